Context: an optimization exercise on an open-source flow, tuned for small area, a short achievable clock period and few clock cycles per item. The choices shown serve that exercise and are no tape-out recipe.
RTL that was checked went through simulation tests only; none was proved equivalent to the original.
Runs are listed by start time; runs that overlapped did not see each other's results, and the first one shown may already differ from the original design.
Not every run is shown, and edits may drop behaviour that the tests do not exercise.
Function not checked in runs 3 and 4: the RTL went through the layout flow alone.
Power and IR drop assume default switching activity.

$ cat design/flow/design.v
`default_nettype none
module rar_gcd #(
  parameter int WIDTH = 62
) (
  input  logic             clk,
  input  logic             rst,
  input  logic             start,
  input  logic [WIDTH-1:0] x,
  input  logic [WIDTH-1:0] y,
  output logic             done,
  output logic [WIDTH-1:0] result
);
  localparam int KW = (WIDTH > 1) ? $clog2(WIDTH) : 1;
  typedef enum logic [1:0] {G_IDLE, G_RUN, G_RESTORE} gcd_state_t;
  gcd_state_t       state;
  logic [WIDTH-1:0] u;
  logic [WIDTH-1:0] v;
  logic [KW-1:0]    k;
  logic [WIDTH:0]   diff_uv;
  logic [WIDTH:0]   diff_vu;
  assign diff_uv = {1'b0, u} - {1'b0, v};
  assign diff_vu = {1'b0, v} - {1'b0, u};
  assign result  = v;
  always_ff @(posedge clk) begin
    if (rst) begin
      state <= G_IDLE;
      done  <= 1'b0;
    end else begin
      done <= 1'b0;
      case (state)
        G_IDLE: begin
          if (start) begin
            u     <= x;
            v     <= y;
            k     <= '0;
            state <= G_RUN;
          end
        end
        G_RUN: begin
          if (u == '0) begin
            state <= G_RESTORE;
          end else if (!u[0] && !v[0]) begin
            u <= u >> 1;
            v <= v >> 1;
            k <= k + 1'b1;
          end else if (!u[0]) begin
            u <= u >> 1;
          end else if (!v[0]) begin
            v <= v >> 1;
          end else if (!diff_uv[WIDTH]) begin
            u <= {1'b0, diff_uv[WIDTH-1:1]};
          end else begin
            v <= {1'b0, diff_vu[WIDTH-1:1]};
          end
        end
        G_RESTORE: begin
          if (k == '0) begin
            done  <= 1'b1;
            state <= G_IDLE;
          end else begin
            v <= v << 1;
            k <= k - 1'b1;
          end
        end
        default: state <= G_IDLE;
      endcase
    end
  end
endmodule
`default_nettype wire
`default_nettype none
module rar_divider #(
  parameter int WIDTH = 62
) (
  input  logic             clk,
  input  logic             rst,
  input  logic             start,
  input  logic [WIDTH-1:0] dividend,
  input  logic [WIDTH-1:0] divisor,
  output logic             done,
  output logic [WIDTH-1:0] quotient,
  output logic [WIDTH-1:0] remainder
);
  localparam int CW = (WIDTH > 1) ? $clog2(WIDTH) : 1;
  logic             busy;
  logic [CW-1:0]    count;
  logic [WIDTH-1:0] dvs;
  logic [WIDTH:0]   trial;
  logic [WIDTH:0]   diff;
  assign trial = {remainder, quotient[WIDTH-1]};
  assign diff  = trial - {1'b0, dvs};
  always_ff @(posedge clk) begin
    if (rst) begin
      busy <= 1'b0;
      done <= 1'b0;
    end else begin
      done <= 1'b0;
      if (start) begin
        busy      <= 1'b1;
        count     <= CW'(WIDTH - 1);
        quotient  <= dividend;
        remainder <= '0;
        dvs       <= divisor;
      end else if (busy) begin
        if (diff[WIDTH]) begin
          remainder <= trial[WIDTH-1:0];
        end else begin
          remainder <= diff[WIDTH-1:0];
        end
        quotient <= {quotient[WIDTH-2:0], ~diff[WIDTH]};
        if (count == '0) begin
          busy <= 1'b0;
          done <= 1'b1;
        end else begin
          count <= count - 1'b1;
        end
      end
    end
  end
endmodule
`default_nettype wire
`default_nettype none
module rational_arith_reduce_top #(
  parameter int OPERAND_BITS = 31
) (
  input  logic        clk,
  input  logic        rst,
  input  logic        req_valid,
  output logic        req_ready,
  input  logic [2:0]  req_kind,
  input  logic [30:0] req_num_a,
  input  logic [30:0] req_den_a,
  input  logic [30:0] req_num_b,
  input  logic [30:0] req_den_b,
  output logic        res_valid,
  input  logic        res_ready,
  output logic        res_divide_by_zero,
  output logic        res_negative,
  output logic [61:0] res_whole_part,
  output logic [61:0] res_frac_numerator,
  output logic [61:0] res_frac_denominator
);
  localparam int KIND_BITS = 3;
  localparam int OUT_BITS  = 62;
  localparam logic [KIND_BITS-1:0] KIND_ADD    = 3'd0;
  localparam logic [KIND_BITS-1:0] KIND_SUB    = 3'd1;
  localparam logic [KIND_BITS-1:0] KIND_MUL    = 3'd2;
  localparam logic [KIND_BITS-1:0] KIND_DIV    = 3'd3;
  localparam logic [KIND_BITS-1:0] KIND_REDUCE = 3'd4;
  localparam int W  = OPERAND_BITS;
  localparam int PW = 2 * OPERAND_BITS;
  localparam int NW = PW + 1;
  typedef enum logic [2:0] {
    S_IDLE, S_MUL, S_COMB, S_MAG, S_GCD, S_DIV_N, S_DIV_D, S_DIV_W
  } state_t;
  state_t               state;
  logic                 done_pend;
  logic [1:0]           step;
  logic [KIND_BITS-1:0] op_kind;
  logic signed [W-1:0]  op_a;
  logic signed [W-1:0]  op_da;
  logic signed [W-1:0]  op_b;
  logic signed [W-1:0]  op_db;
  logic signed [W-1:0]  mul_x;
  logic signed [W-1:0]  mul_y;
  logic signed [PW-1:0] product;
  logic signed [PW-1:0] p_nx;
  logic signed [PW-1:0] p_ny;
  logic signed [PW-1:0] p_d;
  logic signed [NW-1:0] n_next;
  logic signed [PW-1:0] d_next;
  logic signed [NW-1:0] n_val;
  logic signed [PW-1:0] d_val;
  logic [NW-1:0]        n_abs;
  logic [PW-1:0]        d_abs;
  logic [PW-1:0]        mag_n;
  logic [PW-1:0]        mag_d;
  logic [PW-1:0]        whole;
  logic [PW-1:0]        rem;
  logic                 res_dbz;
  logic                 res_neg;
  logic                 gcd_start;
  logic                 gcd_done;
  logic [PW-1:0]        gcd_val;
  logic                 div_start;
  logic                 div_done;
  logic [PW-1:0]        div_x;
  logic [PW-1:0]        div_y;
  logic [PW-1:0]        div_q;
  logic [PW-1:0]        div_r;
  assign req_ready = (state == S_IDLE) && !done_pend;
  always_comb begin
    case (step)
      2'd0: begin
        mul_x = op_a;
        mul_y = (op_kind == KIND_MUL) ? op_b : op_db;
      end
      2'd1: begin
        mul_x = op_b;
        mul_y = op_da;
      end
      default: begin
        mul_x = op_da;
        mul_y = (op_kind == KIND_DIV) ? op_b : op_db;
      end
    endcase
  end
  assign product = mul_x * mul_y;
  always_comb begin
    case (op_kind)
      KIND_ADD: begin
        n_next = NW'(p_nx) + NW'(p_ny);
        d_next = p_d;
      end
      KIND_SUB: begin
        n_next = NW'(p_nx) - NW'(p_ny);
        d_next = p_d;
      end
      KIND_MUL, KIND_DIV: begin
        n_next = NW'(p_nx);
        d_next = p_d;
      end
      default: begin
        n_next = NW'(op_a);
        d_next = PW'(op_da);
      end
    endcase
  end
  assign n_abs = n_val[NW-1] ? -n_val : n_val;
  assign d_abs = d_val[PW-1] ? -d_val : d_val;
  rar_gcd #(.WIDTH(PW)) u_gcd (
    .clk    (clk),
    .rst    (rst),
    .start  (gcd_start),
    .x      (mag_n),
    .y      (mag_d),
    .done   (gcd_done),
    .result (gcd_val)
  );
  rar_divider #(.WIDTH(PW)) u_div (
    .clk       (clk),
    .rst       (rst),
    .start     (div_start),
    .dividend  (div_x),
    .divisor   (div_y),
    .done      (div_done),
    .quotient  (div_q),
    .remainder (div_r)
  );
  always_ff @(posedge clk) begin
    if (rst) begin
      state     <= S_IDLE;
      done_pend <= 1'b0;
      gcd_start <= 1'b0;
      div_start <= 1'b0;
      res_valid <= 1'b0;
    end else begin
      gcd_start <= 1'b0;
      div_start <= 1'b0;
      if (res_valid && res_ready) begin
        res_valid <= 1'b0;
      end
      if (done_pend && (!res_valid || res_ready)) begin
        res_valid            <= 1'b1;
        res_divide_by_zero   <= res_dbz;
        res_negative         <= res_neg;
        res_whole_part       <= OUT_BITS'(whole);
        res_frac_numerator   <= OUT_BITS'(rem);
        res_frac_denominator <= OUT_BITS'(mag_d);
        done_pend            <= 1'b0;
      end
      case (state)
        S_IDLE: begin
          if (req_valid && !done_pend) begin
            op_kind <= req_kind;
            op_a    <= req_num_a[W-1:0];
            op_da   <= req_den_a[W-1:0];
            op_b    <= req_num_b[W-1:0];
            op_db   <= req_den_b[W-1:0];
            step    <= 2'd0;
            state   <= S_MUL;
          end
        end
        S_MUL: begin
          case (step)
            2'd0:    p_nx <= product;
            2'd1:    p_ny <= product;
            default: p_d  <= product;
          endcase
          if (step == 2'd2) begin
            state <= S_COMB;
          end else begin
            step <= step + 2'd1;
          end
        end
        S_COMB: begin
          n_val <= n_next;
          d_val <= d_next;
          if (d_next == '0) begin
            res_dbz   <= 1'b1;
            res_neg   <= 1'b0;
            whole     <= '0;
            rem       <= '0;
            mag_d     <= '0;
            done_pend <= 1'b1;
            state     <= S_IDLE;
          end else begin
            res_dbz <= 1'b0;
            state   <= S_MAG;
          end
        end
        S_MAG: begin
          mag_n     <= n_abs[PW-1:0];
          mag_d     <= d_abs;
          res_neg   <= (n_val != '0) && (n_val[NW-1] != d_val[PW-1]);
          gcd_start <= 1'b1;
          state     <= S_GCD;
        end
        S_GCD: begin
          if (gcd_done) begin
            div_x     <= mag_n;
            div_y     <= gcd_val;
            div_start <= 1'b1;
            state     <= S_DIV_N;
          end
        end
        S_DIV_N: begin
          if (div_done) begin
            mag_n     <= div_q;
            div_x     <= mag_d;
            div_start <= 1'b1;
            state     <= S_DIV_D;
          end
        end
        S_DIV_D: begin
          if (div_done) begin
            mag_d     <= div_q;
            div_x     <= mag_n;
            div_y     <= div_q;
            div_start <= 1'b1;
            state     <= S_DIV_W;
          end
        end
        S_DIV_W: begin
          if (div_done) begin
            whole     <= div_q;
            rem       <= div_r;
            done_pend <= 1'b1;
            state     <= S_IDLE;
          end
        end
        default: state <= S_IDLE;
      endcase
    end
  end
endmodule
`default_nettype wire
$ cat design/flow/constraint.sdc
create_clock -name core_clock -period 11.0 [get_ports {clk}]
set_input_delay 2.2000 -clock core_clock [delete_from_list [all_inputs] [get_ports {clk}]]
set_output_delay 2.2000 -clock core_clock [all_outputs]
set_load 0.01 [all_outputs]
$ cat design/flow/run.sh
#!/bin/bash
# synth_recipe.tcl (not shown) runs the flow's synth.tcl, then flattens the netlist and writes it again
# the make line also repeats each setting of config.mk as NAME=value (left out here)
make -C /OpenROAD-flow-scripts/flow DESIGN_CONFIG=/design/flow/config.mk WORK_HOME=/design/flow/orfs CLKGATE_MAP_FILE= SYNTH_SCRIPT=/design/flow/synth_recipe.tcl finish
$ cat design/flow/config.mk
export PLATFORM = sky130hd
export DESIGN_NAME = rational_arith_reduce_top
export DESIGN_NICKNAME = rational_arith_reduce_top
export VERILOG_FILES = /design/flow/design.v
export SDC_FILE = /design/flow/constraint.sdc
export NUM_CORES = 4
export LEC_CHECK = 0
export CAP_MARGIN = 20
export CORE_MARGIN = 2
export CORE_UTILIZATION = 40
export SETUP_SLACK_MARGIN = 0.2
export SLEW_MARGIN = 20
==> results of run 1 <==
final timing paths:
kind | startpoint | to | cells past startpoint
worst max register to register | step[0]$_SDFFCE_PN0P_ | p_d[58]$_DFFE_PP_ | 37
worst min-delay path | div_y[42]$_DFFE_PP_ | u_div.dvs[42]$_DFFE_PP_ | 0
worst max-delay path | step[0]$_SDFFCE_PN0P_ | p_d[58]$_DFFE_PP_ | 37
worst min register to register | div_y[42]$_DFFE_PP_ | u_div.dvs[42]$_DFFE_PP_ | 0
cells in the final DEF, fill, tap and decap left out, types with 44 or more instances in the layout:
| cell | instances |
|---|---|
| a211oi_1 | 44 |
| a21o_1 | 187 |
| a21oi_1 | 594 |
| and2_1 | 156 |
| buf_4 | 306 |
| clkbuf_16 | 154 |
| clkdlybuf4s50_1 | 319 |
| edfxtp_1 | 1324 |
| fa_1 | 1023 |
| ha_1 | 438 |
| inv_1 | 1370 |
| mux2_2 | 109 |
| mux2i_1 | 138 |
| nand2_1 | 1130 |
| nand2b_1 | 63 |
| nand3_1 | 94 |
| nand4_1 | 62 |
| nor2_1 | 833 |
| nor2b_1 | 49 |
| nor3_1 | 69 |
| nor4_1 | 45 |
| o21a_1 | 94 |
| o21ai_0 | 513 |
| o21bai_1 | 58 |
| o221ai_1 | 57 |
| o31ai_1 | 62 |
| or3_1 | 45 |
| xnor2_1 | 233 |
| xor2_1 | 247 |
through the flow:
stage	instances	hold slack, ns	setup slack, ns	util [%]
after global routing	13900	0.371	0.233	45.5
after global placement	13600	0.401	0.127	43.5
after floorplan	10100	0.400	0.475	-
after CTS	13900	0.347	0.226	45.5
after detailed placement	13600	0.405	0.119	43.5
final	13900	0.365	0.613	45.5
worst max-delay path, delay by kind of cell, from the launching register on:
family	cells	cell delay [ns]
and+or+nand+nor	3	0.44
DFF	1	0.47
xor gates and xnor gates	1	0.19
adders and majority gates	10	4.52
AOI/OAI and AO/OA	11	2.76
buffers and inverters	12	1.59
repair_timing:
action,4_1_cts,5_1_grt
setup buffers,0,3
pin swaps,0,2
hold endpoints to repair,0,0
setup endpoints to repair,18,30
gates resized for setup,1,8
gates cloned,0,1
layer usage:
| layer | share of wire, % | global-route usage, % | vias to the layer above |
|---|---|---|---|
| li1 | - | - | 34600 |
| met1 | 38 | 36.1 | 40000 |
| met2 | 50 | 53.7 | 3126 |
| met3 | 5.4 | 4.26 | 863 |
| met4 | 6.8 | 17.3 | 12 |
| met5 | 0.023 | 0 | - |
final cells by class:
class	instances	share of cell area, %
sequential	1336	33.9
clock inverter	102	1.08
antenna	12	0.0254
inverter	1373	4.36
timing repair buffer	645	4.97
tap	3402	3.60
clock buffer	181	3.36
multi-input combinational	6880	48.7
cell families (layout without fill, tap and decap cells):
logic type                 Yosys count  after routing  synth area share [%]
AOI/OAI and AO/OA                 1982           1982                  11.8
muxes                              247            247                  2.50
adders and majority gates         1466           1466                  25.0
xor gates and xnor gates           480            480                  4.03
and+or+nand+nor                   2704           2705                  11.5
buffers and inverters             1885           2301                  6.79
DFF                               1336           1336                  38.4
other                                0             12                     0
==> flow_metrics.py, run 1 <==
metrics = {
    "clock_network": {
        "numClockSinks": 1336,
        "cts_hold_buffers": 0,
        "path_clk_slew_ns": 0.08,
        "root_buffer": "clkbuf_16",
        "cts_tree": "built",
        "clk_latency_ns": 0.85,
        "cts_buffers": 154,
        "htree_levels": 4,
        "clockBufferDepth": 3,
    },
    "logic_synthesis": {
        "yosys-top-cells-area": "edfxtp_1 38%, fa_1 20%, ha_1 5.3%",
        "ys_ff_latch": 1336,
        "ys_warn_count": 3,
        "syn_area_per_cell_um2": 10.3,
        "seq_area_frac_synth_pct": 38.4,
        "synth_top_cell_by_area": "edfxtp_1",
        "yosysMostFrequentCell": "inv_1",
        "syn_area_um2": 104000,
        "syn_nets": 11700,
        "synth_cells": 10100,
        "synth-edff-count": 1324,
        "ys.flop_type": "edfxtp_1",
        "ys_async_sr_fraction_pct": 0,
        "synth_cell_types": 88,
        "synth_common_cells": "1,371 x inv_1, 1,324 x edfxtp_1, 1,131 x nand2_1",
        "yosysTopAreaCellShare_pct": 38.1,
    },
    "route": {
        "drt_wl_total_um": 410000,
        "drt_iter0_drc": 6977,
        "drt_first_pass_iters": 6,
        "dr_total_vias": 78500,
        "drc": 0,
        "wl_per_cell_um": 29.4,
        "vias_per_cell": 5.64,
        "final_antenna_net_count": 0,
    },
    "setup_path": {
        "cp_max_fo": 28,
        "rrSetupSlack_ns": 0.61,
        "cp_common_cell": "fa_1",
        "slowest_delay_ns": 0.54,
        "critPathKind": "reg -> reg",
        "start_kind": "register",
        "endpoint_kind": "register",
        "arrival_ns": 10.90,
        "crit_slowest_cell": "fa_1",
        "critPathRequiredTime_ns": 11.51,
    },
    "global_route": {
        "grt_usage_pct": 30.7,
        "grt_overflow": 0,
        "grt_pass1_vias": 80800,
        "grt_pass1_wl_um": 582000,
        "grt_max_degree": 131,
        "antenna_found_initial": 36,
    },
    "cells_and_area": {
        "design_area_um2": 118000,
        "largest_register": "n_val",
        "largest_reg_flops": 63,
        "num-nets-final": 12000,
        "fillers": 24300,
        "synthToLayoutAreaGrowth_pct": 13.3,
        "seqCellArea_um2": 40000,
        "drive_gt1_share_pct": 7.63,
        "multi_input_area_um2": 57600,
    },
    "placement": {
        "placed_cell_area_um2": 113000,
        "port_buffers": 320,
        "place_hpwl_um": 332000,
        "routabilityCongestion": 1.03,
    },
    "die": {
        "die_h_um": 514,
        "io_pins": 321,
        "rows": 187,
        "core_area_um2": 259000,
        "start_util_pct": 40.2,
        "die_w_um": 514,
        "dieArea_um2": 265000,
    },
    "timing": {
        "hold_violations": 0,
        "rsz0062_at_grt": "no",
        "setup_viol_count_final": 0,
        "fin_worst_skew_ns": 0.0803,
        "fin_crit_sh_pct": 94.4,
        "finalMaxSlewViolations": 0,
        "tns_ns": 0,
        "max_slew_margin_pct": 15.2,
        "fin_crit_ns": 10.39,
        "max_freq_mhz": 96.3,
        "worstMarginPinSlew_ns": 1.27,
    },
    "run_status": {
        "status": "finished clean",
    },
    "flow_run": {
        "maxCapViolCount": 0,
    },
    "worst_hold_path": {
        "hold_path.class": "reg -> reg",
    },
}
Testbench counts, summed over its fixed seeds: cycles 89,509, items 384.
Power of run 1 is not shown: default switching activity piles up to over one toggle a cycle in this logic, so the estimate is an artifact.
==> inputs of run 2 (changes only) <==
==> design/flow/design.v (replaced) <==
`default_nettype none
module rar_gcd #(
  parameter int WIDTH = 62
) (
  input  logic             clk,
  input  logic             rst,
  input  logic             start,
  input  logic [WIDTH-1:0] x,
  input  logic [WIDTH-1:0] y,
  output logic             done,
  output logic [WIDTH-1:0] result
);
  localparam int KW = (WIDTH > 1) ? $clog2(WIDTH) : 1;
  typedef enum logic [1:0] {G_IDLE, G_RUN, G_RESTORE} gcd_state_t;
  gcd_state_t       state;
  logic [WIDTH-1:0] u;
  logic [WIDTH-1:0] v;
  logic [KW-1:0]    k;
  logic [WIDTH:0]   diff_uv;
  logic [WIDTH:0]   diff_vu;
  assign diff_uv = {1'b0, u} - {1'b0, v};
  assign diff_vu = {1'b0, v} - {1'b0, u};
  assign result  = v;
  always_ff @(posedge clk) begin
    if (rst) begin
      state <= G_IDLE;
      done  <= 1'b0;
    end else begin
      done <= 1'b0;
      case (state)
        G_IDLE: begin
          if (start) begin
            u     <= x;
            v     <= y;
            k     <= '0;
            state <= G_RUN;
          end
        end
        G_RUN: begin
          if (u == '0) begin
            state <= G_RESTORE;
          end else if (!u[0] && !v[0]) begin
            u <= u >> 1;
            v <= v >> 1;
            k <= k + 1'b1;
          end else if (!u[0]) begin
            u <= u >> 1;
          end else if (!v[0]) begin
            v <= v >> 1;
          end else if (!diff_uv[WIDTH]) begin
            u <= {1'b0, diff_uv[WIDTH-1:1]};
          end else begin
            v <= {1'b0, diff_vu[WIDTH-1:1]};
          end
        end
        G_RESTORE: begin
          if (k == '0) begin
            done  <= 1'b1;
            state <= G_IDLE;
          end else begin
            v <= v << 1;
            k <= k - 1'b1;
          end
        end
        default: state <= G_IDLE;
      endcase
    end
  end
endmodule
`default_nettype wire
`default_nettype none
module rar_divider #(
  parameter int WIDTH = 62
) (
  input  logic             clk,
  input  logic             rst,
  input  logic             start,
  input  logic [WIDTH-1:0] dividend,
  input  logic [WIDTH-1:0] divisor,
  output logic             done,
  output logic [WIDTH-1:0] quotient,
  output logic [WIDTH-1:0] remainder
);
  localparam int CW = (WIDTH > 1) ? $clog2(WIDTH) : 1;
  logic             busy;
  logic [CW-1:0]    count;
  logic [WIDTH-1:0] dvs;
  logic [WIDTH:0]   trial;
  logic [WIDTH:0]   diff;
  assign trial = {remainder, quotient[WIDTH-1]};
  assign diff  = trial - {1'b0, dvs};
  always_ff @(posedge clk) begin
    if (rst) begin
      busy <= 1'b0;
      done <= 1'b0;
    end else begin
      done <= 1'b0;
      if (start) begin
        busy      <= 1'b1;
        count     <= CW'(WIDTH - 1);
        quotient  <= dividend;
        remainder <= '0;
        dvs       <= divisor;
      end else if (busy) begin
        if (diff[WIDTH]) begin
          remainder <= trial[WIDTH-1:0];
        end else begin
          remainder <= diff[WIDTH-1:0];
        end
        quotient <= {quotient[WIDTH-2:0], ~diff[WIDTH]};
        if (count == '0) begin
          busy <= 1'b0;
          done <= 1'b1;
        end else begin
          count <= count - 1'b1;
        end
      end
    end
  end
endmodule
`default_nettype wire
`default_nettype none
module rational_arith_reduce_top #(
  parameter int OPERAND_BITS = 31
) (
  input  logic        clk,
  input  logic        rst,
  input  logic        req_valid,
  output logic        req_ready,
  input  logic [2:0]  req_kind,
  input  logic [30:0] req_num_a,
  input  logic [30:0] req_den_a,
  input  logic [30:0] req_num_b,
  input  logic [30:0] req_den_b,
  output logic        res_valid,
  input  logic        res_ready,
  output logic        res_divide_by_zero,
  output logic        res_negative,
  output logic [61:0] res_whole_part,
  output logic [61:0] res_frac_numerator,
  output logic [61:0] res_frac_denominator
);
  localparam int W  = OPERAND_BITS;    
  localparam int PW = 2 * W;           
  localparam int AW = PW + 1;          
  typedef enum logic [3:0] {
    S_IDLE, S_MUL, S_CHK, S_W0, S_W1, S_W2, S_G1, S_G2, S_GL, S_E, S_ES, S_OUT
  } state_t;
  state_t          state;
  logic [1:0]      prod;        
  logic [AW-1:0]   ra;          
  logic [PW-1:0]   rb;          
  logic [PW-1:0]   rw;          
  logic [PW-1:0]   ru;          
  logic [PW-1:0]   rv;          
  logic [W-1:0]    rv_lo;
  logic            yprev;       
  logic            pneg;        
  logic            is_addsub;
  logic            dneg;        
  logic            nneg;        
  logic [5:0]      cnt;         
  logic [5:0]      kk;          
  logic [5:0]      tt;          
  logic            xsel;        
  logic            neg_r;
  logic            dbz_r;
  logic [W-1:0] px, py;
  logic         p_last;
  logic         p_negate;
  logic         k_addsub, k_sub, k_mul, k_div;
  assign rv_lo    = rv[W-1:0];
  assign k_addsub = (req_kind == 3'd0) || (req_kind == 3'd1);
  assign k_sub    = (req_kind == 3'd1);
  assign k_mul    = (req_kind == 3'd2);
  assign k_div    = (req_kind == 3'd3);
  logic [1:0] lp;
  logic       cur_last;
  assign lp       = (state == S_MUL) ? prod + 2'd1 : 2'd0;
  assign cur_last = (prod == 2'd2) || (prod == 2'd1 && !is_addsub);
  always_comb begin
    px       = req_den_a;
    py       = req_den_b;
    p_last   = 1'b0;
    p_negate = 1'b0;
    case (lp)
      2'd0: begin  
        px       = req_den_a;
        py       = k_div ? req_num_b : ((k_addsub || k_mul) ? req_den_b : W'(1));
        p_negate = px[W-1] ^ py[W-1];
      end
      2'd1: begin  
        px       = req_num_a;
        py       = k_mul ? req_num_b : ((k_addsub || k_div) ? req_den_b : W'(1));
        p_last   = !k_addsub;
        p_negate = !k_addsub && (px[W-1] ^ py[W-1]);
      end
      default: begin  
        px       = req_num_b;
        py       = req_den_a;
        p_last   = 1'b1;
        p_negate = k_sub;
      end
    endcase
  end
  logic [W-1:0] mx_mag, my_mag;
  logic         p_swap;
  logic [W-1:0] mcand, mplier;
  assign mx_mag = px ^ {W{px[W-1]}};
  assign my_mag = py ^ {W{py[W-1]}};
  assign p_swap = my_mag > mx_mag;
  assign mcand  = p_swap ? py : px;
  assign mplier = p_swap ? px : py;
  logic       b_zero, b_two, b_neg;
  logic       mul_done;
  always_comb begin
    case ({rv_lo[1:0], yprev})
      3'b000, 3'b111: begin b_zero = 1'b1; b_two = 1'b0; b_neg = 1'b0; end
      3'b001, 3'b010: begin b_zero = 1'b0; b_two = 1'b0; b_neg = 1'b0; end
      3'b011:         begin b_zero = 1'b0; b_two = 1'b1; b_neg = 1'b0; end
      3'b100:         begin b_zero = 1'b0; b_two = 1'b1; b_neg = 1'b1; end
      default:        begin b_zero = 1'b0; b_two = 1'b0; b_neg = 1'b1; end
    endcase
  end
  assign mul_done = ((rv_lo == '0) && !yprev) || ((rv_lo == '1) && yprev);
  logic do_load;
  assign do_load   = ((state == S_IDLE) && req_valid) ||
                     ((state == S_MUL) && mul_done && !cur_last) ||
                     ((state == S_OUT) && res_ready && req_valid);
  assign req_ready = (state == S_MUL) && mul_done && !cur_last && p_last;
  logic [AW-1:0] add_a, add_b, add_bx, sum;
  logic          add_sub;
  logic [PW-1:0] w2_a;         
  logic [PW-1:0] xreg;         
  assign w2_a = {rw[PW-2:0], ra[PW-1]};
  assign xreg = xsel ? rb : rw;
  always_comb begin
    add_a   = '0;
    add_b   = '0;
    add_sub = 1'b0;
    case (state)
      S_MUL: begin
        add_a   = ra;
        add_b   = b_zero ? '0 : (b_two ? {ru, 1'b0} : {ru[PW-1], ru});
        add_sub = b_neg ^ pneg;
      end
      S_CHK: begin
        add_a   = '0;
        add_b   = ra;
        add_sub = 1'b1;
      end
      S_W1:    add_a = ra;
      S_W2: begin
        add_a   = {1'b0, w2_a};
        add_b   = {1'b0, rb};
        add_sub = 1'b1;
      end
      S_G1:    add_a = {1'b0, rw};
      S_G2:    add_a = {1'b0, rb};
      S_GL: begin
        add_a   = {1'b0, ru};
        add_b   = {1'b0, rv};
        add_sub = 1'b1;
      end
      S_E: begin
        add_a   = {1'b0, xreg};
        add_b   = xreg[0] ? {1'b0, rv} : '0;
        add_sub = 1'b1;
      end
      S_ES:    add_a = {1'b0, xreg};
      default: ;
    endcase
  end
  assign add_bx = add_b ^ {AW{add_sub}};
  assign sum    = add_a + add_bx + AW'(add_sub);
  logic [PW-1:0] dx;
  logic [5:0]    ctz;
  logic          dx_zero;
  assign dx      = add_a[PW-1:0] ^ add_b[PW-1:0];
  assign dx_zero = (dx == '0);
  always_comb begin
    ctz = 6'd63;
    for (int i = PW - 1; i >= 0; i--) begin
      if (dx[i]) ctz = 6'(i);
    end
  end
  logic          gl_neg;
  logic [PW-1:0] rot_in, rot_out;
  logic [5:0]    rot_amt;
  logic          rot_mode;      
  logic [6:0]    e_end;         
  logic          e_final;
  logic [5:0]    e_famt;
  assign gl_neg  = sum[AW-1];
  assign e_end   = 7'(ctz) + 7'(tt);
  assign e_final = xreg[0] && (dx_zero || e_end >= 7'd62);
  assign e_famt  = 6'd62 - tt + kk;
  always_comb begin
    rot_in   = sum[PW-1:0];
    rot_amt  = ctz;
    rot_mode = 1'b0;
    case (state)
      S_W1: begin
        rot_amt  = cnt + 6'd1;
        rot_mode = 1'b1;
      end
      S_GL: rot_in = sum[PW-1:0] ^ {PW{gl_neg}};
      S_E: begin
        rot_in   = sum[PW-1:0] | PW'(xreg[0]);
        rot_mode = 1'b1;
        if (e_final) rot_amt = e_famt;
      end
      S_ES: rot_amt = kk;
      default: ;
    endcase
  end
  always_comb begin
    logic [PW-1:0] t;
    t = rot_in;
    for (int l = 0; l < 6; l++) begin
      if (rot_amt[l]) begin
        logic [PW-1:0] n;
        for (int i = 0; i < PW; i++) begin
          if (i + (1 << l) < PW) n[i] = t[i + (1 << l)];
          else                   n[i] = rot_mode & t[i + (1 << l) - PW];
        end
        t = n;
      end
    end
    rot_out = t;
  end
  logic [PW-1:0] w_mask;
  always_comb begin
    for (int i = 0; i < PW; i++) w_mask[i] = (7'(i) < (7'd61 - 7'(cnt)));
  end
  logic [5:0] lz_a, lz_b;
  always_comb begin
    lz_a = 6'd62;
    for (int i = 0; i < PW; i++) if (ra[i]) lz_a = 6'(PW - 1 - i);
    lz_b = 6'd62;
    for (int i = 0; i < PW; i++) if (rb[i]) lz_b = 6'(PW - 1 - i);
  end
  logic ra_zero, rb_zero, rw_zero, rv_one;
  assign ra_zero = (ra == '0);
  assign rb_zero = (rb == '0);
  assign rw_zero = (rw == '0);
  assign rv_one  = (rv == PW'(1));
  assign res_whole_part       = ra[PW-1:0];
  assign res_frac_numerator   = rw;
  assign res_frac_denominator = rb;
  assign res_negative         = neg_r;
  assign res_divide_by_zero   = dbz_r;
  always_ff @(posedge clk) begin
    if (rst) begin
      state     <= S_IDLE;
      res_valid <= 1'b0;
    end else begin
      if (do_load) begin
        logic [1:0] np;
        np = lp;
        prod  <= np;
        ru    <= {{(PW-W){mcand[W-1]}}, mcand};
        rv[W-1:0] <= mplier;
        yprev <= 1'b0;
        state <= S_MUL;
        ra    <= '0;
        if (state == S_MUL) begin
          if (np == 2'd1) rb <= ra[PW-1:0];
          if (np == 2'd2) ra <= ra;
        end
      end
      case (state)
        S_IDLE: ;
        S_MUL: begin
          if (!mul_done) begin
            ra    <= sum;
            ru    <= {ru[PW-3:0], 2'b00};
            rv[W-1:0] <= {{2{rv_lo[W-1]}}, rv_lo[W-1:2]};
            yprev <= rv_lo[1];
          end else if (!do_load) begin
            state <= S_CHK;
          end
        end
        S_CHK: begin
          if (rb_zero) begin
            dbz_r <= 1'b1;
            neg_r <= 1'b0;
            ra    <= '0;
            rw    <= '0;
            state <= S_OUT;
            res_valid <= 1'b1;
          end else begin
            dbz_r <= 1'b0;
            if (ra_zero) begin
              neg_r <= 1'b0;
              rw    <= '0;
              rb    <= PW'(1);
              state <= S_OUT;
              res_valid <= 1'b1;
            end else begin
              if (is_addsub) begin
                neg_r <= ra[AW-1] ^ dneg;
                if (ra[AW-1]) ra <= sum;
              end else begin
                neg_r <= nneg ^ dneg;
              end
              state <= S_W0;
            end
          end
        end
        S_W0: begin
          if (lz_a > lz_b) begin
            rw    <= ra[PW-1:0];
            ra    <= '0;
            state <= S_G1;
          end else begin
            cnt   <= lz_b - lz_a;
            state <= S_W1;
          end
        end
        S_W1: begin
          rw    <= rot_out & w_mask;
          ra    <= {1'b0, rot_out & ~w_mask};
          state <= S_W2;
        end
        S_W2: begin
          if (!sum[AW-1]) rw <= sum[PW-1:0];
          else            rw <= w2_a;
          ra <= {1'b0, ra[PW-2:0], !sum[AW-1]};
          cnt <= cnt - 6'd1;
          if (cnt == 6'd0) state <= S_G1;
        end
        S_G1: begin
          if (rw_zero) begin
            rb        <= PW'(1);
            state     <= S_OUT;
            res_valid <= 1'b1;
          end else begin
            ru    <= rot_out;
            kk    <= ctz;
            state <= S_G2;
          end
        end
        S_G2: begin
          rv    <= rot_out;
          if (ctz < kk) kk <= ctz;
          state <= S_GL;
        end
        S_GL: begin
          if (dx_zero) begin
            xsel  <= 1'b0;
            tt    <= '0;
            state <= rv_one ? S_ES : S_E;
          end else if (gl_neg) begin
            rv <= rot_out | PW'(1);
          end else begin
            ru <= rot_out | PW'(1);
          end
        end
        S_E: begin
          if (xsel) rb <= rot_out;
          else      rw <= rot_out;
          tt <= tt + ctz;
          if (e_final) begin
            tt   <= '0;
            xsel <= 1'b1;
            if (xsel) begin
              state     <= S_OUT;
              res_valid <= 1'b1;
            end
          end
        end
        S_ES: begin
          if (xsel) rb <= rot_out;
          else      rw <= rot_out;
          xsel <= 1'b1;
          if (xsel) begin
            state     <= S_OUT;
            res_valid <= 1'b1;
          end
        end
        S_OUT: begin
          if (res_ready) begin
            res_valid <= 1'b0;
            if (!do_load) state <= S_IDLE;
          end
        end
        default: state <= S_IDLE;
      endcase
      if (do_load) begin
        if (state != S_MUL) begin
          is_addsub <= k_addsub;
          dneg      <= p_negate;
        end
        pneg <= p_negate;
        if (lp == 2'd1) nneg <= p_negate;
      end
    end
  end
endmodule
`default_nettype wire
==> flow_metrics.py, run 2 <==
metrics = {
    "clock_network": {
        "cts_tree": "built",
        "path_clk_slew_ns": 0.06,
        "clk_latency_ns": 0.69,
        "clockBufferDepth": 3,
        "numClockSinks": 344,
        "cts_hold_buffers": 0,
        "cts_buffers": 45,
        "root_buffer": "clkbuf_16",
        "htree_levels": 2,
    },
    "setup_path": {
        "cp_top_family": "compound AO/OA/AOI/OAI gates",
        "crit_slowest_cell": "a222oi_1",
        "critPathRequiredTime_ns": 11.41,
        "start_kind": "register",
        "critPathKind": "reg -> reg",
        "endpoint_kind": "register",
        "cp_max_fo": 24,
        "cp_common_cell": "buf_4",
        "arrival_ns": 11.11,
        "worstPathBufferInverterCount": 6,
        "slowest_delay_ns": 0.80,
    },
    "route": {
        "vias_per_cell": 7.53,
        "dr_total_vias": 57800,
        "drc": 0,
        "wl_per_cell_um": 41.2,
        "drt_wl_total_um": 316000,
        "drt_first_pass_iters": 15,
        "drt_iter0_drc": 12000,
        "final_antenna_net_count": 0,
    },
    "cells_and_area": {
        "drive_gt1_share_pct": 15.6,
        "largest_reg_flops": 63,
        "largest_register": "ra",
        "final_common_cell": "buf_4",
        "num-nets-final": 6411,
        "fillers": 10900,
        "multi_input_area_um2": 31700,
        "final_cell_mix": "624 x buf_4, 483 x a21oi_1, 471 x nor2_1",
        "synthToLayoutAreaGrowth_pct": 22.7,
        "finalNonFillerCells": 7683,
        "seqCellArea_um2": 10300,
    },
    "global_route": {
        "antenna_found_initial": 12,
        "grt_max_degree": 105,
        "grt_pass1_wl_um": 426000,
        "grt_overflow": 0,
        "grt_usage_pct": 52.2,
        "grt_pass1_vias": 52400,
    },
    "placement": {
        "routabilityCongestion": 1.15,
        "place_inst": 7559,
        "place_hpwl_um": 243000,
        "port_buffers": 320,
    },
    "power_and_ir_drop": {
        "finalPower_mw": 13.2,
        "p_per_area_nw_per_um2": 241,
        "p_leak_nw": 21.0,
        "worst_ir_drop_vdd_mv": 0.239,
    },
    "logic_synthesis": {
        "seq_area_frac_synth_pct": 23.0,
        "synth_top_cell_by_area": "edfxtp_1",
        "yosys-top-cells-area": "edfxtp_1 23%, mux2i_1 6.4%, a21oi_1 5.5%",
        "synth-edff-count": 339,
        "syn_area_um2": 44700,
        "ys.flop_type": "edfxtp_1",
        "yosysTopAreaCellShare_pct": 22.8,
        "syn_area_per_cell_um2": 7.85,
        "ys_warn_count": 1,
        "ys_async_sr_fraction_pct": 0,
        "synth_common_cells": "489 x a21oi_1, 477 x nor2_1, 454 x nand2_1",
        "synth_cell_types": 106,
        "yosysMostFrequentCell": "a21oi_1",
        "syn_nets": 5948,
        "synth_cells": 5687,
        "ys_ff_latch": 344,
    },
    "timing": {
        "worstMarginPinSlew_ns": 1.30,
        "max_slew_margin_pct": 12.6,
        "worst_hold_slack_ns": 0.522,
        "fin_crit_sh_pct": 97.3,
        "fin_crit_ns": 10.71,
        "rsz0062_at_grt": "no",
        "finalMaxSlewViolations": 0,
        "max_freq_mhz": 93.4,
        "hold_violations": 0,
        "setup_viol_count_final": 0,
        "fin_worst_skew_ns": 0.0749,
        "tns_ns": 0,
    },
    "die": {
        "io_pins": 321,
        "die_w_um": 338,
        "core_area_um2": 111000,
        "rows": 122,
        "die_h_um": 338,
        "dieArea_um2": 114000,
        "start_util_pct": 40.4,
    },
    "flow_run": {
        "maxCapViolCount": 0,
    },
    "run_status": {
        "status": "finished clean",
    },
    "worst_hold_path": {
        "hold_path.class": "reg -> reg",
    },
}
run 2: final timing paths:
kind,startpoint,end,slack (ns),cells after the start
setup / recovery,state[3]$_SDFF_PP0_,ru[43]$_DFFE_PN_,0.29,34
hold / removal,res_valid$_SDFFE_PP0P_,res_valid$_SDFFE_PP0P_,0.52,2
setup reg to reg,state[3]$_SDFF_PP0_,ru[43]$_DFFE_PN_,0.29,34
hold reg to reg,res_valid$_SDFFE_PP0P_,res_valid$_SDFFE_PP0P_,0.52,2
run 2: final cells by class:
| class | instances | share of cell area (%) |
|---|---|---|
| diodes | 12 | 0.0548 |
| flip-flops and latches | 344 | 18.8 |
| repair buffers | 984 | 15.8 |
| inverters | 185 | 1.28 |
| multi-input cells | 4590 | 57.9 |
| clock buffers | 52 | 2.10 |
| well taps | 1488 | 3.40 |
| clock inverters | 28 | 0.708 |
run 2: report_power, final:
group	leakage, nW	internal, mW	switching (mW)
Combinational	17.0	3.43	6.16
Clock	0.730	0.925	0.733
Sequential	3.33	1.63	0.334
run 2: what timing repair did:
action / CTS / global route
gates cloned: 1 / 2
setup buffers: 1 / 27
gates resized for setup: 3 / 32
pin swaps: 2 / 21
endpoints found under the setup margin: 1 / 122
run 2: metrics by stage:
stage / worst slack, ns / cell area, um2 / utilization [%]
CTS: 0.224 / 54300 / 49.1
global route: 0.190 / 54800 / 49.5
floorplan: 0.399 / 44700 / -
detailed placement: 0.135 / 52800 / 47.7
finish: 0.294 / 54800 / 49.5
global placement: 0.0841 / 52800 / 47.7
run 2: worst min-delay path, stage by stage, from the launching register on:
cell,delay (ns)
dfxtp_1,0.32
nor2_1,0.10
a311oi_1,0.05
run 2: cell families after synthesis:
family / count (synthesis) / share of synthesized area, %
buffers and inverters: 756 / 7.21
adders and majority gates: 132 / 3.75
xor gates and xnor gates: 334 / 6.57
DFF: 344 / 23.0
muxes: 384 / 9.09
AOI/OAI and AO/OA: 2158 / 33.6
and+or+nand+nor: 1579 / 16.7
run 2: layer usage:
| metal | track usage (%) | wire, um | up-vias |
|---|---|---|---|
| met5 | 1.88 | 729 | - |
| met4 | 36.5 | 29300 | 30 |
| met3 | 26.7 | 54300 | 1461 |
| met2 | 71.5 | 121000 | 5581 |
| met1 | 62.4 | 111000 | 27700 |
| li1 | - | - | 23000 |
Testbench counts for the RTL of run 2, summed over its fixed seeds: cycles 18,421, items 384.
==> inputs of run 3 (changes only) <==
==> design/flow/design.v (replaced) <==
`default_nettype none
module rar_lzc #(
  parameter int WIDTH = 62,
  parameter int CW    = 6
) (
  input  logic [WIDTH-1:0] x,
  output logic [CW-1:0]    count
);
  localparam int L = 1 << CW;    
  logic [L-1:0]      v  [CW+1];
  logic [CW-1:0]     c  [CW+1][L];
  logic [L-1:0]      xp;
  assign xp = {x, {(L-WIDTH){1'b1}}};
  always_comb begin
    for (int i = 0; i < L; i++) begin
      v[0][i] = xp[i];
      c[0][i] = '0;
    end
    for (int l = 1; l <= CW; l++) begin
      for (int i = 0; i < (L >> l); i++) begin
        v[l][i] = v[l-1][2*i+1] | v[l-1][2*i];
        if (v[l-1][2*i+1]) c[l][i] = c[l-1][2*i+1];
        else               c[l][i] = c[l-1][2*i] | CW'(1 << (l - 1));
      end
      for (int i = (L >> l); i < L; i++) begin
        v[l][i] = 1'b0;
        c[l][i] = '0;
      end
    end
    count = c[CW][0];
  end
endmodule
module rar_ctz #(
  parameter int WIDTH = 62,
  parameter int CW    = 6
) (
  input  logic [WIDTH-1:0] x,
  output logic [CW-1:0]    count
);
  logic [WIDTH-1:0] r;
  always_comb begin
    for (int i = 0; i < WIDTH; i++) r[i] = x[WIDTH-1-i];
  end
  rar_lzc #(.WIDTH(WIDTH), .CW(CW)) u_lzc (.x(r), .count(count));
endmodule
`default_nettype wire
`default_nettype none
module rational_arith_reduce_top #(
  parameter int OPERAND_BITS = 31
) (
  input  logic        clk,
  input  logic        rst,
  input  logic        req_valid,
  output logic        req_ready,
  input  logic [2:0]  req_kind,
  input  logic [30:0] req_num_a,
  input  logic [30:0] req_den_a,
  input  logic [30:0] req_num_b,
  input  logic [30:0] req_den_b,
  output logic        res_valid,
  input  logic        res_ready,
  output logic        res_divide_by_zero,
  output logic        res_negative,
  output logic [61:0] res_whole_part,
  output logic [61:0] res_frac_numerator,
  output logic [61:0] res_frac_denominator
);
  localparam int W  = OPERAND_BITS;    
  localparam int PW = 2 * W;           
  localparam int AW = PW + 1;          
  localparam int SHL    = 4;                
  localparam int SHMAX  = (1 << SHL) - 1;   
  localparam int M_IDLE = 0;    
  localparam int M_RUN  = 1;    
  localparam int M_DONE = 2;    
  localparam int MS     = 3;
  logic [MS-1:0]   mst;
  logic [1:0]      prod;        
  logic [AW-1:0]   macc;        
  logic [PW-1:0]   md;          
  logic [PW-1:0]   mx;          
  logic [W-1:0]    my;          
  logic            pneg;        
  logic            m_addsub;
  logic            m_dneg;      
  logic            m_nneg;      
  logic            b_zero, b_two, b_sub;
  logic            mul_done;    
  logic            take;        
  logic [W-1:0] px, py;
  logic         p_last;
  logic         p_negate;
  logic         k_addsub, k_sub, k_mul, k_div;
  logic [1:0]   lp;
  logic         cur_last;
  assign k_addsub = (req_kind == 3'd0) || (req_kind == 3'd1);
  assign k_sub    = (req_kind == 3'd1);
  assign k_mul    = (req_kind == 3'd2);
  assign k_div    = (req_kind == 3'd3);
  assign lp       = mst[M_RUN] ? prod + 2'd1 : 2'd0;
  assign cur_last = (prod == 2'd2) || (prod == 2'd1 && !m_addsub);
  always_comb begin
    px       = req_den_a;
    py       = req_den_b;
    p_last   = 1'b0;
    p_negate = 1'b0;
    case (lp)
      2'd0: begin  
        px       = req_den_a;
        py       = k_div ? req_num_b : ((k_addsub || k_mul) ? req_den_b : W'(1));
        p_negate = px[W-1] ^ py[W-1];
      end
      2'd1: begin  
        px       = req_num_a;
        py       = k_mul ? req_num_b : ((k_addsub || k_div) ? req_den_b : W'(1));
        p_last   = !k_addsub;
        p_negate = !k_addsub && (px[W-1] ^ py[W-1]);
      end
      default: begin  
        px       = req_num_b;
        py       = req_den_a;
        p_last   = 1'b1;
        p_negate = k_sub;
      end
    endcase
  end
  function automatic logic [2:0] mag_class(input logic [W-1:0] a);
    logic [31:0] m;
    m = 32'(a ^ {W{a[W-1]}});
    mag_class = 3'd0;
    for (int g = 1; g < 8; g++) begin
      if (m[4*g +: 4] != 4'd0) mag_class = 3'(g);
    end
  endfunction
  function automatic logic shorter_first(input logic [W-1:0] a, input logic [W-1:0] b);
    shorter_first = mag_class(b) > mag_class(a);
  endfunction
  logic swap_r;
  always_ff @(posedge clk) swap_r <= shorter_first(px, py);
  logic [W-1:0] mcand, mplier;
  assign mcand  = swap_r ? py : px;
  assign mplier = swap_r ? px : py;
  function automatic logic [2:0] booth(input logic [2:0] bits);
    case (bits)
      3'b000, 3'b111: booth = 3'b100;
      3'b001, 3'b010: booth = 3'b000;
      3'b011:         booth = 3'b010;
      3'b100:         booth = 3'b011;
      default:        booth = 3'b001;
    endcase
  endfunction
  logic [2:0] bd_load, bd_step;
  assign bd_load = booth({mplier[1:0], 1'b0});
  assign bd_step = booth(my[3:1]);
  logic do_load;
  assign do_load   = ((mst[M_IDLE] || (mst[M_DONE] && take)) && req_valid) ||
                     (mst[M_RUN] && mul_done && !cur_last);
  assign req_ready = mst[M_RUN] && mul_done && !cur_last && p_last;
  logic [AW-1:0] m_b, m_sum;
  assign m_b   = b_zero ? '0 : (b_two ? {mx, 1'b0} : {mx[PW-1], mx});
  assign m_sum = macc + (m_b ^ {AW{b_sub}}) + AW'(b_sub);
  always_ff @(posedge clk) begin
    if (rst) begin
      mst <= MS'(1) << M_IDLE;
    end else begin
      mst <= '0;
      if (do_load)                             mst[M_RUN]  <= 1'b1;
      else if (mst[M_RUN] && mul_done)         mst[M_DONE] <= 1'b1;
      else if (mst[M_RUN])                     mst[M_RUN]  <= 1'b1;
      else if (mst[M_DONE] && !take)           mst[M_DONE] <= 1'b1;
      else                                     mst[M_IDLE] <= 1'b1;
    end
  end
  always_ff @(posedge clk) begin
    if (do_load) begin
      prod     <= lp;
      mx       <= {{(PW-W){mcand[W-1]}}, mcand};
      my       <= mplier;
      pneg     <= p_negate;
      b_zero   <= bd_load[2];
      b_two    <= bd_load[1];
      b_sub    <= bd_load[0] ^ p_negate;
      mul_done <= (mplier == '0);
      if (lp == 2'd0) begin
        m_addsub <= k_addsub;
        m_dneg   <= p_negate;
      end
      if (lp == 2'd1) begin
        m_nneg <= p_negate;
        md     <= macc[PW-1:0];
      end
      if (lp != 2'd2) macc <= '0;
    end else if (mst[M_RUN] && !mul_done) begin
      macc     <= m_sum;
      mx       <= {mx[PW-3:0], 2'b00};
      my       <= {{2{my[W-1]}}, my[W-1:2]};
      b_zero   <= bd_step[2];
      b_two    <= bd_step[1];
      b_sub    <= bd_step[0] ^ pneg;
      mul_done <= (my[W-1:1] == '0) || (my[W-1:1] == '1);
    end
  end
  localparam int S_IDLE = 0;    
  localparam int S_CHK  = 1;    
  localparam int S_W0   = 2;    
  localparam int S_W1   = 3;    
  localparam int S_W2   = 4;    
  localparam int S_G1   = 5;    
  localparam int S_GL   = 6;    
  localparam int S_E1   = 7;    
  localparam int S_E2   = 8;    
  localparam int S_ES1  = 9;    
  localparam int S_ES2  = 10;   
  localparam int S_ES1C = 11;   
  localparam int S_ES2C = 12;   
  localparam int S_OUT  = 13;   
  localparam int NS     = 14;
  logic [NS-1:0]   st;
  logic [AW-1:0]   ra;          
  logic [PW-1:0]   rb;          
  logic [PW-1:0]   rw;          
  logic [PW-1:0]   ru;          
  logic [PW-1:0]   rv;          
  logic            is_addsub;
  logic            dneg;        
  logic            nneg;        
  logic [5:0]      cnt;         
  logic [5:0]      kk;          
  logic [5:0]      tt;          
  logic            wb;          
  logic            neg_r;
  logic            dbz_r;
  assign take = mst[M_DONE] && (st[S_IDLE] || (st[S_OUT] && res_ready));
  logic n_neg;
  assign n_neg = is_addsub & ra[AW-1];
  logic gl_ustrip, gl_vstrip, gl_step;
  assign gl_ustrip = !ra[0];
  assign gl_vstrip = ra[0] && !rv[0];
  assign gl_step   = ra[0] && rv[0];
  logic [AW-1:0] add_a, add_b, add_bx, sum;
  logic          add_sub;
  logic [PW-1:0] w2_a;         
  assign w2_a = {rw[PW-2:0], wb};
  always_comb begin
    add_a = ({AW{(st[S_W0] & !n_neg) | (st[S_GL] & !gl_vstrip) | st[S_ES1C]}} & ra)
          | ({AW{st[S_W2]}}                                            & {1'b0, w2_a})
          | ({AW{st[S_G1] | st[S_E1] | st[S_ES1] | st[S_W1] | st[S_ES2C]}} & {1'b0, rw})
          | ({AW{st[S_CHK] | st[S_E2] | st[S_ES2]}}                      & {1'b0, rb})
          | ({AW{st[S_GL] & gl_vstrip}}                                 & {1'b0, rv});
    add_b = ({AW{st[S_W0] & n_neg}}              & ra)
          | ({AW{st[S_W2]}}                      & {1'b0, rb})
          | ({AW{(st[S_GL] & gl_step) | (st[S_E1] & rw[0]) | (st[S_E2] & rb[0])}} & {1'b0, rv});
    add_sub = (st[S_W0] & n_neg) | st[S_W2] | st[S_GL] | st[S_E1] | st[S_E2];
  end
  assign add_bx = add_b ^ {AW{add_sub}};
  assign sum    = add_a + add_bx + AW'(add_sub);
  logic [PW-1:0] dx;
  logic [5:0]    ctz;
  logic          dx_zero;
  assign dx      = add_a[PW-1:0] ^ add_b[PW-1:0];
  assign dx_zero = (dx == '0);
  rar_ctz #(.WIDTH(PW), .CW(6)) u_ctz (.x(dx), .count(ctz));
  logic [SHL-1:0] ctz_c;
  logic [SHL:0]   ctz_s;
  logic           ctz_big;
  rar_ctz #(.WIDTH(SHMAX + 1), .CW(SHL + 1)) u_ctzs (.x(dx[SHMAX:0]), .count(ctz_s));
  assign ctz_big = ctz_s[SHL];
  assign ctz_c   = ctz_big ? SHL'(SHMAX) : ctz_s[SHL-1:0];
  logic           gl_neg;
  logic           sh_fill;
  logic [PW-1:0]  sh_in, sh_raw, sh_out;
  logic [SHL-1:0] sh_amt;
  logic [5:0]     w_len_r;      
  logic           w_zero_r;     
  logic [5:0]     w_first;      
  logic [5:0]     long_amt;
  logic           long_more;    
  assign gl_neg   = sum[AW-1];
  assign sh_in    = sum[PW-1:0];
  assign sh_fill  = st[S_GL] & gl_neg;
  assign w_first  = w_len_r + 6'd1;
  always_comb begin
    long_amt = tt;
    if (st[S_W0])              long_amt = w_first;
    if (st[S_ES1] | st[S_ES2]) long_amt = kk;
  end
  assign long_more = long_amt > 6'(SHMAX);
  always_comb begin
    sh_amt = ctz_c;
    if (st[S_W0] | st[S_W1] | st[S_ES1] | st[S_ES2] | st[S_ES1C] | st[S_ES2C])
      sh_amt = long_more ? SHL'(SHMAX) : long_amt[SHL-1:0];
  end
  assign sh_raw = PW'({{PW{sh_fill}}, sh_in} >> sh_amt);
  assign sh_out = sh_raw ^ {PW{sh_fill}};
  logic [PW-1:0] tdec;
  always_comb begin
    for (int i = 0; i < PW; i++) tdec[i] = (tt == 6'(i));
  end
  logic [5:0] lz_a, lz_b, lz_n, w_len;
  rar_lzc #(.WIDTH(PW), .CW(6)) u_lza (.x(ra[PW-1:0] ^ {PW{n_neg}}), .count(lz_n));
  rar_lzc #(.WIDTH(PW), .CW(6)) u_lzb (.x(rb), .count(lz_b));
  assign lz_a  = lz_n - 6'(n_neg);
  assign w_len = lz_b - lz_a;
  logic ra_zero, rb_zero, rw_zero, rv_one;
  assign ra_zero = (ra == '0);
  assign rb_zero = (rb == '0);
  assign rw_zero = (rw == '0);
  assign rv_one  = (rv == PW'(1));
  assign res_whole_part       = ru;
  assign res_frac_numerator   = ra[PW-1:0];
  assign res_frac_denominator = rw;
  assign res_negative         = neg_r;
  assign res_divide_by_zero   = dbz_r;
  logic [NS-1:0] nx;
  always_comb begin
    nx = '0;
    if (st[S_IDLE]) begin
      if (take) nx[S_CHK] = 1'b1; else nx[S_IDLE] = 1'b1;
    end
    if (st[S_CHK]) begin
      if (rb_zero || ra_zero) nx[S_OUT] = 1'b1; else nx[S_W0] = 1'b1;
    end
    if (st[S_W0]) begin
      if (w_zero_r)       nx[S_G1] = 1'b1;
      else if (long_more) nx[S_W1] = 1'b1;
      else                nx[S_W2] = 1'b1;
    end
    if (st[S_W1]) begin
      if (long_more) nx[S_W1] = 1'b1; else nx[S_W2] = 1'b1;
    end
    if (st[S_W2]) begin
      if (cnt == 6'd0) nx[S_G1] = 1'b1; else nx[S_W2] = 1'b1;
    end
    if (st[S_G1]) begin
      if (rw_zero) nx[S_OUT] = 1'b1; else nx[S_GL] = 1'b1;
    end
    if (st[S_GL]) begin
      if (!gl_step || !dx_zero) nx[S_GL] = 1'b1;
      else if (rv_one) nx[S_ES1] = 1'b1;
      else             nx[S_E1]  = 1'b1;
    end
    if (st[S_E1]) begin
      if (rw[0] && dx_zero) nx[S_E2] = 1'b1; else nx[S_E1] = 1'b1;
    end
    if (st[S_E2]) begin
      if (rb[0] && dx_zero) nx[S_OUT] = 1'b1; else nx[S_E2] = 1'b1;
    end
    if (st[S_ES1] | st[S_ES1C]) begin
      if (long_more) nx[S_ES1C] = 1'b1; else nx[S_ES2] = 1'b1;
    end
    if (st[S_ES2] | st[S_ES2C]) begin
      if (long_more) nx[S_ES2C] = 1'b1; else nx[S_OUT] = 1'b1;
    end
    if (st[S_OUT]) begin
      if (!res_ready) nx[S_OUT]  = 1'b1;
      else if (take)  nx[S_CHK]  = 1'b1;
      else            nx[S_IDLE] = 1'b1;
    end
  end
  always_ff @(posedge clk) begin
    if (rst) begin
      st        <= NS'(1) << S_IDLE;
      res_valid <= 1'b0;
    end else begin
      st <= nx;
      res_valid <= (st[S_OUT] && !res_ready) ||
                   (st[S_CHK] && (rb_zero || ra_zero)) ||
                   (st[S_G1] && rw_zero) ||
                   (st[S_E2] && rb[0] && dx_zero) ||
                   ((st[S_ES2] | st[S_ES2C]) && !long_more);
    end
  end
  always_ff @(posedge clk) begin
    if (take) begin
      ra        <= macc;
      rb        <= md;
      is_addsub <= m_addsub;
      dneg      <= m_dneg;
      nneg      <= m_nneg;
    end
    if (st[S_CHK]) begin
      rv       <= sh_out;
      kk       <= ctz;
      w_len_r  <= w_len;
      w_zero_r <= lz_a > lz_b;
      dbz_r    <= rb_zero;
      if (rb_zero || ra_zero) begin
        neg_r <= 1'b0;
        ru    <= '0;
        ra    <= '0;
        rw    <= rb_zero ? '0 : PW'(1);
      end else if (is_addsub) begin
        neg_r <= ra[AW-1] ^ dneg;
      end else begin
        neg_r <= nneg ^ dneg;
      end
    end
    if (st[S_W0]) begin
      ra  <= sum;
      cnt <= w_len_r;
      wb  <= sum[w_len_r];
      ru  <= '0;
      tt  <= w_first - 6'(SHMAX);
      if (w_zero_r) rw <= sum[PW-1:0];
      else          rw <= sh_out;
    end
    if (st[S_W1]) begin
      rw <= sh_out;
      tt <= tt - 6'(SHMAX);
    end
    if (st[S_W2]) begin
      rw  <= sum[AW-1] ? w2_a : sum[PW-1:0];
      ru  <= {ru[PW-2:0], !sum[AW-1]};
      cnt <= cnt - 6'd1;
      wb  <= ra[cnt - 6'd1];
    end
    if (st[S_G1]) begin
      if (rw_zero) begin
        ra <= '0;
        rw <= PW'(1);
      end else begin
        ra <= {1'b0, sh_out};
        if (ctz < kk) kk <= ctz;
      end
    end
    if (st[S_GL]) begin
      if (gl_ustrip) begin
        ra <= {1'b0, sh_out};
      end else if (gl_vstrip) begin
        rv <= sh_out;
      end else if (dx_zero) begin
        ra <= '0;
        tt <= 6'd0 - kk;
      end else if (gl_neg && ctz_big) begin
        ra <= {1'b0, rv};
        rv <= ra[PW-1:0];
      end else begin
        ra <= {1'b0, sh_out | PW'(gl_neg)};
        if (gl_neg) rv <= ra[PW-1:0];
      end
    end
    if (st[S_E1]) begin
      if (rw[0]) ra <= ra | {1'b0, tdec};
      if (rw[0] && dx_zero) begin
        rw <= '0;
        tt <= 6'd0 - kk;
      end else begin
        rw <= sh_out;
        tt <= tt + 6'(sh_amt);
      end
    end
    if (st[S_E2]) begin
      if (rb[0]) rw <= rw | tdec;
      if (!(rb[0] && dx_zero)) begin
        rb <= sh_out;
        tt <= tt + 6'(sh_amt);
      end
    end
    if (st[S_ES1] | st[S_ES1C]) ra <= {1'b0, sh_out};
    if (st[S_ES2] | st[S_ES2C]) rw <= sh_out;
    if (st[S_ES1] | st[S_ES1C] | st[S_ES2] | st[S_ES2C]) tt <= long_amt - 6'(SHMAX);
  end
endmodule
`default_nettype wire
--- a/design/flow/config.mk
+++ b/design/flow/config.mk
@@ -8,5 +8,5 @@
 export CAP_MARGIN = 20
 export CORE_MARGIN = 2
-export CORE_UTILIZATION = 40
-export SETUP_SLACK_MARGIN = 0.2
+export CORE_UTILIZATION = 30
+export SETUP_SLACK_MARGIN = 3
 export SLEW_MARGIN = 20
==> flow_metrics.py, run 3 <==
metrics = {
    "setup_path": {
        "arrival_ns": 8.68,
        "ff2ff_path_depth": 21,
        "crit_slowest_cell": "or3_2",
        "slowest_delay_ns": 0.76,
        "critPathRequiredTime_ns": 11.59,
        "rrSetupSlack_ns": 2.91,
        "endpoint_kind": "register",
        "critPathKind": "reg -> reg",
        "cp_common_cell": "a211oi_1",
        "cp_max_fo": 48,
        "timing.rr.end": "rv[38]$_DFF_P_",
        "crit_end": "rv[38]$_DFF_P_",
        "start_kind": "register",
        "rr_startpoint": "st[8]$_SDFF_PP0_",
        "crit_chain": "or3_2 > buf_12 > a22o_1 > a221oi_4 > buf_4 > a21oi_1 > fa_1 > a211oi_1 > o21a_1 > a211oi_1 > or4_1 > a31o_2 > and4_1 > o2111a_1 > nor3_4 > mux2_2 > o21ai_0 > mux2i_1 > mux2i_2 > nor2_1 > a221o_1",
        "crit_path_start": "st[8]$_SDFF_PP0_",
    },
    "clock_network": {
        "clk_latency_ns": 0.74,
        "cts_buffers": 73,
        "cts_tree": "built",
        "path_clk_slew_ns": 0.06,
        "cts_hold_buffers": 0,
        "clockBufferDepth": 3,
        "htree_levels": 3,
        "root_buffer": "clkbuf_16",
        "numClockSinks": 588,
    },
    "placement": {
        "port_buffers": 320,
        "routabilityCongestion": 1.10,
        "place_inst": 9541,
        "place_ws_ns": 2.19,
        "place_hpwl_um": 255000,
    },
    "route": {
        "drc": 0,
        "vias_per_cell": 6.60,
        "drt_wl_total_um": 336000,
        "wl_per_cell_um": 34.6,
        "met3_length_um": 44600,
        "m1WireLength_um": 129000,
        "dr_total_vias": 64000,
        "final_antenna_net_count": 0,
        "drt_first_pass_iters": 17,
        "drt_iter0_drc": 11300,
        "wl_met2_um": 135000,
        "routed.top_layer": "met5",
    },
    "cells_and_area": {
        "num-nets-final": 7453,
        "drive_gt1_share_pct": 8.67,
        "synthToLayoutAreaGrowth_pct": 15.2,
        "final_common_cell": "nand2_1",
        "utilization_pct": 34.9,
        "finalNonFillerCells": 9692,
        "largest_registers": "macc (63), ra (63)",
        "final_cell_mix": "682 x nand2_1, 677 x nor2_1, 586 x a21oi_1",
    },
    "timing": {
        "worst_hold_slack_ns": 0.435,
        "setup_viol_count_final": 0,
        "max_slew_margin_pct": 8.48,
        "worstMarginPinSlew_ns": 1.36,
        "tns_ns": 0,
        "setup_slack_ns": 2.91,
        "max_freq_mhz": 124,
        "hold_violations": 0,
        "fin_crit_sh_pct": 73.6,
        "fin_crit_ns": 8.09,
        "finalMaxSlewViolations": 0,
        "rsz0062_at_grt": "yes",
        "fin_worst_skew_ns": 0.0501,
    },
    "logic_synthesis": {
        "syn_area_um2": 55500,
        "synth_cell_types": 111,
        "ys_ff_latch": 588,
        "synth_top_cell_by_area": "edfxtp_1",
        "seq_area_frac_synth_pct": 26.8,
        "ys_async_sr_fraction_pct": 0,
        "ys_warn_count": 9,
        "yosysMostFrequentCell": "nor2_1",
        "synth-edff-count": 308,
        "synth_cells": 7181,
        "ys.flop_type": "edfxtp_1",
        "syn_area_per_cell_um2": 7.73,
        "syn_nets": 7468,
        "synth_common_cells": "692 x nor2_1, 690 x nand2_1, 590 x a21oi_1",
        "yosys-top-cells-area": "edfxtp_1 17%, dfxtp_1 10%, a21oi_1 5.3%",
        "yosysTopAreaCellShare_pct": 16.7,
    },
    "die": {
        "rows": 157,
        "start_util_pct": 30.2,
        "dieArea_um2": 188000,
        "die_h_um": 434,
        "die_w_um": 434,
        "core_area_um2": 183000,
        "io_pins": 321,
    },
    "flow_run": {
        "maxCapViolCount": 0,
    },
    "worst_hold_path": {
        "hp-start": "m_nneg$_DFFE_PP_",
        "hold_path.class": "reg -> reg",
    },
    "power_and_ir_drop": {
        "p_leak_nw": 24.0,
        "worst_ir_drop_vdd_mv": 0.127,
        "p_per_area_nw_per_um2": 276,
    },
    "global_route": {
        "grt_pass1_wl_um": 461000,
        "grt_pass1_vias": 59100,
        "antenna_found_initial": 15,
        "grt_usage_pct": 34.1,
        "grt_max_degree": 138,
        "grt_overflow": 0,
    },
    "run_status": {
        "status": "finished clean",
    },
}
run 3: cell count changes after synthesis, sizes merged, moves of 93 or more:
cell,change
nor2,+216
nand3,+93
dfxtp,+275
nor3,+140
nand2,+235
a21oi,+102
a21o,+99
and2,+125
xnor2,-110
o21ai,+133
run 3: critical path, delay by kind of cell (launching register included):
| kind | cells | cell delay [ns] |
|---|---|---|
| buffers and inverters | 2 | 0.51 |
| adder cells (fa/ha/maj) | 1 | 0.56 |
| AND/OR/NAND/NOR | 5 | 2.44 |
| flip-flops | 1 | 0.40 |
| AO/OA/AOI/OAI | 10 | 2.44 |
| multiplexers | 3 | 1.53 |
run 3: stage by stage:
step                      total power [mW]  cell area (um2)
after floorplan                       10.1            55500
after global placement                14.3            61100
after detailed placement              14.3            61100
after CTS                             16.9            63600
after global routing                  18.2            63900
final                                 17.6            63900
run 3: worst min path at each step:
stage	end	slack, ns	depth (start not counted)
2_1_floorplan	dneg$_DFFE_PP_	0.40	0
3_3_place_gp	nneg$_DFFE_PP_	0.42	0
3_5_place_dp	nneg$_DFFE_PP_	0.42	0
4_1_cts	nneg$_DFFE_PP_	0.43	0
5_1_grt	nneg$_DFFE_PP_	0.45	0
6_report	nneg$_DFFE_PP_	0.44	0
run 3: where the power goes:
part	total, mW	switching, mW	internal (mW)
clock network	2.55	1.13	1.43
registers	4.81	1.59	3.22
logic	10.3	6.64	3.64
total	17.6	9.35	8.29
run 3: cell type report:
cell class | instances | area [um2]
Inverter | 150 | 569
Tap cell | 2464 | 3080
Clock inverter | 35 | 390
Antenna cell | 6 | 15.0
Fill cell | 19300 | 120000
Sequential cell | 588 | 14900
Multi-Input combinational cell | 5780 | 37800
Clock buffer | 96 | 1990
Timing Repair Buffer | 573 | 5250
run 3: cell families (layout without fill, tap and decap cells):
group                      Yosys count  count (layout)  synth area share, %
and+or+nand+nor                   2590            2591                 22.3
AOI/OAI and AO/OA                 2410            2410                 29.5
buffers and inverters              814             854                 6.17
DFF                                588             588                 26.8
muxes                              311             311                 6.74
xor gates and xnor gates           309             309                 4.90
adders and majority gates          159             159                 3.63
other                                0               6                    0
run 3: what timing repair did:
action,4_1_cts,5_1_grt
pin swaps,2,5
endpoints found under the setup margin,174,163
cloned,1,0
hold endpoints to repair,0,0
resized for setup,16,36
setup buffers,2,10
run 3: routing by layer:
layer | GRT usage, % | vias to the layer above
met2 | 48.9 | 4870
li1 | - | 27000
met5 | 0.520 | -
met1 | 43.2 | 30900
met4 | 21.9 | 24
met3 | 11.9 | 1092
==> inputs of run 4 (changes only) <==
--- a/design/flow/design.v
+++ b/design/flow/design.v
@@ -233,9 +233,13 @@
   assign take = mst[M_DONE] && (st[S_IDLE] || (st[S_OUT] && res_ready));
   logic n_neg;
-  assign n_neg = is_addsub & ra[AW-1];
-  logic gl_ustrip, gl_vstrip, gl_step;
+  logic w0_neg;      
+  assign n_neg  = is_addsub & ra[AW-1];
+  assign w0_neg = st[S_W0] ? sb_ra : n_neg;
+  logic gl_ustrip, gl_vstrip, gl_step, gl_plus;
   assign gl_ustrip = !ra[0];
   assign gl_vstrip = ra[0] && !rv[0];
   assign gl_step   = ra[0] && rv[0];
+  assign gl_plus   = gl_step && (ra[1] ^ rv[1]);    
+  logic sa_ra, sa_rw, sa_rb, sb_ra, s_sub;
   logic [AW-1:0] add_a, add_b, add_bx, sum;
   logic          add_sub;
@@ -243,21 +247,24 @@
   assign w2_a = {rw[PW-2:0], wb};
   always_comb begin
-    add_a = ({AW{(st[S_W0] & !n_neg) | (st[S_GL] & !gl_vstrip) | st[S_ES1C]}} & ra)
-          | ({AW{st[S_W2]}}                                            & {1'b0, w2_a})
-          | ({AW{st[S_G1] | st[S_E1] | st[S_ES1] | st[S_W1] | st[S_ES2C]}} & {1'b0, rw})
-          | ({AW{st[S_CHK] | st[S_E2] | st[S_ES2]}}                      & {1'b0, rb})
-          | ({AW{st[S_GL] & gl_vstrip}}                                 & {1'b0, rv});
-    add_b = ({AW{st[S_W0] & n_neg}}              & ra)
-          | ({AW{st[S_W2]}}                      & {1'b0, rb})
+    add_a = ({AW{sa_ra | (st[S_GL] & !gl_vstrip)}} & ra)
+          | ({AW{st[S_W2]}}                        & {1'b0, w2_a})
+          | ({AW{sa_rw}}                           & {1'b0, rw})
+          | ({AW{sa_rb}}                           & {1'b0, rb})
+          | ({AW{st[S_GL] & gl_vstrip}}            & {1'b0, rv});
+    add_b = ({AW{sb_ra}}                           & ra)
+          | ({AW{st[S_W2]}}                        & {1'b0, rb})
           | ({AW{(st[S_GL] & gl_step) | (st[S_E1] & rw[0]) | (st[S_E2] & rb[0])}} & {1'b0, rv});
-    add_sub = (st[S_W0] & n_neg) | st[S_W2] | st[S_GL] | st[S_E1] | st[S_E2];
+    add_sub = s_sub | (st[S_GL] & !gl_plus);
   end
   assign add_bx = add_b ^ {AW{add_sub}};
   assign sum    = add_a + add_bx + AW'(add_sub);
-  logic [PW-1:0] dx;
+  logic [PW-1:0] dx_raw, dx;
   logic [5:0]    ctz;
   logic          dx_zero;
-  assign dx      = add_a[PW-1:0] ^ add_b[PW-1:0];
-  assign dx_zero = (dx == '0);
+  logic          sel_plus;
+  assign sel_plus = st[S_GL] & gl_plus;
+  assign dx_raw   = add_a[PW-1:0] ^ add_b[PW-1:0];
+  assign dx_zero  = (dx_raw == '0);
+  assign dx       = sel_plus ? {~dx_raw[PW-1:1], 1'b0} : dx_raw;
   rar_ctz #(.WIDTH(PW), .CW(6)) u_ctz (.x(dx), .count(ctz));
   logic [SHL-1:0] ctz_c;
@@ -300,4 +307,8 @@
   rar_lzc #(.WIDTH(PW), .CW(6)) u_lza (.x(ra[PW-1:0] ^ {PW{n_neg}}), .count(lz_n));
   rar_lzc #(.WIDTH(PW), .CW(6)) u_lzb (.x(rb), .count(lz_b));
+  logic [5:0] lz_v;
+  logic       u_longer;
+  rar_lzc #(.WIDTH(PW), .CW(6)) u_lzv (.x(rv), .count(lz_v));
+  assign u_longer = lz_n <= lz_v;
   assign lz_a  = lz_n - 6'(n_neg);
   assign w_len = lz_b - lz_a;
@@ -361,7 +372,17 @@
     if (rst) begin
       st        <= NS'(1) << S_IDLE;
+      sa_ra     <= 1'b0;
+      sa_rw     <= 1'b0;
+      sa_rb     <= 1'b0;
+      sb_ra     <= 1'b0;
+      s_sub     <= 1'b0;
       res_valid <= 1'b0;
     end else begin
       st <= nx;
+      sa_ra <= (nx[S_W0] & !w0_neg) | nx[S_ES1C];
+      sa_rw <= nx[S_G1] | nx[S_E1] | nx[S_ES1] | nx[S_W1] | nx[S_ES2C];
+      sa_rb <= nx[S_CHK] | nx[S_E2] | nx[S_ES2];
+      sb_ra <= nx[S_W0] & w0_neg;
+      s_sub <= (nx[S_W0] & w0_neg) | nx[S_W2] | nx[S_E1] | nx[S_E2];
       res_valid <= (st[S_OUT] && !res_ready) ||
                    (st[S_CHK] && (rb_zero || ra_zero)) ||
@@ -432,4 +453,7 @@
         ra <= '0;
         tt <= 6'd0 - kk;
+      end else if (gl_plus) begin
+        if (u_longer) ra <= {1'b0, sh_out};
+        else          rv <= sh_out;
       end else if (gl_neg && ctz_big) begin
         ra <= {1'b0, rv};
--- a/design/flow/config.mk
+++ b/design/flow/config.mk
@@ -9,4 +9,5 @@
 export CORE_MARGIN = 2
 export CORE_UTILIZATION = 30
-export SETUP_SLACK_MARGIN = 3
+export PLACE_DENSITY = 0.45
+export SETUP_SLACK_MARGIN = 5
 export SLEW_MARGIN = 20
==> flow_metrics.py, run 4 <==
metrics = {
    "route": {
        "wl_per_cell_um": 36.4,
        "dr_total_vias": 65600,
        "drt_iter0_drc": 9503,
        "final_antenna_net_count": 0,
        "drt_wl_total_um": 373000,
        "drt_first_pass_iters": 9,
        "drc": 0,
        "vias_per_cell": 6.39,
    },
    "global_route": {
        "antenna_found_initial": 14,
        "use_met1_pct": 47.3,
        "grt_max_degree": 123,
        "grt_usage_pct": 36.9,
        "grt_pass1_vias": 59900,
        "grt.busiest_layer": "met2",
        "gr-usage-met3_pct": 13.0,
        "grt_pass1_wl_um": 498000,
        "grt_overflow": 0,
        "met2_usage_pct": 53.7,
    },
    "clock_network": {
        "clk_latency_ns": 0.76,
        "numClockSinks": 593,
        "clockBufferDepth": 3,
        "cts_buffers": 82,
        "cts_tree": "built",
        "root_buffer": "clkbuf_16",
        "path_clk_slew_ns": 0.06,
        "htree_levels": 3,
    },
    "cells_and_area": {
        "seqCellArea_um2": 15000,
        "largest_registers": "macc (63), ra (63)",
        "finalNonFillerCells": 10300,
        "num-nets-final": 7992,
        "final_cell_mix": "768 x nand2_1, 720 x nor2_1, 647 x a21oi_1",
        "multi_input_area_um2": 41600,
        "utilization_pct": 38.7,
        "fillers": 19300,
        "final_common_cell": "nand2_1",
        "synthToLayoutAreaGrowth_pct": 28.0,
        "drive_gt1_share_pct": 17.9,
        "design_area_um2": 71900,
    },
    "logic_synthesis": {
        "synth-edff-count": 308,
        "yosys-top-cells-area": "edfxtp_1 16%, dfxtp_1 10%, a21oi_1 6.0%",
        "synth_common_cells": "806 x nand2_1, 759 x nor2_1, 677 x a21oi_1",
        "ys_ff_latch": 593,
        "seq_area_frac_synth_pct": 26.6,
        "yosysTopAreaCellShare_pct": 16.5,
        "synth_cells": 7388,
        "syn_area_per_cell_um2": 7.61,
        "syn_area_um2": 56200,
        "yosysMostFrequentCell": "nand2_1",
        "ys_async_sr_fraction_pct": 0,
        "ys.flop_type": "edfxtp_1",
        "ys_warn_count": 9,
        "synth_top_cell_by_area": "edfxtp_1",
        "syn_nets": 7682,
        "synth_cell_types": 114,
    },
    "placement": {
        "routabilityCongestion": 1.08,
        "place_hpwl_um": 277000,
        "port_buffers": 320,
        "place_inst": 9836,
        "placed_cell_area_um2": 62400,
    },
    "power_and_ir_drop": {
        "finalPower_mw": 19.5,
        "p_leak_nw": 27.6,
        "worst_ir_drop_vdd_mv": 0.154,
        "p_per_area_nw_per_um2": 271,
    },
    "die": {
        "io_pins": 321,
        "start_util_pct": 30.2,
        "rows": 158,
        "die_w_um": 437,
        "dieArea_um2": 191000,
        "die_h_um": 437,
        "core_area_um2": 186000,
    },
    "setup_path": {
        "crit_cells": 24,
        "cp_max_fo": 13,
        "timing.rr.end": "ra[46]$_DFF_P_",
        "endpoint_kind": "register",
        "crit_slowest_cell": "o21ai_1",
        "start_kind": "register",
        "critPathRequiredTime_ns": 11.53,
        "worstPathBufferInverterCount": 3,
        "critPathKind": "reg -> reg",
        "cp_top_family": "compound AO/OA/AOI/OAI gates",
        "rr_startpoint": "rw[0]$_DFF_P_",
        "rrSetupSlack_ns": 4.90,
        "arrival_ns": 6.63,
        "slowest_delay_ns": 0.61,
        "ff2ff_path_depth": 24,
        "crit_chain": "a22o_4 > nor2_4 > buf_12 > o21ai_1 > xnor2_1 > ha_4 > a21o_1 > a21o_1 > a221oi_1 > o21a_1 > o21bai_1 > and2_1 > o211a_1 > nor3_1 > buf_4 > nand3_1 > and2_2 > mux2_2 > nor2_1 > a21oi_1 > a21oi_2 > xnor2_1 > buf_4 > o32ai_2",
    },
    "timing": {
        "fin_worst_skew_ns": 0.0557,
        "setup_viol_count_final": 0,
        "finalMaxSlewViolations": 0,
        "worstMarginPinSlew_ns": 1.27,
        "fin_crit_sh_pct": 55.4,
        "rsz0062_at_grt": "yes",
        "tns_ns": 0,
        "max_slew_margin_pct": 15.1,
        "max_freq_mhz": 164,
        "hold_violations": 0,
        "fin_crit_ns": 6.10,
    },
    "run_status": {
        "status": "finished clean",
    },
    "worst_hold_path": {
        "hp-start": "m_nneg$_DFFE_PP_",
        "holdPathStages": 0,
        "hold_path.class": "reg -> reg",
        "hold-path-endpoint": "nneg$_DFFE_PP_",
    },
    "flow_run": {
        "maxCapViolCount": 0,
    },
}
[run 4: cell count changes in the layout (fill, tap and decap cells not counted), moves of 36 or more]
cell      previous run  this run
o211ai_1           103        39
buf_4              240       445
a21o_1             163       127
nor2_1             677       720
nor2b_1             95        45
a221oi_4             1        43
inv_1              138       239
nand3_1            196       106
nand2_1            682       768
a22oi_1             93       162
and2_1             150        90
a21oi_1            586       647
a221o_1            110        13
[run 4: repair_timing]
action,in CTS,in global routing
setup buffers,114,119
gates cloned,13,12
hold buffers,0,0
resized for setup,546,293
pin swaps,79,99
endpoints found under the setup margin,299,254
[run 4: power by group]
group | internal, mW | switching (mW)
logic | 4.36 | 7.18
clock network | 1.52 | 1.24
registers | 3.27 | 1.90
[run 4: kinds of logic after synthesis]
group,count (synthesis),synth area share [%]
XOR/XNOR,419,6.73
AND/OR/NAND/NOR,2508,20.3
buffers and inverters,914,6.92
adder cells (fa/ha/maj),164,3.70
flip-flops,593,26.6
AO/OA/AOI/OAI,2412,27.9
multiplexers,378,7.77
[run 4: per-stage QoR]
step / hold slack, ns / worst slack [ns]
final: 0.422 / 4.90
after global routing: 0.430 / 4.89
after CTS: 0.422 / 4.99
after detailed placement: 0.408 / 1.92
after global placement: 0.403 / 1.85
after floorplan: 0.400 / 5.17
[run 4: worst register-to-register path: cells and delay by family, from the launching register on]
family	cells	cell delay (ns)
buffers and inverters	3	0.58
flip-flops	1	0.56
AND/OR/NAND/NOR	6	1.05
multiplexers	1	0.31
AO/OA/AOI/OAI	11	2.70
XOR/XNOR	2	0.38
adder cells (fa/ha/maj)	1	0.32
[run 4: how the worst max path moves through the flow]
stage	from	endpoint	slack [ns]
after floorplan	st[4]$_SDFF_PP0_	ra[41]$_DFF_P_	5.17
after global placement	rv[0]$_DFF_P_	ra[51]$_DFF_P_	1.85
after detailed placement	rv[0]$_DFF_P_	ra[51]$_DFF_P_	1.92
after CTS	ra[0]$_DFF_P_	ra[54]$_DFF_P_	4.99
after global routing	st[6]$_SDFF_PP0_	rv[47]$_DFF_P_	4.89
final	rw[0]$_DFF_P_	ra[46]$_DFF_P_	4.90
[run 4: cell type report]
| class | count | share of cell area (%) |
|---|---|---|
| antenna | 12 | 0.0417 |
| clock buffer | 103 | 3.09 |
| clock inverter | 50 | 0.609 |
| inverter | 263 | 1.44 |
| multi-input combinational | 5890 | 57.8 |
| sequential | 593 | 20.9 |
| tap | 2480 | 4.31 |
| timing repair buffer | 867 | 11.8 |
| timing repair inverter | 1 | 0.0157 |
[run 4: metal layers]
| metal | wire length [um] | up-vias |
|---|---|---|
| met5 | 272 | - |
| met4 | 25400 | 12 |
| met3 | 46200 | 959 |
| met2 | 154000 | 4324 |
| met1 | 148000 | 32400 |
| li1 | - | 27900 |
==> inputs of run 5 (changes only) <==
--- a/design/flow/design.v
+++ b/design/flow/design.v
@@ -154,7 +154,8 @@
   assign bd_step = booth(my[3:1]);
   logic do_load;
-  assign do_load   = ((mst[M_IDLE] || (mst[M_DONE] && take)) && req_valid) ||
-                     (mst[M_RUN] && mul_done && !cur_last);
-  assign req_ready = mst[M_RUN] && mul_done && !cur_last && p_last;
+  logic last_load;
+  assign do_load   = mst[M_IDLE] || (mst[M_RUN] && mul_done && !cur_last);
+  assign last_load = (prod == 2'd1) || !m_addsub;    
+  assign req_ready = mst[M_RUN] && mul_done && !cur_last && last_load;
   logic [AW-1:0] m_b, m_sum;
   assign m_b   = b_zero ? '0 : (b_two ? {mx, 1'b0} : {mx[PW-1], mx});
@@ -165,5 +166,6 @@
     end else begin
       mst <= '0;
-      if (do_load)                             mst[M_RUN]  <= 1'b1;
+      if (mst[M_IDLE])                         mst[req_valid ? M_RUN : M_IDLE] <= 1'b1;
+      else if (do_load)                        mst[M_RUN]  <= 1'b1;
       else if (mst[M_RUN] && mul_done)         mst[M_DONE] <= 1'b1;
       else if (mst[M_RUN])                     mst[M_RUN]  <= 1'b1;
@@ -236,10 +238,19 @@
   assign n_neg  = is_addsub & ra[AW-1];
   assign w0_neg = st[S_W0] ? sb_ra : n_neg;
-  logic gl_ustrip, gl_vstrip, gl_step, gl_plus;
+  logic gl_ustrip, gl_vswap, gl_step, gl_plus;
   assign gl_ustrip = !ra[0];
-  assign gl_vstrip = ra[0] && !rv[0];
+  assign gl_vswap  = ra[0] && !rv[0];
   assign gl_step   = ra[0] && rv[0];
   assign gl_plus   = gl_step && (ra[1] ^ rv[1]);    
-  logic sa_ra, sa_rw, sa_rb, sb_ra, s_sub;
+  always_comb begin
+    if (gl_ustrip)     gl_keep_odd = !ctz_big && rv[0];
+    else if (gl_vswap) gl_keep_odd = 1'b0;
+    else if (gl_plus)  gl_keep_odd = !ctz_big;
+    else               gl_keep_odd = gl_neg || !ctz_big;
+  end
+  logic sa_ra, sa_w2, sa_rw, sa_rb, sb_ra, sb_rb, sb_rv, s_sub;
+  logic sb_gl;          
+  logic s_long;         
+  logic gl_keep_odd;    
   logic [AW-1:0] add_a, add_b, add_bx, sum;
   logic          add_sub;
@@ -247,13 +258,12 @@
   assign w2_a = {rw[PW-2:0], wb};
   always_comb begin
-    add_a = ({AW{sa_ra | (st[S_GL] & !gl_vstrip)}} & ra)
-          | ({AW{st[S_W2]}}                        & {1'b0, w2_a})
+    add_a = ({AW{sa_ra}}                           & ra)
+          | ({AW{sa_w2}}                           & {1'b0, w2_a})
           | ({AW{sa_rw}}                           & {1'b0, rw})
-          | ({AW{sa_rb}}                           & {1'b0, rb})
-          | ({AW{st[S_GL] & gl_vstrip}}            & {1'b0, rv});
+          | ({AW{sa_rb}}                           & {1'b0, rb});
     add_b = ({AW{sb_ra}}                           & ra)
-          | ({AW{st[S_W2]}}                        & {1'b0, rb})
-          | ({AW{(st[S_GL] & gl_step) | (st[S_E1] & rw[0]) | (st[S_E2] & rb[0])}} & {1'b0, rv});
-    add_sub = s_sub | (st[S_GL] & !gl_plus);
+          | ({AW{sb_rb}}                           & {1'b0, rb})
+          | ({AW{sb_rv}}                           & {1'b0, rv});
+    add_sub = s_sub ^ (sb_gl & (ra[1] ^ rv[1]));
   end
   assign add_bx = add_b ^ {AW{add_sub}};
@@ -263,5 +273,5 @@
   logic          dx_zero;
   logic          sel_plus;
-  assign sel_plus = st[S_GL] & gl_plus;
+  assign sel_plus = sb_gl & (ra[1] ^ rv[1]);
   assign dx_raw   = add_a[PW-1:0] ^ add_b[PW-1:0];
   assign dx_zero  = (dx_raw == '0);
@@ -285,5 +295,5 @@
   assign gl_neg   = sum[AW-1];
   assign sh_in    = sum[PW-1:0];
-  assign sh_fill  = st[S_GL] & gl_neg;
+  assign sh_fill  = sb_gl & gl_neg;
   assign w_first  = w_len_r + 6'd1;
   always_comb begin
@@ -295,5 +305,5 @@
   always_comb begin
     sh_amt = ctz_c;
-    if (st[S_W0] | st[S_W1] | st[S_ES1] | st[S_ES2] | st[S_ES1C] | st[S_ES2C])
+    if (s_long)
       sh_amt = long_more ? SHL'(SHMAX) : long_amt[SHL-1:0];
   end
@@ -376,13 +386,25 @@
       sa_rb     <= 1'b0;
       sb_ra     <= 1'b0;
+      sb_rv     <= 1'b0;
+      sb_gl     <= 1'b0;
+      sa_w2     <= 1'b0;
+      sb_rb     <= 1'b0;
+      s_long    <= 1'b0;
       s_sub     <= 1'b0;
       res_valid <= 1'b0;
     end else begin
       st <= nx;
-      sa_ra <= (nx[S_W0] & !w0_neg) | nx[S_ES1C];
+      sa_ra <= (nx[S_W0] & !w0_neg) | nx[S_ES1C] | nx[S_GL];
+      sb_gl <= nx[S_GL] & (st[S_G1] ? (!ctz_big & rv[0]) : (st[S_GL] & gl_keep_odd));
+      sb_rv <= (nx[S_GL] & (st[S_G1] ? (!ctz_big & rv[0]) : (st[S_GL] & gl_keep_odd)))
+             | (nx[S_E1] & (st[S_GL] ? rw[0] : (st[S_E1] & !ctz_big)))
+             | (nx[S_E2] & (st[S_E1] ? rb[0] : (st[S_E2] & !ctz_big)));
+      sa_w2  <= nx[S_W2];
+      sb_rb  <= nx[S_W2];
+      s_long <= nx[S_W0] | nx[S_W1] | nx[S_ES1] | nx[S_ES2] | nx[S_ES1C] | nx[S_ES2C];
       sa_rw <= nx[S_G1] | nx[S_E1] | nx[S_ES1] | nx[S_W1] | nx[S_ES2C];
       sa_rb <= nx[S_CHK] | nx[S_E2] | nx[S_ES2];
       sb_ra <= nx[S_W0] & w0_neg;
-      s_sub <= (nx[S_W0] & w0_neg) | nx[S_W2] | nx[S_E1] | nx[S_E2];
+      s_sub <= (nx[S_W0] & w0_neg) | nx[S_W2] | nx[S_E1] | nx[S_E2] | nx[S_GL];
       res_valid <= (st[S_OUT] && !res_ready) ||
                    (st[S_CHK] && (rb_zero || ra_zero)) ||
@@ -448,6 +470,7 @@
       if (gl_ustrip) begin
         ra <= {1'b0, sh_out};
-      end else if (gl_vstrip) begin
-        rv <= sh_out;
+      end else if (gl_vswap) begin
+        ra <= {1'b0, rv};
+        rv <= ra[PW-1:0];
       end else if (dx_zero) begin
         ra <= '0;
==> flow_metrics.py, run 5 <==
metrics = {
    "clock_network": {
        "numClockSinks": 596,
        "clockBufferDepth": 3,
        "htree_levels": 3,
        "path_clk_slew_ns": 0.06,
        "cts_buffers": 82,
        "cts_hold_buffers": 0,
        "clk_latency_ns": 0.75,
        "cts_tree": "built",
        "root_buffer": "clkbuf_16",
    },
    "placement": {
        "port_buffers": 320,
        "routabilityCongestion": 1.06,
        "place_hpwl_um": 277000,
        "place_ws_ns": 2.69,
    },
    "timing": {
        "max_freq_mhz": 161,
        "max_slew_margin_pct": 16.9,
        "rsz0062_at_grt": "yes",
        "finalMaxSlewViolations": 0,
        "worstMarginPinSlew_ns": 1.23,
        "setup_viol_count_final": 0,
        "hold_violations": 0,
        "fin_worst_skew_ns": 0.0584,
        "tns_ns": 0,
        "fin_crit_ns": 6.22,
        "setup_slack_ns": 4.78,
        "fin_crit_sh_pct": 56.5,
    },
    "setup_path": {
        "arrival_ns": 6.84,
        "critPathKind": "reg -> reg",
        "cp_max_fo": 17,
        "endpoint_kind": "register",
        "start_kind": "register",
        "rrSetupSlack_ns": 4.78,
        "critPathRequiredTime_ns": 11.62,
    },
    "power_and_ir_drop": {
        "worst_ir_drop_vdd_mv": 0.119,
        "combPwrFrac_pct": 54.3,
        "clkPwrFrac_pct": 16.7,
        "intPower_mw": 8.45,
        "seq_power_share_pct": 29.0,
        "p_sw_mw": 8.59,
        "p_leak_nw": 26.8,
        "finalPower_mw": 17.0,
        "swShare_pct": 50.4,
        "p_per_area_nw_per_um2": 236,
    },
    "route": {
        "drt_first_pass_iters": 13,
        "wl_per_cell_um": 35.3,
        "final_antenna_net_count": 0,
        "drt_wl_total_um": 372000,
        "routed.top_layer": "met5",
        "m1WireLength_um": 145000,
        "wl_met2_um": 152000,
        "met3_length_um": 45800,
        "dr_total_vias": 68900,
        "vias_per_cell": 6.53,
        "drt_iter0_drc": 10900,
        "drc": 0,
    },
    "global_route": {
        "grt_max_degree": 134,
        "grt_overflow": 0,
        "grt_pass1_wl_um": 504000,
        "grt_usage_pct": 35.5,
        "grt_pass1_vias": 62900,
        "antenna_found_initial": 12,
    },
    "logic_synthesis": {
        "syn_area_per_cell_um2": 7.57,
        "ys_async_sr_fraction_pct": 0,
        "ys_warn_count": 9,
        "synth_cell_types": 111,
        "ys.flop_type": "edfxtp_1",
        "synth_cells": 7714,
        "synth_common_cells": "902 x nor2_1, 716 x nand2_1, 678 x a21oi_1",
        "yosysTopAreaCellShare_pct": 15.8,
        "syn_area_um2": 58400,
        "yosysMostFrequentCell": "nor2_1",
        "yosys-top-cells-area": "edfxtp_1 16%, dfxtp_1 9.9%, a21oi_1 5.8%",
        "ys_ff_latch": 596,
        "seq_area_frac_synth_pct": 25.7,
        "synth-edff-count": 308,
        "synth_top_cell_by_area": "edfxtp_1",
        "syn_nets": 8007,
    },
    "die": {
        "rows": 161,
        "die_h_um": 445,
        "io_pins": 321,
        "die_w_um": 445,
        "dieArea_um2": 198000,
        "core_area_um2": 193000,
        "start_util_pct": 30.3,
    },
    "cells_and_area": {
        "multi_input_area_um2": 43000,
        "seqCellArea_um2": 15100,
        "final_cell_mix": "860 x nor2_1, 697 x nand2_1, 642 x a21oi_1",
        "synthToLayoutAreaGrowth_pct": 23.8,
        "final_common_cell": "nor2_1",
        "drive_gt1_share_pct": 16.1,
        "num-nets-final": 8237,
        "largest_registers": "macc (63), ra (63)",
        "fillers": 20000,
    },
    "flow_run": {
        "maxCapViolCount": 0,
    },
    "run_status": {
        "status": "finished clean",
    },
    "worst_hold_path": {
        "hold_path.class": "reg -> reg",
    },
}
run 5: cell types whose count changed after synthesis, moves of 36 or more:
cell	delta
nor2_1	+143
inv_1	-128
xnor2_1	-101
nand2_1	-90
nand3_1	+64
and2_1	+57
a211oi_1	+48
clkbuf_1	+48
a21o_1	+42
o221ai_1	+38
xor2_1	+36
run 5: metrics by stage:
step	area (um2)	instances	utilization [%]	hold slack (ns)
2_1_floorplan	58600	7714	-	0.400
3_3_place_gp	64300	10100	33.3	0.401
3_5_place_dp	64300	10100	33.3	0.405
4_1_cts	70000	10400	36.3	0.419
5_1_grt	72300	10500	37.5	0.437
6_report	72300	10500	37.5	0.417
run 5: metal layers:
layer,global-route usage (%),up-vias
met5,0,-
met4,22.2,10
met3,10.7,1080
met2,51.3,4908
met1,45.8,33500
li1,-,29400
run 5: layout make-up:
| type | count | share of cell area [%] |
|---|---|---|
| antenna | 8 | 0.0277 |
| inverter | 136 | 0.742 |
| clock inverter | 51 | 0.727 |
| timing repair buffer | 834 | 10.8 |
| clock buffer | 98 | 3.04 |
| sequential | 596 | 20.8 |
| multi-input combinational | 6293 | 59.4 |
| tap | 2526 | 4.37 |
| timing repair inverter | 1 | 0.00692 |
run 5: timing repair:
item	in CTS	in global routing
cloned	9	4
setup buffers	138	93
setup endpoints to repair	335	236
pin swaps	87	88
resized for setup	344	316
run 5: worst max-delay path, stage by stage, from the launching register on:
cell and delay (ns):
dfxtp_1 0.54, nor4_1 1.09, nand4_1 0.15, or4_1 0.90, clkinv_1 0.11, buf_4 0.23, nand2_1 0.38, nand2b_1 0.76
nor2_1 0.08, buf_4 0.28, nor2_2 0.73, o21ai_0 0.36, nand2_1 0.13, nand2_1 0.07, a32o_1 0.23
run 5: kinds of logic (layout without fill, tap and decap cells):
group           count (synthesis)  count (layout)  synth area share [%]
fa+ha+maj                     162             162                  3.52
simple gates                 2727            2731                  21.6
mux                           380             380                  7.48
compound gates               2667            2668                  30.2
flops                         596             596                  25.7
other cells                     0               8                     0
xor+xnor                      352             352                  5.47
buf+inv                       830            1120                  6.02
run 5: path summary, 6_finish.rpt:
path / from / to / depth (start not counted)
min reg2reg: m_nneg$_DFFE_PP_ / nneg$_DFFE_PP_ / 0
max: rw[4]$_DFF_P_ / rw[36]$_DFF_P_ / 14
min: m_nneg$_DFFE_PP_ / nneg$_DFFE_PP_ / 0
max reg2reg: rw[4]$_DFF_P_ / rw[36]$_DFF_P_ / 14
run 5: power by group through the flow:
stage               registers (mW)  clock network, mW  logic [mW]
global route                  4.91               2.95        9.91
finish                        4.94               2.84        9.26
CTS                           4.78               2.88        8.82
global placement              4.82                  0        8.49
detailed placement            4.82                  0        8.50
floorplan                     3.83                  0        5.83
Testbench counts for the RTL of run 5, summed over its fixed seeds: cycles 13,600, items 384.
==> inputs of run 6 (changes only) <==
--- a/design/flow/design.v
+++ b/design/flow/design.v
@@ -296,5 +296,5 @@
   assign sh_in    = sum[PW-1:0];
   assign sh_fill  = sb_gl & gl_neg;
-  assign w_first  = w_len_r + 6'd1;
+  assign w_first  = w_len_r;
   always_comb begin
     long_amt = tt;
@@ -442,13 +442,14 @@
       ra  <= sum;
       cnt <= w_len_r;
-      wb  <= sum[w_len_r];
       ru  <= '0;
       tt  <= w_first - 6'(SHMAX);
-      if (w_zero_r) rw <= sum[PW-1:0];
-      else          rw <= sh_out;
+      if (w_zero_r)       rw <= sum[PW-1:0];
+      else if (long_more) rw <= sh_out;
+      else                {rw, wb} <= {1'b0, sh_out};
     end
     if (st[S_W1]) begin
-      rw <= sh_out;
       tt <= tt - 6'(SHMAX);
+      if (long_more) rw <= sh_out;
+      else           {rw, wb} <= {1'b0, sh_out};
     end
     if (st[S_W2]) begin
==> flow_metrics.py, run 6 <==
metrics = {
    "run_status": {
        "status": "finished clean",
    },
    "route": {
        "drt_iter0_drc": 10300,
        "drt_first_pass_iters": 13,
        "vias_per_cell": 6.39,
        "dr_total_vias": 67600,
        "final_antenna_net_count": 0,
        "drc": 0,
        "drt_wl_total_um": 353000,
        "wl_per_cell_um": 33.3,
    },
    "logic_synthesis": {
        "yosysTopAreaCellShare_pct": 15.8,
        "ys.flop_type": "edfxtp_1",
        "seq_area_frac_synth_pct": 25.7,
        "yosysMostFrequentCell": "nor2_1",
        "ys_async_sr_fraction_pct": 0,
        "ys_warn_count": 9,
        "synth-edff-count": 307,
        "yosys-top-cells-area": "edfxtp_1 16%, dfxtp_1 9.9%, a21oi_1 5.7%",
        "syn_area_per_cell_um2": 7.55,
        "synth_common_cells": "868 x nor2_1, 725 x nand2_1, 666 x a21oi_1",
        "synth_top_cell_by_area": "edfxtp_1",
        "synth_cells": 7730,
        "synth_cell_types": 121,
        "syn_area_um2": 58400,
        "ys_ff_latch": 596,
        "syn_nets": 8021,
    },
    "setup_path": {
        "critPathRequiredTime_ns": 11.56,
        "ff2ff_path_depth": 19,
        "arrival_ns": 6.63,
        "rr_startpoint": "sa_rb$_SDFF_PP0_",
        "rrSetupSlack_ns": 4.93,
        "start_kind": "register",
        "cp_max_fo": 18,
        "endpoint_kind": "register",
        "timing.rr.end": "ra[61]$_DFF_P_",
        "critPathKind": "reg -> reg",
    },
    "global_route": {
        "antenna_found_initial": 10,
        "grt_max_degree": 80,
        "grt_pass1_vias": 62100,
        "grt_usage_pct": 33.6,
        "grt_overflow": 0,
        "grt_pass1_wl_um": 482000,
    },
    "worst_hold_path": {
        "hp-start": "m_dneg$_DFFE_PP_",
        "hold_path.class": "reg -> reg",
        "holdPathStages": 0,
        "hold-path-endpoint": "dneg$_DFFE_PP_",
    },
    "cells_and_area": {
        "finalNonFillerCells": 10600,
        "largest_registers": "macc (63), ra (63)",
        "final_common_cell": "nor2_1",
        "drive_gt1_share_pct": 15.8,
        "final_cell_mix": "835 x nor2_1, 709 x nand2_1, 628 x a21oi_1",
        "num-nets-final": 8274,
        "synthToLayoutAreaGrowth_pct": 24.1,
    },
    "timing": {
        "fin_crit_sh_pct": 55.2,
        "finalMaxSlewViolations": 0,
        "max_slew_margin_pct": 12.6,
        "tns_ns": 0,
        "fin_crit_ns": 6.07,
        "setup_viol_count_final": 0,
        "max_freq_mhz": 165,
        "rsz0062_at_grt": "yes",
        "worstMarginPinSlew_ns": 1.31,
        "fin_worst_skew_ns": 0.0542,
        "worst_hold_slack_ns": 0.418,
        "hold_violations": 0,
    },
    "power_and_ir_drop": {
        "p_per_area_nw_per_um2": 214,
        "worst_ir_drop_vdd_mv": 0.137,
        "p_leak_nw": 26.8,
    },
    "clock_network": {
        "cts_tree": "built",
        "htree_levels": 3,
        "path_clk_slew_ns": 0.06,
        "cts_buffers": 82,
        "clockBufferDepth": 3,
        "cts_hold_buffers": 0,
        "numClockSinks": 596,
        "clk_latency_ns": 0.75,
        "root_buffer": "clkbuf_16",
    },
    "placement": {
        "port_buffers": 320,
        "place_hpwl_um": 264000,
        "place_inst": 10200,
        "routabilityCongestion": 1.09,
    },
    "die": {
        "core_area_um2": 193000,
        "io_pins": 321,
        "die_h_um": 445,
        "die_w_um": 445,
        "start_util_pct": 30.3,
        "dieArea_um2": 198000,
        "rows": 161,
    },
    "flow_run": {
        "maxCapViolCount": 0,
    },
}
run 6: changes by cell type in the layout (fill, tap and decap cells not counted), moves of 20 or more:
cell / change
a22oi_1: -38
mux4_2: -22
nor2_1: -25
o211ai_1: +57
o21ai_0: +87
o21ai_1: +20
o22ai_1: -26
or2_2: +22
xnor2_1: +45
xor2_1: -55
run 6: per-stage QoR:
step / instance area, um2 / util [%] / worst slack (ns) / total power [mW]
6_report: 72500 / 37.6 / 4.93 / 15.5
5_1_grt: 72500 / 37.5 / 4.88 / 16.3
4_1_cts: 69800 / 36.2 / 4.88 / 15.1
3_5_place_dp: 64100 / 33.2 / 2.59 / 12.2
3_3_place_gp: 64100 / 33.2 / 2.50 / 12.1
2_1_floorplan: 58400 / - / 5.09 / 9.04
run 6: critical path, cell delays in order, from the launching register on:
cell      delay (ns)
dfxtp_4         0.43
buf_4           0.25
a22oi_1         0.45
nand2_1         0.31
ha_2            0.56
inv_1           0.11
nor3b_1         0.29
a211o_1         0.36
o2111a_1        0.40
o211a_1         0.37
o31ai_1         0.12
a211oi_1        0.40
or2_4           0.27
xnor2_1         0.21
or3_4           0.31
nand2_1         0.08
a21oi_1         0.37
nor2_1          0.09
a21oi_1         0.25
o21ai_1         0.20
run 6: report_power, final:
group,internal [mW],switching [mW],total (mW),leakage (nW)
Sequential,3.18,1.47,4.65,5.51
Clock,1.58,1.23,2.82,1.31
Combinational,3.24,4.83,8.07,20.0
run 6: worst max-delay path by stage:
stage          depth (start not counted)              from              to  slack (ns)
2_1_floorplan                         26     rv[1]$_DFF_P_  ra[32]$_DFF_P_        5.09
3_3_place_gp                          25     ra[1]$_DFF_P_  ra[55]$_DFF_P_        2.50
3_5_place_dp                          25     ra[1]$_DFF_P_  ra[55]$_DFF_P_        2.59
4_1_cts                               25  st[4]$_SDFF_PP0_  ra[55]$_DFF_P_        4.88
5_1_grt                               26  sb_gl$_SDFF_PP0_  ra[48]$_DFF_P_        4.88
6_report                              19  sa_rb$_SDFF_PP0_  ra[61]$_DFF_P_        4.93
run 6: final cells by class:
| type | count | area, um2 |
|---|---|---|
| repair inverters | 1 | 5.00 |
| clock inverters | 34 | 398 |
| repair buffers | 843 | 7850 |
| inverters | 134 | 526 |
| flip-flops and latches | 596 | 15100 |
| clock buffers | 118 | 2330 |
| multi-input cells | 6325 | 43100 |
| diodes | 6 | 15.0 |
| fillers | 20100 | 121000 |
| well taps | 2526 | 3160 |
run 6: kinds of logic after synthesis:
group | Yosys count | synth area share [%]
AOI/OAI and AO/OA | 2769 | 31.4
and+or+nand+nor | 2666 | 21.1
buffers and inverters | 813 | 5.91
DFF | 596 | 25.7
xor gates and xnor gates | 367 | 5.79
muxes | 359 | 6.63
adders and majority gates | 160 | 3.48
run 6: what timing repair did:
action                     in CTS  in global routing
gates resized for setup       329                300
hold endpoints to repair        0                  0
setup endpoints to repair     340                256
pin swaps                      82                 98
gates cloned                    3                  8
setup buffers                 134                113
run 6: layer usage:
| layer | vias to the layer above | track usage, % | part of all wire [%] |
|---|---|---|---|
| met5 | - | 0 | 0.016 |
| met4 | 8 | 18.5 | 6.7 |
| met3 | 947 | 10.5 | 12 |
| met2 | 4449 | 49.6 | 42 |
| met1 | 32700 | 43.2 | 39 |
| li1 | 29500 | - | - |
Testbench counts for the RTL of run 6, summed over its fixed seeds: cycles 13,591, items 384.
==> inputs of run 7 (changes only) <==
--- a/design/flow/config.mk
+++ b/design/flow/config.mk
@@ -8,6 +8,5 @@
 export CAP_MARGIN = 20
 export CORE_MARGIN = 2
-export CORE_UTILIZATION = 30
-export PLACE_DENSITY = 0.45
+export CORE_UTILIZATION = 40
 export SETUP_SLACK_MARGIN = 5
 export SLEW_MARGIN = 20
==> flow_metrics.py, run 7 <==
metrics = {
    "run_status": {
        "status": "finished clean",
    },
    "cells_and_area": {
        "largest_registers": "macc (63), ra (63)",
        "drive_gt1_share_pct": 15.0,
        "num-nets-final": 8232,
        "design_area_um2": 71200,
        "utilization_pct": 49.0,
        "synthToLayoutAreaGrowth_pct": 22.0,
        "final_common_cell": "nor2_1",
        "final_cell_mix": "838 x nor2_1, 711 x nand2_1, 630 x a21oi_1",
    },
    "logic_synthesis": {
        "synth_cell_types": 121,
        "syn_nets": 8021,
        "yosysMostFrequentCell": "nor2_1",
        "syn_area_um2": 58400,
        "syn_area_per_cell_um2": 7.55,
        "seq_area_frac_synth_pct": 25.7,
        "yosysTopAreaCellShare_pct": 15.8,
        "ys_warn_count": 9,
        "synth_cells": 7730,
        "synth-edff-count": 307,
        "synth_common_cells": "868 x nor2_1, 725 x nand2_1, 666 x a21oi_1",
        "ys_ff_latch": 596,
        "ys_async_sr_fraction_pct": 0,
        "synth_top_cell_by_area": "edfxtp_1",
        "yosys-top-cells-area": "edfxtp_1 16%, dfxtp_1 9.9%, a21oi_1 5.7%",
        "ys.flop_type": "edfxtp_1",
    },
    "clock_network": {
        "clockBufferDepth": 3,
        "htree_levels": 3,
        "path_clk_slew_ns": 0.06,
        "clk_latency_ns": 0.73,
        "cts_tree": "built",
        "root_buffer": "clkbuf_16",
        "cts_hold_buffers": 0,
        "numClockSinks": 596,
        "cts_buffers": 78,
    },
    "worst_hold_path": {
        "hold_path.class": "reg -> reg",
    },
    "die": {
        "start_util_pct": 40.2,
        "io_pins": 321,
        "core_area_um2": 145000,
        "rows": 140,
        "die_h_um": 386,
        "dieArea_um2": 149000,
        "die_w_um": 386,
    },
    "timing": {
        "tns_ns": 0,
        "finalMaxSlewViolations": 0,
        "setup_viol_count_final": 0,
        "fin_worst_skew_ns": 0.0354,
        "rsz0062_at_grt": "yes",
        "worst_hold_slack_ns": 0.417,
        "worstMarginPinSlew_ns": 1.36,
        "fin_crit_ns": 6.13,
        "setup_slack_ns": 4.87,
        "max_slew_margin_pct": 8.30,
        "hold_violations": 0,
        "fin_crit_sh_pct": 55.7,
        "max_freq_mhz": 163,
    },
    "route": {
        "drt_iter0_drc": 12100,
        "drt_wl_total_um": 334000,
        "wl_per_cell_um": 33.6,
        "drt_first_pass_iters": 13,
        "vias_per_cell": 6.93,
        "final_antenna_net_count": 0,
        "drc": 0,
        "dr_total_vias": 68900,
    },
    "global_route": {
        "grt_usage_pct": 42.6,
        "grt_pass1_vias": 62000,
        "grt_max_degree": 94,
        "grt_overflow": 0,
        "antenna_found_initial": 18,
        "grt_pass1_wl_um": 460000,
    },
    "setup_path": {
        "critPathKind": "reg -> reg",
        "cp_max_fo": 25,
        "start_kind": "register",
        "crit_path_start": "st[4]$_SDFF_PP0_",
        "arrival_ns": 6.68,
        "ff2ff_path_depth": 22,
        "timing.rr.end": "rw[52]$_DFF_P_",
        "critPathRequiredTime_ns": 11.56,
        "endpoint_kind": "register",
        "crit_end": "rw[52]$_DFF_P_",
        "rr_startpoint": "st[4]$_SDFF_PP0_",
        "rrSetupSlack_ns": 4.87,
    },
    "placement": {
        "routabilityCongestion": 1.08,
        "place_hpwl_um": 248000,
        "placed_cell_area_um2": 63100,
        "port_buffers": 320,
        "place_ws_ns": 2.32,
    },
    "power_and_ir_drop": {
        "worst_ir_drop_vdd_mv": 0.184,
        "p_leak_nw": 26.6,
        "p_per_area_nw_per_um2": 215,
    },
    "flow_run": {
        "maxCapViolCount": 0,
    },
}
-- run 7: cell counts after synthesis --
Identical to the previous run, type by type.
-- run 7: worst min path at each step --
stage                           from              to  slack, ns  cells after the start
floorplan           m_dneg$_DFFE_PP_  dneg$_DFFE_PP_       0.40                      0
global placement    m_nneg$_DFFE_PP_  nneg$_DFFE_PP_       0.41                      0
detailed placement  m_nneg$_DFFE_PP_  nneg$_DFFE_PP_       0.41                      0
CTS                 m_nneg$_DFFE_PP_  nneg$_DFFE_PP_       0.42                      0
global route        m_nneg$_DFFE_PP_  nneg$_DFFE_PP_       0.44                      0
finish              m_nneg$_DFFE_PP_  nneg$_DFFE_PP_       0.42                      0
-- run 7: kinds of logic after synthesis --
kind of cell,Yosys count,share of synthesized area [%]
AOI/OAI and AO/OA,2769,31.4
xor gates and xnor gates,367,5.79
adders and majority gates,160,3.48
buffers and inverters,813,5.91
DFF,596,25.7
muxes,359,6.63
and+or+nand+nor,2666,21.1
-- run 7: metrics by stage --
step	instances	total power, mW
after CTS	9833	14.8
after global routing	9925	16.0
after floorplan	7730	9.04
after detailed placement	9526	11.9
final	9937	15.3
after global placement	9520	11.8
-- run 7: final cells by class --
| class | instances | area [um2] |
|---|---|---|
| fillers | 14200 | 74000 |
| diodes | 14 | 35.0 |
| inverters | 134 | 527 |
| well taps | 1917 | 2400 |
| multi-input cells | 6323 | 43000 |
| flip-flops and latches | 596 | 15100 |
| clock buffers | 105 | 2160 |
| repair inverters | 1 | 7.51 |
| clock inverters | 40 | 502 |
| repair buffers | 807 | 7540 |
-- run 7: repair_timing --
| action | 4_1_cts | 5_1_grt |
|---|---|---|
| pin swaps | 87 | 90 |
| resized for setup | 335 | 252 |
| endpoints found under the setup margin | 278 | 239 |
| gates cloned | 5 | 2 |
| setup buffers | 157 | 86 |
| hold endpoints to repair | 0 | 0 |
-- run 7: where the power goes --
part	leakage, nW	total, mW	switching, mW	internal (mW)
sequential	5.51	4.64	1.47	3.17
combinational	19.8	7.88	4.69	3.20
clock	1.29	2.78	1.19	1.60
total	26.6	15.3	7.34	7.97
-- run 7: worst max-delay path, stage by stage (launching register included) --
cell and delay (ns):
dfxtp_4 0.44, buf_8 0.21, a222oi_1 0.74, buf_4 0.27, xnor2_1 0.07, ha_1 0.34
a21oi_1 0.18, o21ai_1 0.12, a21oi_2 0.15, o21ai_2 0.09, a311o_1 0.45, or3_4 0.38
o211ai_1 0.33, nand3_2 0.20, xor2_4 0.23, buf_4 0.18, mux2_2 0.32, xnor2_4 0.25
nor2_4 0.08, a22oi_4 0.36, mux2i_1 0.16, o211ai_1 0.20, o221ai_1 0.16
-- run 7: metal layers --
| metal | GRT usage, % | vias to the layer above | part of all wire [%] |
|---|---|---|---|
| met1 | 54.7 | 33000 | 38 |
| met4 | 23.3 | 28 | 6.6 |
| met3 | 18.1 | 1138 | 15 |
| met2 | 59.6 | 5288 | 40 |
| met5 | 1.14 | - | 0.21 |
| li1 | - | 29400 | - |
==> inputs of run 8 (changes only) <==
--- a/design/flow/design.v
+++ b/design/flow/design.v
@@ -244,4 +244,15 @@
   assign gl_plus   = gl_step && (ra[1] ^ rv[1]);    
   always_comb begin
+    gl_plus_nx = sh_out[1] ^ rv[1];
+    if (st[S_GL]) begin
+      if (gl_ustrip)                gl_plus_nx = sh_out[1] ^ rv[1];
+      else if (gl_vswap)            gl_plus_nx = rv[1] ^ ra[1];
+      else if (gl_plus)             gl_plus_nx = u_longer ? (sh_out[1] ^ rv[1]) : (ra[1] ^ sh_out[1]);
+      else if (gl_neg && ctz_big)   gl_plus_nx = rv[1] ^ ra[1];
+      else if (gl_neg)              gl_plus_nx = sh_out[1] ^ ra[1];
+      else                          gl_plus_nx = sh_out[1] ^ rv[1];
+    end
+  end
+  always_comb begin
     if (gl_ustrip)     gl_keep_odd = !ctz_big && rv[0];
     else if (gl_vswap) gl_keep_odd = 1'b0;
@@ -253,4 +264,6 @@
   logic s_long;         
   logic gl_keep_odd;    
+  logic plus_r;         
+  logic gl_plus_nx;     
   logic [AW-1:0] add_a, add_b, add_bx, sum;
   logic          add_sub;
@@ -265,5 +278,5 @@
           | ({AW{sb_rb}}                           & {1'b0, rb})
           | ({AW{sb_rv}}                           & {1'b0, rv});
-    add_sub = s_sub ^ (sb_gl & (ra[1] ^ rv[1]));
+    add_sub = s_sub ^ (sb_gl & plus_r);
   end
   assign add_bx = add_b ^ {AW{add_sub}};
@@ -273,5 +286,5 @@
   logic          dx_zero;
   logic          sel_plus;
-  assign sel_plus = sb_gl & (ra[1] ^ rv[1]);
+  assign sel_plus = sb_gl & plus_r;
   assign dx_raw   = add_a[PW-1:0] ^ add_b[PW-1:0];
   assign dx_zero  = (dx_raw == '0);
@@ -397,4 +410,5 @@
       sa_ra <= (nx[S_W0] & !w0_neg) | nx[S_ES1C] | nx[S_GL];
       sb_gl <= nx[S_GL] & (st[S_G1] ? (!ctz_big & rv[0]) : (st[S_GL] & gl_keep_odd));
+      plus_r <= gl_plus_nx;
       sb_rv <= (nx[S_GL] & (st[S_G1] ? (!ctz_big & rv[0]) : (st[S_GL] & gl_keep_odd)))
              | (nx[S_E1] & (st[S_GL] ? rw[0] : (st[S_E1] & !ctz_big)))
--- a/design/flow/config.mk
+++ b/design/flow/config.mk
@@ -8,5 +8,6 @@
 export CAP_MARGIN = 20
 export CORE_MARGIN = 2
-export CORE_UTILIZATION = 40
+export CORE_UTILIZATION = 30
+export PLACE_DENSITY = 0.45
 export SETUP_SLACK_MARGIN = 5
 export SLEW_MARGIN = 20
==> flow_metrics.py, run 8 <==
metrics = {
    "die": {
        "io_pins": 321,
        "core_area_um2": 193000,
        "die_w_um": 445,
        "die_h_um": 445,
        "start_util_pct": 30.3,
        "dieArea_um2": 198000,
        "rows": 161,
    },
    "logic_synthesis": {
        "ys_ff_latch": 597,
        "synth_cell_types": 121,
        "seq_area_frac_synth_pct": 25.7,
        "syn_nets": 8012,
        "synth_top_cell_by_area": "edfxtp_1",
        "syn_area_um2": 58400,
        "ys.flop_type": "edfxtp_1",
        "synth_cells": 7721,
        "ys_async_sr_fraction_pct": 0,
        "synth-edff-count": 308,
        "yosysTopAreaCellShare_pct": 15.8,
        "yosysMostFrequentCell": "nor2_1",
        "ys_warn_count": 9,
        "syn_area_per_cell_um2": 7.57,
        "yosys-top-cells-area": "edfxtp_1 16%, dfxtp_1 9.9%, a21oi_1 6.0%",
        "synth_common_cells": "862 x nor2_1, 711 x nand2_1, 703 x a21oi_1",
    },
    "timing": {
        "setup_slack_ns": 4.67,
        "rsz0062_at_grt": "yes",
        "fin_worst_skew_ns": 0.0478,
        "fin_crit_sh_pct": 57.5,
        "setup_viol_count_final": 0,
        "worstMarginPinSlew_ns": 1.33,
        "worst_hold_slack_ns": 0.430,
        "fin_crit_ns": 6.33,
        "hold_violations": 0,
        "finalMaxSlewViolations": 0,
        "tns_ns": 0,
        "max_slew_margin_pct": 11.4,
        "max_freq_mhz": 158,
    },
    "setup_path": {
        "endpoint_kind": "register",
        "cp_common_cell": "nand3_1",
        "cp_max_fo": 28,
        "arrival_ns": 6.91,
        "critPathKind": "reg -> reg",
        "worstPathBufferInverterCount": 4,
        "crit_end": "ra[13]$_DFF_P_",
        "crit_slowest_cell": "nor3_1",
        "crit_chain": "buf_6 > buf_12 > a222oi_1 > buf_4 > or3_1 > and2_1 > nand2_1 > nor3_1 > nand3_1 > nor4_1 > nand4_1 > buf_4 > nand3_1 > nand2_1 > o21ai_1 > nand3_1 > a21o_1 > a31o_2 > a22o_1",
        "cp_top_family": "simple AND/OR/NAND/NOR gates",
        "critPathRequiredTime_ns": 11.58,
        "crit_path_start": "st[4]$_SDFF_PP0_",
        "crit_cells": 19,
        "slowest_delay_ns": 0.73,
        "timing.rr.end": "ra[13]$_DFF_P_",
        "rr_startpoint": "st[4]$_SDFF_PP0_",
        "start_kind": "register",
        "ff2ff_path_depth": 19,
        "rrSetupSlack_ns": 4.67,
    },
    "power_and_ir_drop": {
        "worst_ir_drop_vdd_mv": 0.149,
        "p_per_area_nw_per_um2": 248,
        "p_leak_nw": 27.1,
    },
    "cells_and_area": {
        "utilization_pct": 37.5,
        "multi_input_area_um2": 42700,
        "design_area_um2": 72400,
        "seqCellArea_um2": 15100,
        "final_cell_mix": "835 x nor2_1, 695 x nand2_1, 678 x a21oi_1",
        "final_common_cell": "nor2_1",
        "num-nets-final": 8253,
        "synthToLayoutAreaGrowth_pct": 23.9,
        "largest_registers": "macc (63), ra (63)",
        "drive_gt1_share_pct": 15.4,
        "fillers": 20000,
    },
    "route": {
        "vias_per_cell": 6.53,
        "dr_total_vias": 68900,
        "final_antenna_net_count": 0,
        "drt_iter0_drc": 11200,
        "wl_per_cell_um": 34.8,
        "drt_first_pass_iters": 11,
        "drc": 0,
        "drt_wl_total_um": 367000,
    },
    "global_route": {
        "antenna_found_initial": 27,
        "grt_pass1_vias": 62100,
        "grt_pass1_wl_um": 494000,
        "grt_max_degree": 84,
        "grt_usage_pct": 34.9,
        "grt_overflow": 0,
    },
    "placement": {
        "place_hpwl_um": 274000,
        "place_ws_ns": 2.69,
        "placed_cell_area_um2": 64000,
        "routabilityCongestion": 1.10,
        "port_buffers": 320,
    },
    "worst_hold_path": {
        "hold_path.class": "reg -> reg",
    },
    "clock_network": {
        "root_buffer": "clkbuf_16",
        "clk_latency_ns": 0.74,
        "path_clk_slew_ns": 0.06,
        "cts_tree": "built",
        "numClockSinks": 597,
        "htree_levels": 3,
        "clockBufferDepth": 3,
        "cts_buffers": 80,
    },
    "run_status": {
        "status": "finished clean",
    },
    "flow_run": {
        "maxCapViolCount": 0,
    },
}
[run 8: changes by cell type after synthesis, sizes merged, moves of 16 or more]
cell | before | now
o211ai | 119 | 98
a22oi | 144 | 164
o311ai | 24 | 40
a211oi | 137 | 120
a21oi | 672 | 710
xor2 | 139 | 219
or2 | 54 | 31
a22o | 64 | 40
xnor2 | 228 | 150
[run 8: per-layer routing]
metal	vias up	wire, um	track usage [%]
met5	-	292	0
met4	34	32300	24.0
met3	1287	49000	12.7
met2	5079	147000	49.2
met1	33100	139000	44.0
li1	29400	-	-
[run 8: power breakdown]
group	leakage (nW)	internal, mW	switching [mW]
Combinational	20.2	3.79	6.26
Clock	1.37	1.75	1.19
Sequential	5.51	3.23	1.77
Total	27.1	8.76	9.22
[run 8: stage by stage]
stage	instances	power, mW
finish	10600	18.0
detailed placement	10100	13.9
global placement	10100	13.9
floorplan	7721	9.92
global route	10600	18.6
CTS	10400	17.2
[run 8: worst min-delay path by stage]
stage	start	end	slack, ns	depth (start not counted)
3_5_place_dp	m_dneg$_DFFE_PP_	dneg$_DFFE_PP_	0.42	0
6_report	m_dneg$_DFFE_PP_	dneg$_DFFE_PP_	0.43	0
3_3_place_gp	m_nneg$_DFFE_PP_	nneg$_DFFE_PP_	0.41	0
5_1_grt	m_dneg$_DFFE_PP_	dneg$_DFFE_PP_	0.45	0
4_1_cts	m_dneg$_DFFE_PP_	dneg$_DFFE_PP_	0.43	0
2_1_floorplan	m_dneg$_DFFE_PP_	dneg$_DFFE_PP_	0.40	0
[run 8: logic make-up after synthesis]
group	count (synthesis)	synth area share [%]
flip-flops	597	25.7
AO/OA/AOI/OAI	2755	30.8
buffers and inverters	843	6.15
adder cells (fa/ha/maj)	162	3.51
XOR/XNOR	377	6.17
AND/OR/NAND/NOR	2618	20.7
multiplexers	369	6.93
[run 8: final cells by class]
type | instances | share of cell area (%)
antenna | 5 | 0.0173
clock buffer | 96 | 2.96
clock inverter | 52 | 0.921
inverter | 137 | 0.736
multi-input combinational | 6286 | 59.0
sequential | 597 | 20.8
tap | 2526 | 4.37
timing repair buffer | 860 | 11.2
[run 8: what timing repair did]
action | in CTS | in global routing
cloned | 5 | 10
hold buffers | 0 | 0
setup endpoints to repair | 267 | 234
pin swaps | 77 | 102
gates resized for setup | 273 | 296
setup buffers | 144 | 112
Testbench counts for the RTL of run 8, summed over its fixed seeds: cycles 13,591, items 384.

==> afterwards: timing with drivers on the ports <==
Ports are ideal in the flow. The routed layouts listed here were re-timed in OpenROAD.
Step 1 assumes that a clkbuf_16 drives the clock port and a buf_2 every other input.
Step 2 also shifts input and output timing later by t, the mid clock arrival at the registers, as if the neighbouring blocks saw the same clock.
Slacks: ideal ports / drivers / drivers and shift; pairs: ideal ports / drivers.
run | shift t [ns] | slack for setup (ns) | hold WS [ns]
run 1 | 0.911 | 0.613 / 0.613 / 0.613 | 0.365 / 0.365 / 0.365
run 2 | 0.734 | 0.294 / 0.294 / 0.294 | 0.522 / 0.522 / 0.522
run 3 | 0.789 | 2.907 / 2.907 / 2.907 | 0.435 / 0.435 / 0.435
run 4 | 0.817 | 4.902 / 4.902 / 4.497 | 0.422 / 0.422 / 0.422
run 5 | 0.817 | 4.784 / 4.784 / 4.575 | 0.417 / 0.417 / 0.417
run 6 | 0.801 | 4.933 / 4.933 / 4.373 | 0.418 / 0.418 / 0.418
run 7 | 0.794 | 4.875 / 4.875 / 4.803 | 0.417 / 0.417 / 0.417
run 8 | 0.814 | 4.671 / 4.671 / 4.589 | 0.430 / 0.430 / 0.430
After both steps every run listed still meets setup and hold. The setup slack of run 6, which loses most, moves by 0.000 ns with the drivers and by -0.560 ns with both steps.
